This is an optimization exercise on Yosys and OpenROAD, whose aim is small area and a short achievable clock period, not a production implementation. Where RTL was checked, it was by simulation tests only, not by an equivalence proof against the original. The runs stand in the order in which they began. Some may have run side by side, so a run need not build on the results above it, and the first need not be the original design. The series may have gaps, and a smaller design here may also do less where the tests do not look. Function not checked in run 2: the RTL went through the layout flow alone. Power is estimated from default activity; no workload was simulated.

===== config.mk =====
export PLATFORM = sky130hd
export DESIGN_NAME = cpu_trace_buffer
export DESIGN_NICKNAME = cpu_trace_buffer
export VERILOG_FILES = /design/flow/design.v
export SDC_FILE = /design/flow/constraint.sdc
export NUM_CORES = 4
export LEC_CHECK = 0
export CAP_MARGIN = 20
export CORE_MARGIN = 2
export CORE_UTILIZATION = 40
export SLEW_MARGIN = 20

===== constraint.sdc =====
create_clock -name core_clock -period 5.5 [get_ports {clk}]
set_input_delay 1.1000 -clock core_clock [delete_from_list [all_inputs] [get_ports {clk}]]
set_output_delay 1.1000 -clock core_clock [all_outputs]
set_load 0.01 [all_outputs]

===== design.v =====
`default_nettype none
package cpu_trace_pkg;
  localparam logic [1:0] TRACE_KIND_RF  = 2'b01;
  localparam logic [1:0] TRACE_KIND_MEM = 2'b10;
  localparam int TRACE_ADDR_W = 32;
  localparam int TRACE_DATA_W = 32;
  localparam int TRACE_CYC_W  = 32;
  typedef struct packed {
    logic [1:0]              kind;
    logic [TRACE_CYC_W-1:0]  cycle;
    logic [TRACE_ADDR_W-1:0] pc;
    logic [4:0]              reg_idx;
    logic [TRACE_DATA_W-1:0] rdata;
    logic [TRACE_ADDR_W-1:0] maddr;
    logic [TRACE_DATA_W-1:0] mdata;
  } trace_entry_t;
endpackage
`default_nettype wire
`default_nettype none
module trace_halt_detect #(
  parameter int ADDR_W      = 32,
  parameter int HALT_CYCLES = 4
) (
  input  logic              clk,
  input  logic              rst_n,
  input  logic              clr,
  input  logic              en,
  input  logic [ADDR_W-1:0] pc,
  output logic              halted
);
  localparam int              CNT_W       = $clog2(HALT_CYCLES);
  localparam logic [CNT_W-1:0] c_halt_last = CNT_W'(HALT_CYCLES - 1);
  localparam logic [CNT_W-1:0] c_halt_arm  = CNT_W'(HALT_CYCLES - 2);
  logic [ADDR_W-1:0] r_prev_pc;
  logic [CNT_W-1:0]  r_cnt;
  logic              r_halted;
  logic              w_same;
  assign w_same = en && (pc == r_prev_pc);
  always_ff @(posedge clk or negedge rst_n) begin
    if (!rst_n) begin
      r_prev_pc <= '0;
      r_cnt     <= '0;
      r_halted  <= 1'b0;
    end else if (clr) begin
      r_prev_pc <= '0;
      r_cnt     <= '0;
      r_halted  <= 1'b0;
    end else begin
      r_prev_pc <= pc;
      if (!r_halted) begin
        if (w_same) begin
          if (r_cnt != c_halt_last) r_cnt <= r_cnt + CNT_W'(1);
          if (r_cnt == c_halt_arm) r_halted <= 1'b1;
        end else begin
          r_cnt <= '0;
        end
      end
    end
  end
  assign halted = r_halted;
endmodule
`default_nettype wire
`default_nettype none
module cpu_trace_buffer #(
  parameter int DEPTH       = 16,
  parameter int ADDR_W      = 32,
  parameter int DATA_W      = 32,
  parameter int CYC_W       = 32,
  parameter int HALT_CYCLES = 4
) (
  input  logic                       clk,
  input  logic                       rst_n,
  input  logic                       en,
  input  logic                       clr,
  input  logic                       mode_wrap,
  input  logic [ADDR_W-1:0]          pc,
  input  logic                       rf_we,
  input  logic [4:0]                 rf_waddr,
  input  logic [DATA_W-1:0]          rf_wdata,
  input  logic                       mem_we,
  input  logic [ADDR_W-1:0]          mem_addr,
  input  logic [DATA_W-1:0]          mem_wdata,
  output logic                       rd_valid,
  input  logic                       rd_ready,
  output logic [1:0]                 rd_kind,
  output logic [CYC_W-1:0]           rd_cycle,
  output logic [ADDR_W-1:0]          rd_pc,
  output logic [4:0]                 rd_reg,
  output logic [DATA_W-1:0]          rd_rdata,
  output logic [ADDR_W-1:0]          rd_maddr,
  output logic [DATA_W-1:0]          rd_mdata,
  output logic [$clog2(DEPTH):0]     count,
  output logic                       overflow,
  output logic                       halted,
  output logic [CYC_W-1:0]           cycle
);
  localparam int PTR_W = $clog2(DEPTH);
  localparam int CNT_W = PTR_W + 1;
  logic [PTR_W-1:0] r_wr_ptr;
  logic [PTR_W-1:0] r_rd_ptr;
  logic [CNT_W-1:0] r_count;
  logic             r_overflow;
  logic [CYC_W-1:0] r_cycle;
  localparam int ENTRY_W = 2 + cpu_trace_pkg::TRACE_CYC_W + 2*cpu_trace_pkg::TRACE_ADDR_W + 5 + 2*cpu_trace_pkg::TRACE_DATA_W;
  logic [ENTRY_W-1:0] r_mem [0:DEPTH-1];
  logic         w_halted;
  logic         w_rf_ev;
  logic         w_mem_ev;
  logic         w_push;
  logic         w_pop;
  logic         w_full;
  logic         w_wr;
  cpu_trace_pkg::trace_entry_t w_entry;
  cpu_trace_pkg::trace_entry_t w_head;
  trace_halt_detect #(
    .ADDR_W      (ADDR_W),
    .HALT_CYCLES (HALT_CYCLES)
  ) u_halt (
    .clk    (clk),
    .rst_n  (rst_n),
    .clr    (clr),
    .en     (en),
    .pc     (pc),
    .halted (w_halted)
  );
  assign w_rf_ev  = rf_we && (rf_waddr != 5'd0);
  assign w_mem_ev = mem_we;
  assign w_push   = en && !w_halted && (w_rf_ev || w_mem_ev);
  assign w_pop    = rd_valid && rd_ready;
  assign w_full   = (r_count == CNT_W'(DEPTH));
  assign w_wr     = w_push && (w_pop || !w_full || mode_wrap);
  always_comb begin
    w_entry       = '0;
    w_entry.kind  = (w_rf_ev ? cpu_trace_pkg::TRACE_KIND_RF : 2'b00) | (w_mem_ev ? cpu_trace_pkg::TRACE_KIND_MEM : 2'b00);
    w_entry.cycle = cpu_trace_pkg::TRACE_CYC_W'(r_cycle);
    w_entry.pc    = cpu_trace_pkg::TRACE_ADDR_W'(pc);
    if (w_rf_ev) begin
      w_entry.reg_idx = rf_waddr;
      w_entry.rdata   = cpu_trace_pkg::TRACE_DATA_W'(rf_wdata);
    end
    if (w_mem_ev) begin
      w_entry.maddr = cpu_trace_pkg::TRACE_ADDR_W'(mem_addr);
      w_entry.mdata = cpu_trace_pkg::TRACE_DATA_W'(mem_wdata);
    end
  end
  always_ff @(posedge clk) begin
    if (!clr && w_wr) r_mem[r_wr_ptr] <= w_entry;
  end
  always_ff @(posedge clk or negedge rst_n) begin
    if (!rst_n) begin
      r_wr_ptr   <= '0;
      r_rd_ptr   <= '0;
      r_count    <= '0;
      r_overflow <= 1'b0;
      r_cycle    <= '0;
    end else if (clr) begin
      r_wr_ptr   <= '0;
      r_rd_ptr   <= '0;
      r_count    <= '0;
      r_overflow <= 1'b0;
      r_cycle    <= '0;
    end else begin
      if (en && !w_halted && (r_cycle != {CYC_W{1'b1}})) r_cycle <= r_cycle + CYC_W'(1);
      if (w_push && w_pop) begin
        r_wr_ptr <= r_wr_ptr + PTR_W'(1);
        r_rd_ptr <= r_rd_ptr + PTR_W'(1);
      end else if (w_push && !w_full) begin
        r_wr_ptr <= r_wr_ptr + PTR_W'(1);
        r_count  <= r_count + CNT_W'(1);
      end else if (w_push) begin
        r_overflow <= 1'b1;
        if (mode_wrap) begin
          r_wr_ptr <= r_wr_ptr + PTR_W'(1);
          r_rd_ptr <= r_rd_ptr + PTR_W'(1);
        end
      end else if (w_pop) begin
        r_rd_ptr <= r_rd_ptr + PTR_W'(1);
        r_count  <= r_count - CNT_W'(1);
      end
    end
  end
  assign w_head   = r_mem[r_rd_ptr];
  assign rd_valid = (r_count != '0);
  always_comb begin
    rd_kind  = '0;
    rd_cycle = '0;
    rd_pc    = '0;
    rd_reg   = '0;
    rd_rdata = '0;
    rd_maddr = '0;
    rd_mdata = '0;
    if (rd_valid) begin
      rd_kind  = w_head.kind;
      rd_cycle = CYC_W'(w_head.cycle);
      rd_pc    = ADDR_W'(w_head.pc);
      rd_reg   = w_head.reg_idx;
      rd_rdata = DATA_W'(w_head.rdata);
      rd_maddr = ADDR_W'(w_head.maddr);
      rd_mdata = DATA_W'(w_head.mdata);
    end
  end
  assign count    = r_count;
  assign overflow = r_overflow;
  assign halted   = w_halted;
  assign cycle    = r_cycle;
endmodule
`default_nettype wire

===== run.sh =====
#!/bin/bash
# synth_recipe.tcl (not shown) runs the flow's synth.tcl, then flattens the netlist and writes it again
# the make line also repeats each setting of config.mk as NAME=value (left out here)
make -C /OpenROAD-flow-scripts/flow DESIGN_CONFIG=/design/flow/config.mk WORK_HOME=/design/flow/orfs CLKGATE_MAP_FILE= SYNTH_SCRIPT=/design/flow/synth_recipe.tcl finish

==> results of run 1 <==
cells in the mapped netlist, types with 3 or more instances:
master	number
dfrtp_1	81
nor2_1	38
and2_1	271
o21ai_1	9
nor3_1	9
inv_1	12
mux2_4	5
nor2b_1	40
buf_1	19
nand2_1	18
buf_2	42
xnor2_1	36
or3_1	10
clkbuf_1	140
xor2_1	9
nand4_1	16
edfxtp_1	2672
nand3_1	15
nand2b_1	4
mux4_2	835
o211ai_1	3
nand3b_1	3
buf_6	19
mux2i_1	6
and4_1	4
ha_1	12
nor4_1	12
o31ai_1	13
buf_4	48
mux2_2	3
a21oi_1	23
or4_1	13
flip-flops by register name, summed over array words and instances (netlist names):
register / flops
r_overflow: 1
r_wr_ptr: 4
r_count: 5
u_halt.r_prev_pc: 32
r_rd_ptr: 4
u_halt.r_cnt: 2
u_halt.r_halted: 1
r_mem: 2672
r_cycle: 32
final timing paths:
kind                                   from             endpoint  slack [ps]  cells past startpoint
min in group core_clock          r_overflow           r_overflow         530                      2
worst max register to register   r_count[0]         r_mem[6][79]        1980                      7
worst max-delay path            r_rd_ptr[0]         rd_rdata[17]         310                      6
worst min-delay path                  rst_n  u_halt.r_prev_pc[4]         190                      1
worst min register to register   r_overflow           r_overflow         530                      2
max in group asynchronous             rst_n          r_rd_ptr[2]        4220                      2
power groups by stage:
| stage | logic [mW] | clock network (mW) | registers, mW |
|---|---|---|---|
| 2_1_floorplan | 6.05 | 0 | 23.6 |
| 3_3_place_gp | 10.0 | 0 | 23.7 |
| 3_5_place_dp | 10.1 | 0 | 23.7 |
| 4_1_cts | 10.1 | 20.0 | 23.3 |
| 5_1_grt | 10.4 | 20.7 | 23.3 |
| 6_report | 9.79 | 19.5 | 23.3 |
routing by layer:
metal | wire, um | part of all wire (%) | up-vias
met5 | 46 | 0.018 | -
met4 | 6828 | 2.6 | 6
met3 | 13640 | 5.2 | 387
met2 | 131700 | 50 | 1482
met1 | 109400 | 42 | 26947
li1 | - | - | 20118
worst max-delay path, stage by stage, from the launching register on:
cell and delay, ps:
dfrtp_4 640, buf_12 310, buf_4 430, mux4_2 560, mux4_2 490, and2_1 180, clkdlybuf4s50_1 510
layout make-up:
cell class	instances	area, sq um
fill	21458	140000
sequential	2753	82280
multi-input combinational	1441	23020
clock buffer	373	8075
timing repair buffer	520	5866
tap	3533	4420
clock inverter	146	1379
inverter	12	45.04
antenna	6	15.01
cells by family (layout without fill, tap and decap cells):
family | Yosys count | in the layout | share of synthesized area, %
DFF | 2753 | 2753 | 77.24
muxes | 850 | 850 | 17.83
and+or+nand+nor | 467 | 467 | 2.638
buffers and inverters | 281 | 1051 | 1.358
AOI/OAI and AO/OA | 66 | 66 | 0.4123
xor gates and xnor gates | 45 | 45 | 0.3700
adders and majority gates | 13 | 13 | 0.1598
other | 0 | 6 | 0
==> impl_metrics.yaml, run 1 <==
status:
  outcome: "timing/DRC/antenna clean"
synth:
  ys_ff_latch: 2753
  yosysSeqAreaShare_pct: 77.24
  synth_edf_count: 2672
  ys_types: 58
  syn_area_sq_um: 106500
  async_flop_share_pct: 2.942
  synth_top_area_share_pct: 75.33
  yosys_warnings: 2
  synth_area_per_cell_sq_um: 23.80
  syn-num-nets: 4629
  syn_inst: 4475
  ys.flop_type: "edfxtp_1"
  yosysTopAreaCell: "edfxtp_1"
  synth_area_leaders: "edfxtp_1, mux4_2, dfrtp_1, and2_1, clkbuf_1"
final_layout:
  instances_no_fill: 8784
  final_cell_mix: "edfxtp_1, mux4_2, clkdlybuf4s50_1"
  fin_util_pct: 47.19
  nets: 5190
  stdcell_area_sq_um: 125100
  drive_above_1_share_pct: 27.82
  syn2layout_area_growth_pct: 17.45
  layout_commonest_cell: "edfxtp_1"
clock_network:
  cts_hold_buf: 0
  cts_setup_buffers: 0
  ctsResizeCount: 0
  clock-sinks: 2753
  cts_tree: "built"
  clk_latency_ps: 950
  clockRootBuffer: "clkbuf_16"
  clk_pin_slew_ps: 60
  cts_buffers: 308
  cts_buffer_depth: 4
  htreeDepth: 5
timing:
  fin_hold_ws_ps: 188.1
  final_hold_viol_count: 0
  period_minus_slack_ps: 5195
  fin_skew_ps: 94.96
  tns_ps: 0
  fin_crit_sh_pct: 94.45
  fin_ws_ps: 305.4
  rsz0062_at_grt: "no"
  drv_slew: 0
  slew_headroom_pct: 25.59
  worstMarginPinSlew_ps: 1113
  finalSetupViolCount: 0
  timing.fmax_mhz: 192.5
global_routing:
  grt_usage_pct: 19.23
  use_met3_pct: 3.062
  grt_pass1_vias: 51528
  grt_busiest_layer: "met2"
  grtUsageMet1_pct: 26.30
  grtUsageMet2_pct: 32.03
  grt_overflow: 0
  grt_pass1_wl_um: 375200
  grt_max_degree: 98
  antenna_found_initial: 16
worst_setup_path:
  setup.worst_path.class: "reg -> out"
  start_kind: "flip-flop"
  crit_fanout: 30
  cp.required_ps: 4400
  cp-end-kind: "output pin"
  critPathArrivalTime_ps: 4090
floorplan:
  row_count: 189
  core_region_area_sq_um: 265100
  die_area_sq_um: 270400
  die_y_um: 520.0
  initial_core_util_pct: 40.18
  die_w_um: 520.0
  ios: 348
pwr:
  p_sw_mw: 12.82
  p_leak_nw: 38.03
  pwr-share-comb_pct: 18.6
  power_density_nw_per_um2: 420.4
  p_total_mw: 52.60
  p_clk_share_pct: 37.2
  p_sw_share_pct: 24.37
  seq_power_share_pct: 44.2
  power.internal_mw: 39.78
  ir_drop_uv: 386.2
placement:
  gp_routability_congestion: 0.7362
  dp_hpwl_um: 136400
  dp_cells: 8259
  place_area_sq_um: 115600
  port_buffers: 347
  place_ws_ps: 1064
detailed_routing:
  avgRoutedWirePerCell_um: 29.78
  drc_errors: 0
  dr.pass1.iters: 25
  vias_per_cell: 5.571
  num_vias: 48940
  ant_nets: 0
  drt-initial-drc-count: 5032
  wirelength_um: 261600
worst_hold_path:
  hp-class: "in -> async"
flow_run:
  drv_cap: 0
==> run 2, diff against run 1 <==
==> design.v (replaced) <==
`default_nettype none
package cpu_trace_pkg;
  localparam logic [1:0] TRACE_KIND_RF  = 2'b01;
  localparam logic [1:0] TRACE_KIND_MEM = 2'b10;
  localparam int TRACE_ADDR_W = 32;
  localparam int TRACE_DATA_W = 32;
  localparam int TRACE_CYC_W  = 32;
  localparam int TRACE_ENTRY_W = 2 + TRACE_CYC_W + TRACE_ADDR_W + 5 +
                                 TRACE_DATA_W + TRACE_ADDR_W + TRACE_DATA_W;
endpackage
`default_nettype wire
`default_nettype none
module trace_halt_detect #(
  parameter int ADDR_W      = 32,
  parameter int HALT_CYCLES = 4
) (
  input  logic              clk,
  input  logic              rst_n,
  input  logic              clr,
  input  logic              en,
  input  logic [ADDR_W-1:0] pc,
  output logic              halted
);
  localparam int              CNT_W       = $clog2(HALT_CYCLES);
  localparam logic [CNT_W-1:0] c_halt_last = CNT_W'(HALT_CYCLES - 1);
  localparam logic [CNT_W-1:0] c_halt_arm  = CNT_W'(HALT_CYCLES - 2);
  logic [ADDR_W-1:0] r_prev_pc;
  logic [CNT_W-1:0]  r_cnt;
  logic              r_halted;
  logic              w_same;
  assign w_same = en && (pc == r_prev_pc);
  always_ff @(posedge clk or negedge rst_n) begin
    if (!rst_n) begin
      r_prev_pc <= '0;
      r_cnt     <= '0;
      r_halted  <= 1'b0;
    end else if (clr) begin
      r_prev_pc <= '0;
      r_cnt     <= '0;
      r_halted  <= 1'b0;
    end else begin
      r_prev_pc <= pc;
      if (!r_halted) begin
        if (w_same) begin
          if (r_cnt != c_halt_last) r_cnt <= r_cnt + CNT_W'(1);
          if (r_cnt == c_halt_arm) r_halted <= 1'b1;
        end else begin
          r_cnt <= '0;
        end
      end
    end
  end
  assign halted = r_halted;
endmodule
`default_nettype wire
`default_nettype none
module cpu_trace_buffer #(
  parameter int DEPTH       = 16,
  parameter int ADDR_W      = 32,
  parameter int DATA_W      = 32,
  parameter int CYC_W       = 32,
  parameter int HALT_CYCLES = 4
) (
  input  logic                       clk,
  input  logic                       rst_n,
  input  logic                       en,
  input  logic                       clr,
  input  logic                       mode_wrap,
  input  logic [ADDR_W-1:0]          pc,
  input  logic                       rf_we,
  input  logic [4:0]                 rf_waddr,
  input  logic [DATA_W-1:0]          rf_wdata,
  input  logic                       mem_we,
  input  logic [ADDR_W-1:0]          mem_addr,
  input  logic [DATA_W-1:0]          mem_wdata,
  output logic                       rd_valid,
  input  logic                       rd_ready,
  output logic [1:0]                 rd_kind,
  output logic [CYC_W-1:0]           rd_cycle,
  output logic [ADDR_W-1:0]          rd_pc,
  output logic [4:0]                 rd_reg,
  output logic [DATA_W-1:0]          rd_rdata,
  output logic [ADDR_W-1:0]          rd_maddr,
  output logic [DATA_W-1:0]          rd_mdata,
  output logic [$clog2(DEPTH):0]     count,
  output logic                       overflow,
  output logic                       halted,
  output logic [CYC_W-1:0]           cycle
);
  localparam int CNT_W   = $clog2(DEPTH) + 1;
  localparam int RING    = DEPTH;
  localparam int ENTRY_W = 2 + CYC_W + ADDR_W + 5 + DATA_W + ADDR_W + DATA_W;
  logic [CNT_W-1:0]   r_count;
  logic               r_valid;    
  logic               r_rc0;      
  logic               r_full;     
  logic [RING-1:0]    r_wsel;
  logic [RING-1:0]    r_rsel;
  logic               r_overflow;
  logic [CYC_W-1:0]   r_cycle;
  logic [ENTRY_W-1:0] r_ring [0:RING-1];
  logic [ENTRY_W-1:0] r_head;
  logic [ENTRY_W-1:0] w_in;
  logic [ENTRY_W-1:0] w_ring_rd;
  logic w_halted;
  logic w_rf_ev, w_ev, w_push, w_pop, w_full_nopop;
  logic w_direct, w_drop, w_ovw, w_ring_push, w_ring_pop, w_load_head, w_ring_we;
  logic w_inc, w_dec;
  trace_halt_detect #(
    .ADDR_W      (ADDR_W),
    .HALT_CYCLES (HALT_CYCLES)
  ) u_halt (
    .clk    (clk),
    .rst_n  (rst_n),
    .clr    (clr),
    .en     (en),
    .pc     (pc),
    .halted (w_halted)
  );
  assign w_rf_ev      = rf_we && (rf_waddr != 5'd0);
  assign w_ev         = w_rf_ev || mem_we;
  assign w_push       = en && !w_halted && w_ev;
  assign w_pop        = r_valid && rd_ready;
  assign w_full_nopop = r_full && !rd_ready;
  assign w_drop       = w_push && w_full_nopop && !mode_wrap;
  assign w_ovw        = w_push && w_full_nopop && mode_wrap;
  assign w_direct     = r_rc0 && (rd_ready || !r_valid);
  assign w_ring_push  = w_push && !w_direct && !w_drop;
  assign w_ring_pop   = !r_rc0 && (w_pop || w_ovw);
  assign w_load_head  = rd_ready || !r_valid || w_ovw;
  assign w_inc        = w_push && !w_pop && !r_full;
  assign w_dec        = !w_push && w_pop;
  assign w_in = {mem_we, w_rf_ev, r_cycle, pc, rf_waddr, rf_wdata, mem_addr, mem_wdata};
  always_comb begin
    w_ring_rd = '0;
    for (int i = 0; i < RING; i++)
      w_ring_rd = w_ring_rd | ({ENTRY_W{r_rsel[i]}} & r_ring[i]);
  end
  assign w_ring_we = 1'b1;
  always_ff @(posedge clk) begin
    for (int i = 0; i < RING; i++)
      if (w_ring_we && r_wsel[i]) r_ring[i] <= w_in;
    if (w_load_head) r_head <= r_rc0 ? w_in : w_ring_rd;
  end
  always_ff @(posedge clk or negedge rst_n) begin
    if (!rst_n) begin
      r_count    <= '0;
      r_valid    <= 1'b0;
      r_rc0      <= 1'b1;
      r_full     <= 1'b0;
      r_wsel     <= RING'(1);
      r_rsel     <= RING'(1);
      r_overflow <= 1'b0;
      r_cycle    <= '0;
    end else if (clr) begin
      r_count    <= '0;
      r_valid    <= 1'b0;
      r_rc0      <= 1'b1;
      r_full     <= 1'b0;
      r_wsel     <= RING'(1);
      r_rsel     <= RING'(1);
      r_overflow <= 1'b0;
      r_cycle    <= '0;
    end else begin
      if (en && !w_halted && (r_cycle != {CYC_W{1'b1}})) r_cycle <= r_cycle + CYC_W'(1);
      if (w_push && w_full_nopop) r_overflow <= 1'b1;
      if (w_ring_push) r_wsel <= {r_wsel[RING-2:0], r_wsel[RING-1]};
      if (w_ring_pop)  r_rsel <= {r_rsel[RING-2:0], r_rsel[RING-1]};
      if (w_inc) begin
        r_count <= r_count + CNT_W'(1);
        r_valid <= 1'b1;
        r_rc0   <= (r_count == '0);
        r_full  <= (r_count == CNT_W'(DEPTH - 1));
      end else if (w_dec) begin
        r_count <= r_count - CNT_W'(1);
        r_valid <= (r_count != CNT_W'(1));
        r_rc0   <= (r_count <= CNT_W'(2));
        r_full  <= 1'b0;
      end
    end
  end
  assign rd_valid = r_valid;
  assign rd_kind  = r_head[ENTRY_W-1 -: 2];
  assign rd_cycle = r_head[ENTRY_W-3 -: CYC_W];
  assign rd_pc    = r_head[ENTRY_W-3-CYC_W -: ADDR_W];
  assign rd_reg   = r_head[2*DATA_W+ADDR_W +: 5]     & {5{r_head[ENTRY_W-2]}};
  assign rd_rdata = r_head[DATA_W+ADDR_W +: DATA_W]  & {DATA_W{r_head[ENTRY_W-2]}};
  assign rd_maddr = r_head[DATA_W +: ADDR_W]         & {ADDR_W{r_head[ENTRY_W-1]}};
  assign rd_mdata = r_head[0 +: DATA_W]              & {DATA_W{r_head[ENTRY_W-1]}};
  assign count    = r_count;
  assign overflow = r_overflow;
  assign halted   = w_halted;
  assign cycle    = r_cycle;
endmodule
`default_nettype wire
==> impl_metrics.yaml, run 2 <==
status:
  outcome: "timing/DRC/antenna clean"
synth:
  synth_top_area_share_pct: 79.32
  synth_common_cells: "edfxtp_1, a22oi_1, clkbuf_1"
  synth_edf_count: 2839
  syn_inst: 5954
  async_flop_share_pct: 3.665
  synth_area_per_cell_sq_um: 18.05
  yosys_warnings: 3
  ys.flop_type: "edfxtp_1"
  ys_ff_latch: 2947
  ys_types: 55
  syn_area_sq_um: 107500
  synth_area_leaders: "edfxtp_1, a22oi_1, dfrtp_1, a221oi_1, a22o_1"
  yosysSeqAreaShare_pct: 81.84
  syn-num-nets: 6104
  yosysTopAreaCell: "edfxtp_1"
  synth_most_common_cell: "edfxtp_1"
floorplan:
  die_w_um: 522.3
  initial_core_util_pct: 40.15
  ios: 348
  core_region_area_sq_um: 267700
  row_count: 190
  die_area_sq_um: 272800
  die_y_um: 522.3
worst_setup_path:
  r2r_end: "r_head[19]"
  critPathArrivalTime_ps: 3030
  start_kind: "flip-flop"
  setup.worst_path.class: "reg -> out"
  rr_startpoint: "u_halt.r_halted"
  critPathLaunch: "r_head[166]"
  crit_fanout: 56
  rrSetupSlack_ps: 2270
  rr_worst_depth: 5
  cp.required_ps: 4400
  cp-endpoint: "rd_maddr[17]"
  cp-end-kind: "output pin"
final_layout:
  fin_util_pct: 46.81
  regMostFlops: "r_ring"
  stdcell_area_sq_um: 125300
  reg_top3: "r_ring (2672), r_head (167)"
  syn2layout_area_growth_pct: 16.60
  largest_register_ffs: 2672
  layout_commonest_cell: "edfxtp_1"
  drive_above_1_share_pct: 9.874
  final_cell_mix: "edfxtp_1, a22oi_1, clkdlybuf4s50_1"
  nets: 6471
timing:
  period_minus_slack_ps: 4132
  final_hold_viol_count: 0
  drv_slew: 0
  rsz0062_at_grt: "no"
  fin_crit_sh_pct: 75.13
  fin_ws_ps: 1368
  tns_ps: 0
  timing.fmax_mhz: 242.0
  worstMarginPinSlew_ps: 1189
  slew_headroom_pct: 20.76
  fin_skew_ps: 60.81
  finalSetupViolCount: 0
flow_run:
  drv_cap: 0
clock_network:
  cts_hold_buf: 0
  cts_tree: "built"
  ctsResizeCount: 0
  cts_buffer_depth: 4
  clk_pin_slew_ps: 60
  htreeDepth: 5
  clockRootBuffer: "clkbuf_16"
  cts_buffers: 317
  cts_setup_buffers: 0
  clock-sinks: 2947
  clk_latency_ps: 960
pwr:
  power.internal_mw: 39.64
  p_sw_mw: 11.56
  pwr-share-comb_pct: 8.0
  ir_drop_uv: 368.8
  p_clk_share_pct: 40.6
  p_leak_nw: 39.80
  power_density_nw_per_um2: 408.6
  seq_power_share_pct: 51.3
  p_sw_share_pct: 22.58
global_routing:
  grt_pass1_vias: 60577
  grt_max_degree: 100
  antenna_found_initial: 53
  grt_usage_pct: 23.43
  grt_pass1_wl_um: 455600
  grt_overflow: 0
placement:
  gp_routability_congestion: 0.7579
  dp_hpwl_um: 157300
  place_area_sq_um: 115200
  place_ws_ps: 829.4
  port_buffers: 347
detailed_routing:
  drc_errors: 0
  num_vias: 61529
  avgRoutedWirePerCell_um: 32.28
  ant_nets: 0
  wirelength_um: 327200
  drt-initial-drc-count: 7390
  vias_per_cell: 6.070
  dr.pass1.iters: 6
worst_hold_path:
  hp-class: "in -> async"
## run 2: logic make-up after synthesis
family	Yosys count	synth area share (%)
flops	2947	81.84
mux	50	0.5029
fa+ha+maj	9	0.1048
buf+inv	576	2.248
simple gates	776	3.930
xor+xnor	55	0.4482
compound gates	1541	10.92
## run 2: worst min path at each step
stage / start / to / slack, ps / depth (start not counted)
2_1_floorplan: u_halt.r_cnt[1] / u_halt.r_cnt[1] / 480 / 2
3_3_place_gp: u_halt.r_cnt[1] / u_halt.r_cnt[1] / 510 / 2
3_5_place_dp: u_halt.r_cnt[1] / u_halt.r_cnt[1] / 550 / 2
4_1_cts: rst_n / r_cycle[31] / 210 / 1
5_1_grt: rst_n / r_cycle[25] / 250 / 1
6_report: rst_n / r_cycle[24] / 210 / 1
## run 2: per-stage QoR
| step | hold slack, ps | total power [mW] | std cells |
|---|---|---|---|
| global placement | 514.2 | 30.85 | 9551 |
| CTS | 207.6 | 51.56 | 10115 |
| global route | 253.7 | 52.66 | 10128 |
| floorplan | 483.2 | 28.45 | 5954 |
| detailed placement | 545.3 | 30.91 | 9554 |
| finish | 206.6 | 51.20 | 10137 |
## run 2: layout make-up
cell class,count,area [sq um]
clock buffer,389,8413
multi-input combinational,2431,17110
clock inverter,172,1640
sequential,2947,88080
inverter,142,533.0
antenna,22,55.05
timing repair buffer,482,5039
tap,3552,4444
fill,22549,142400
## run 2: power by group through the flow
stage / Clock (mW) / Combinational, mW / Sequential (mW)
final: 20.8 / 4.11 / 26.3
after global routing: 21.9 / 4.40 / 26.4
after CTS: 21.1 / 4.17 / 26.3
after detailed placement: 0 / 4.15 / 26.8
after global placement: 0 / 4.07 / 26.8
after floorplan: 0 / 2.05 / 26.4
## run 2: metal layers
layer | global-route usage (%) | part of all wire, % | vias to the layer above
li1 | - | - | 25228
met1 | 31.99 | 40 | 32298
met2 | 37.73 | 48 | 3384
met3 | 4.681 | 9.4 | 585
met4 | 7.578 | 3.0 | 34
met5 | 0 | 0.060 | -
## run 2: worst max-delay path, cell delays in order (launching register included)
cell and delay [ps]:
edfxtp_1 1000, buf_12 320, and2_1 190, clkdlybuf4s50_1 530
==> run 3, diff against run 2 <==
--- a/design.v
+++ b/design.v
@@ -88,7 +88,7 @@
   output logic [CYC_W-1:0]           cycle
 );
   localparam int CNT_W   = $clog2(DEPTH) + 1;
-  localparam int RING    = DEPTH;
+  localparam int RING    = DEPTH - 1;
   localparam int ENTRY_W = 2 + CYC_W + ADDR_W + 5 + DATA_W + ADDR_W + DATA_W;
   logic [CNT_W-1:0]   r_count;
   logic               r_valid;    
@@ -130,13 +130,15 @@
   assign w_load_head  = rd_ready || !r_valid || w_ovw;
   assign w_inc        = w_push && !w_pop && !r_full;
   assign w_dec        = !w_push && w_pop;
-  assign w_in = {mem_we, w_rf_ev, r_cycle, pc, rf_waddr, rf_wdata, mem_addr, mem_wdata};
+  assign w_in = {mem_we, w_rf_ev, r_cycle, pc,
+                 rf_waddr & {5{w_rf_ev}}, rf_wdata & {DATA_W{w_rf_ev}},
+                 mem_addr & {ADDR_W{mem_we}}, mem_wdata & {DATA_W{mem_we}}};
   always_comb begin
     w_ring_rd = '0;
     for (int i = 0; i < RING; i++)
       w_ring_rd = w_ring_rd | ({ENTRY_W{r_rsel[i]}} & r_ring[i]);
   end
-  assign w_ring_we = 1'b1;
+  assign w_ring_we = !r_full || rd_ready || (w_push && mode_wrap);
   always_ff @(posedge clk) begin
     for (int i = 0; i < RING; i++)
       if (w_ring_we && r_wsel[i]) r_ring[i] <= w_in;
@@ -183,10 +185,10 @@
   assign rd_kind  = r_head[ENTRY_W-1 -: 2];
   assign rd_cycle = r_head[ENTRY_W-3 -: CYC_W];
   assign rd_pc    = r_head[ENTRY_W-3-CYC_W -: ADDR_W];
-  assign rd_reg   = r_head[2*DATA_W+ADDR_W +: 5]     & {5{r_head[ENTRY_W-2]}};
-  assign rd_rdata = r_head[DATA_W+ADDR_W +: DATA_W]  & {DATA_W{r_head[ENTRY_W-2]}};
-  assign rd_maddr = r_head[DATA_W +: ADDR_W]         & {ADDR_W{r_head[ENTRY_W-1]}};
-  assign rd_mdata = r_head[0 +: DATA_W]              & {DATA_W{r_head[ENTRY_W-1]}};
+  assign rd_reg   = r_head[2*DATA_W+ADDR_W +: 5];
+  assign rd_rdata = r_head[DATA_W+ADDR_W +: DATA_W];
+  assign rd_maddr = r_head[DATA_W +: ADDR_W];
+  assign rd_mdata = r_head[0 +: DATA_W];
   assign count    = r_count;
   assign overflow = r_overflow;
   assign halted   = w_halted;
--- a/config.mk
+++ b/config.mk
@@ -7,5 +7,8 @@
 export LEC_CHECK = 0
 export CAP_MARGIN = 20
 export CORE_MARGIN = 2
-export CORE_UTILIZATION = 40
+export CORE_UTILIZATION = 70
+export CTS_CLUSTER_DIAMETER = 60
+export CTS_CLUSTER_SIZE = 24
+export SETUP_SLACK_MARGIN = 3.0
 export SLEW_MARGIN = 20
==> impl_metrics.yaml, run 3 <==
clock_network:
  cts_buffers: 152
  cts_buffer_depth: 3
  cts_tree: "built"
  clockRootBuffer: "clkbuf_16"
  clk_pin_slew_ps: 90
  cts_hold_buf: 0
  clock-sinks: 2778
  clk_latency_ps: 850
  htreeDepth: 4
placement:
  dp_hpwl_um: 135400
  dp_cells: 7808
  place_ws_ps: 781.7
  gp_routability_congestion: 0.8339
  port_buffers: 347
pwr:
  power_density_nw_per_um2: 322.6
  p_leak_nw: 41.24
  p_total_mw: 39.44
  ir_drop_uv: 254.5
global_routing:
  grt_pass1_vias: 60178
  grt_max_degree: 111
  grt_overflow: 0
  grt_pass1_wl_um: 434900
  grt_usage_pct: 41.99
  antenna_found_initial: 13
timing:
  finalSetupViolCount: 0
  period_minus_slack_ps: 2841
  drv_slew: 0
  rsz0062_at_grt: "yes"
  timing.fmax_mhz: 352.0
  fin_ws_ps: 2659
  final_hold_viol_count: 0
  worstMarginPinSlew_ps: 980.6
  slew_headroom_pct: 34.62
  tns_ps: 0
  fin_skew_ps: 37.17
  fin_crit_sh_pct: 51.66
worst_setup_path:
  max_stage_delay_ps: 720
  rrSetupSlack_ps: 2660
  critPathArrivalTime_ps: 3370
  crit_fanout: 101
  cp-endpoint: "r_head[166]"
  cp-end-kind: "flip-flop"
  rr_startpoint: "r_rsel[13]"
  cp_cell_sequence: "buf_16 > a22oi_1 > nand4_1 > nor2_1 > a21oi_1"
  slowest_stage: "dfrtp_4"
  setup.worst_path.class: "reg -> reg"
  cp.required_ps: 6030
  rr_worst_depth: 5
  r2r_end: "r_head[166]"
  start_kind: "flip-flop"
  critPathLaunch: "r_rsel[13]"
synth:
  synth_top_area_share_pct: 79.21
  syn_area_sq_um: 101300
  synth_area_per_cell_sq_um: 17.41
  syn-num-nets: 5967
  synth_common_cells: "edfxtp_1, a22oi_1, a21oi_1"
  async_flop_share_pct: 3.816
  yosysSeqAreaShare_pct: 81.83
  ys_ff_latch: 2778
  yosysTopAreaCell: "edfxtp_1"
  yosys_warnings: 3
  synth_most_common_cell: "edfxtp_1"
  ys.flop_type: "edfxtp_1"
  synth_area_leaders: "edfxtp_1, a22oi_1, dfrtp_1, nand4_1, a21oi_1"
  synth_edf_count: 2672
  syn_inst: 5817
  ys_types: 68
final_layout:
  drive_above_1_share_pct: 18.35
  regMostFlops: "r_ring"
  reg_top3: "r_ring (2505), r_head (167)"
  instances_no_fill: 8599
  fin_util_pct: 85.10
  layout_commonest_cell: "edfxtp_1"
  nets: 6719
  syn2layout_area_growth_pct: 20.69
  final_cell_mix: "edfxtp_1, a22oi_1, a21oi_1"
  largest_register_ffs: 2505
detailed_routing:
  dr.pass1.iters: 20
  drc_errors: 0
  vias_per_cell: 7.956
  num_vias: 68413
  ant_nets: 0
  drt-initial-drc-count: 15684
  avgRoutedWirePerCell_um: 42.87
  wirelength_um: 368600
flow_run:
  drv_cap: 0
status:
  outcome: "timing/DRC/antenna clean"
floorplan:
  die_w_um: 384.4
  initial_core_util_pct: 70.51
  die_area_sq_um: 147800
  die_y_um: 384.4
  ios: 348
  core_region_area_sq_um: 143700
  row_count: 139
worst_hold_path:
  hp-class: "in -> async"
==> run 3: cell types whose count changed after synthesis, sizes merged, moves of 40 or more <==
cell and delta:
nand2 +70, nor2 +172, a22oi +273, a221oi -219, and2 -90, edfxtp -167, a21oi +184, nand3 -109
nor3 -142, xor2 -40, nand4 +136, a22o -220
==> run 3: where the power goes <==
group / switching, mW / internal (mW) / leakage, nW / total, mW
logic: 1.75 / 0.912 / 12.4 / 2.66
registers: 0.214 / 23.7 / 26.5 / 23.9
clock network: 7.05 / 5.83 / 2.40 / 12.9
==> run 3: logic make-up after synthesis <==
logic type	synth area share [%]
multiplexers	0.4051
adder cells (fa/ha/maj)	0.1112
flip-flops	81.83
AND/OR/NAND/NOR	4.118
AO/OA/AOI/OAI	10.89
XOR/XNOR	0.4064
buffers and inverters	2.233
==> run 3: metrics by stage <==
step	cell area [sq um]	hold WS (ps)
floorplan	101400	502.4
global placement	107300	530.9
detailed placement	107300	542.6
CTS	116000	264.3
global route	122200	287.0
finish	122300	290.6
==> run 3: worst min path at each step <==
stage	end	slack [ps]
after floorplan	u_halt.r_cnt[0]	500
after global placement	u_halt.r_cnt[0]	530
after detailed placement	r_wsel[10]	540
after CTS	u_halt.r_prev_pc[31]	260
after global routing	u_halt.r_prev_pc[31]	290
final	u_halt.r_prev_pc[31]	290
==> run 3: layer usage <==
layer	global-route usage, %	up-vias	wire [um]
li1	-	25075	-
met4	17.06	18	31160
met2	63.85	8407	157700
met5	0	-	115
met1	58.84	33066	110700
met3	11.50	1847	68960
==> run 3: final cells by class <==
class	instances	area [sq um]
multi-input cells	2501	16730
fillers	6131	21400
repair buffers	962	14450
flip-flops and latches	2778	83060
diodes	14	35.03
clock buffers	184	4050
repair inverters	1	7.507
inverters	173	653.1
well taps	1903	2381
clock inverters	83	885.9
==> run 3: worst max-delay path, delay by kind of cell (launching register included) <==
| kind | cells | cell delay, ps |
|---|---|---|
| AND/OR/NAND/NOR | 2 | 680 |
| buffers and inverters | 1 | 430 |
| flip-flops | 1 | 720 |
| AO/OA/AOI/OAI | 2 | 680 |
==> run 3: repair_timing <==
action                     4_1_cts  5_1_grt
resized for setup             1171      247
setup buffers                  178       37
pin swaps                       18        5
gates cloned                    70      225
setup endpoints to repair     3613     2625
==> run 4, diff against run 3 <==
==> flow/run.sh (new file) <==
#!/bin/bash
# Standard layout with two changes to how it is made:
#  - every port is buffered, as standard, but with buf_4 instead of the
#    smallest buffer the tool picks (a slow delay cell);
#  - after global placement each output port's buffer is moved to its pin
#    and a flip-flop that feeds only that buffer is moved right behind it.
set -euo pipefail
WORK=$(pwd)
export BUFFER_PORTS_ARGS="-buffer_cell sky130_fd_sc_hd__buf_4"
export POST_GLOBAL_PLACE_TCL="$WORK/flow/pull_outputs.tcl"
bash standard.sh > "$WORK/standard_flow.log" 2>&1
==> flow/pull_outputs.tcl (new file) <==
# Pull each output port's buffer to its pin, and the flip-flop that feeds
# only that buffer right behind it, so the flop-to-port path is short.
set block [ord::get_db_block]
set core [$block getCoreArea]
set cx0 [$core xMin]; set cy0 [$core yMin]; set cx1 [$core xMax]; set cy1 [$core yMax]
proc clamp {v lo hi} { expr {$v < $lo ? $lo : ($v > $hi ? $hi : $v)} }
proc driver_of {net} {
  foreach it [$net getITerms] {
    if {[$it isOutputSignal]} { return $it }
  }
  return ""
}
set moved_buf 0; set moved_ff 0
foreach bterm [$block getBTerms] {
  if {[$bterm getIoType] ne "OUTPUT"} continue
  set net [$bterm getNet]
  if {$net eq "NULL" || $net eq ""} continue
  set drv [driver_of $net]
  if {$drv eq ""} continue
  set buf [$drv getInst]
  set bb [$bterm getBBox]
  set px [expr {([$bb xMin] + [$bb xMax]) / 2}]
  set py [expr {([$bb yMin] + [$bb yMax]) / 2}]
  # inward direction
  set dl [expr {$px - $cx0}]; set dr [expr {$cx1 - $px}]
  set db [expr {$py - $cy0}]; set dt [expr {$cy1 - $py}]
  set m [lsort -real [list $dl $dr $db $dt]]
  set mn [lindex $m 0]
  set dx 0; set dy 0
  if {$mn == $dl} {set dx 1} elseif {$mn == $dr} {set dx -1} elseif {$mn == $db} {set dy 1} else {set dy -1}
  set bm [$buf getMaster]
  set bw [$bm getWidth]; set bh [$bm getHeight]
  set bx [clamp [expr {$px - $bw/2}] $cx0 [expr {$cx1 - $bw}]]
  set by [clamp [expr {$py - $bh/2}] $cy0 [expr {$cy1 - $bh}]]
  $buf setLocation $bx $by
  incr moved_buf
  # flop feeding the buffer
  set ain ""
  foreach it [$buf getITerms] { if {[$it isInputSignal]} { set ain $it } }
  if {$ain eq ""} continue
  set n2 [$ain getNet]
  if {$n2 eq "NULL" || $n2 eq ""} continue
  set d2 [driver_of $n2]
  if {$d2 eq ""} continue
  set ff [$d2 getInst]
  if {![[$ff getMaster] isSequential]} continue
  set loads 0
  foreach it [$n2 getITerms] { if {[$it isInputSignal]} { incr loads } }
  if {$loads > 3} continue
  set fm [$ff getMaster]
  set fw [$fm getWidth]; set fh [$fm getHeight]
  if {$dx == 1} { set fx [expr {$bx + $bw}]; set fy $by
  } elseif {$dx == -1} { set fx [expr {$bx - $fw}]; set fy $by
  } elseif {$dy == 1} { set fx $bx; set fy [expr {$by + $bh}]
  } else { set fx $bx; set fy [expr {$by - $fh}] }
  set fx [clamp $fx $cx0 [expr {$cx1 - $fw}]]
  set fy [clamp $fy $cy0 [expr {$cy1 - $fh}]]
  $ff setLocation $fx $fy
  incr moved_ff
}
puts "pull_outputs: moved $moved_buf output buffers and $moved_ff flip-flops"
==> standard.sh (new file) <==
#!/bin/bash
# synth_recipe.tcl (not shown) runs the flow's synth.tcl, then flattens the netlist and writes it again
# the make line also repeats each setting of config.mk as NAME=value (left out here)
make -C /OpenROAD-flow-scripts/flow DESIGN_CONFIG=/design/flow/config.mk WORK_HOME=/design/flow/orfs CLKGATE_MAP_FILE= SYNTH_SCRIPT=/design/flow/synth_recipe.tcl "${@:-finish}"
removed: run.sh
==> impl_metrics.yaml, run 4 <==
status:
  outcome: "timing/DRC/antenna clean"
synth:
  synth_area_per_cell_sq_um: 17.41
  synth-compound-area-share_pct: 10.89
  async_flop_share_pct: 3.816
  synth_edf_count: 2672
  ys_types: 68
  ys_ff_latch: 2778
  syn_inst: 5817
  synth-adder-area-share_pct: 0.1112
  ys.flop_type: "edfxtp_1"
  yosysSeqAreaShare_pct: 81.83
  synth_top_area_share_pct: 79.21
  syn-num-nets: 5967
  synth_most_common_cell: "edfxtp_1"
  synth_xor_area_share_pct: 0.4064
  yosys_warnings: 3
  synth_area_leaders: "edfxtp_1, a22oi_1, dfrtp_1, nand4_1, a21oi_1"
  synth_common_cells: "edfxtp_1, a22oi_1, a21oi_1"
  synth_simple_gate_area_share_pct: 4.118
  synth.area.mux_share_pct: 0.4051
  synth_comb_area_leader: "compound AO/OA/AOI/OAI gates"
  yosysTopAreaCell: "edfxtp_1"
  syn_area_sq_um: 101300
global_routing:
  grt_pass1_wl_um: 429700
  grt_overflow: 0
  antenna_found_initial: 10
  grt_usage_pct: 41.59
  grt_pass1_vias: 59824
  grt_max_degree: 119
clock_network:
  clockRootBuffer: "clkbuf_16"
  cts_buffer_depth: 3
  clk_latency_ps: 810
  cts_buffers: 148
  clock-sinks: 2778
  cts_tree: "built"
  clk_pin_slew_ps: 90
  cts_hold_buf: 0
  htreeDepth: 4
detailed_routing:
  wirelength_um: 323400
  vias_per_cell: 7.630
  avgRoutedWirePerCell_um: 38.77
  dr.pass1.iters: 25
  num_vias: 63642
  drc_errors: 0
  ant_nets: 0
  drt-initial-drc-count: 12873
final_layout:
  regMostFlops: "r_ring"
  multi_input_area_sq_um: 16650
  layout_commonest_cell: "edfxtp_1"
  reg_top3: "r_ring (2505), r_head (167)"
  fin_util_pct: 80.88
  drive_above_1_share_pct: 17.00
  syn2layout_area_growth_pct: 14.70
  fill_cells: 7247
  nets: 6480
  stdcell_area_sq_um: 116200
  largest_register_ffs: 2505
  final-seq-area_sq_um: 83050
  final_cell_mix: "edfxtp_1, a22oi_1, buf_4"
pwr:
  power_density_nw_per_um2: 332.6
  p_leak_nw: 38.74
  p_total_mw: 38.64
  ir_drop_uv: 337.1
floorplan:
  initial_core_util_pct: 70.51
  die_y_um: 384.4
  ios: 348
  die_area_sq_um: 147800
  core_region_area_sq_um: 143700
  row_count: 139
  die_w_um: 384.4
timing:
  final_hold_viol_count: 0
  period_minus_slack_ps: 2636
  fin_skew_ps: 33.65
  worstMarginPinSlew_ps: 767.8
  finalSetupViolCount: 0
  timing.fmax_mhz: 379.3
  tns_ps: 0
  drv_slew: 0
  fin_crit_sh_pct: 47.93
  rsz0062_at_grt: "yes"
  slew_headroom_pct: 48.81
worst_setup_path:
  setup.worst_path.class: "in -> reg"
  cp.required_ps: 6010
  cp-end-kind: "flip-flop"
  start_kind: "input port"
  critPathArrivalTime_ps: 3140
  crit_fanout: 26
worst_hold_path:
  hp-class: "in -> async"
placement:
  dp_hpwl_um: 129200
  place_area_sq_um: 105900
  port_buffers: 347
flow_run:
  drv_cap: 0
-- run 4: cell counts after synthesis --
No cell type changed its count.
-- run 4: worst max-delay path: stages --
cell and delay, ps:
buf_6 90, or4_4 540, o21ai_4 170, buf_12 180
a21oi_4 110, a21o_4 260, and2_4 340, buf_16 270
-- run 4: what timing repair did --
action	in CTS	in global routing
hold endpoints to repair	0	0
gates resized for setup	232	94
setup buffers	138	42
gates cloned	69	63
endpoints found under the setup margin	3398	2253
pin swaps	27	7
-- run 4: logic make-up after synthesis --
logic type,after synthesis
multiplexers,40
AND/OR/NAND/NOR,818
XOR/XNOR,47
AO/OA/AOI/OAI,1564
flip-flops,2778
buffers and inverters,561
adder cells (fa/ha/maj),9
-- run 4: cell type report --
type | instances | area share, %
inverters | 173 | 0.5783
repair inverters | 6 | 0.03877
clock buffers | 179 | 3.442
flip-flops and latches | 2778 | 71.48
well taps | 1903 | 2.049
multi-input cells | 2512 | 14.33
clock inverters | 69 | 0.5686
diodes | 10 | 0.02154
repair buffers | 711 | 7.486
-- run 4: power breakdown --
part / internal [mW] / total, mW / switching (mW)
sequential: 23.7 / 23.9 / 0.184
combinational: 0.891 / 2.49 / 1.60
clock: 5.60 / 12.3 / 6.69
total: 30.2 / 38.6 / 8.47
-- run 4: stage by stage --
step / worst slack, ps / instances / hold slack, ps
floorplan: 1930 / 5817 / 502.4
global placement: 819.2 / 7770 / 528.9
detailed placement: 770.8 / 7771 / 539.1
CTS: 2903 / 8226 / 256.4
global route: 2885 / 8332 / 278.6
finish: 2864 / 8341 / 268.7
-- run 4: path summary, 6_finish.rpt --
kind | start | end | slack (ps) | cells after the start
worst max-delay path | rf_waddr[4] | r_ring[10][37] | 2860 | 8
min in group core_clock | u_halt.r_cnt[0] | u_halt.r_cnt[0] | 550 | 1
worst min register to register | u_halt.r_cnt[0] | u_halt.r_cnt[0] | 550 | 1
max in group asynchronous | rst_n | r_cycle[23] | 4190 | 2
worst min-delay path | rst_n | r_cycle[4] | 270 | 1
worst max register to register | u_halt.r_halted | r_ring[10][79] | 2930 | 6
-- run 4: per-layer routing --
metal	track usage [%]	wire length, um	share of wire, %
met1	58.64	107200	33
met2	63.73	147900	46
met3	9.661	52050	16
met4	17.83	16300	5.0
met5	0	0	0
==> run 5, diff against run 4 <==
--- a/design.v
+++ b/design.v
@@ -19,7 +19,9 @@
   input  logic              clr,
   input  logic              en,
   input  logic [ADDR_W-1:0] pc,
-  output logic              halted
+  output logic              halted,     
+  output logic              halted_i,   
+  output logic              halted_nx   
 );
   localparam int              CNT_W       = $clog2(HALT_CYCLES);
   localparam logic [CNT_W-1:0] c_halt_last = CNT_W'(HALT_CYCLES - 1);
@@ -27,19 +29,25 @@
   logic [ADDR_W-1:0] r_prev_pc;
   logic [CNT_W-1:0]  r_cnt;
   logic              r_halted;
+  logic              r_halted_o;   
   logic              w_same;
+  logic              w_arm;
   assign w_same = en && (pc == r_prev_pc);
+  assign w_arm  = w_same && (r_cnt == c_halt_arm);
   always_ff @(posedge clk or negedge rst_n) begin
     if (!rst_n) begin
-      r_prev_pc <= '0;
-      r_cnt     <= '0;
-      r_halted  <= 1'b0;
+      r_prev_pc  <= '0;
+      r_cnt      <= '0;
+      r_halted   <= 1'b0;
+      r_halted_o <= 1'b0;
     end else if (clr) begin
-      r_prev_pc <= '0;
-      r_cnt     <= '0;
-      r_halted  <= 1'b0;
+      r_prev_pc  <= '0;
+      r_cnt      <= '0;
+      r_halted   <= 1'b0;
+      r_halted_o <= 1'b0;
     end else begin
       r_prev_pc <= pc;
+      if (w_arm) r_halted_o <= 1'b1;
       if (!r_halted) begin
         if (w_same) begin
           if (r_cnt != c_halt_last) r_cnt <= r_cnt + CNT_W'(1);
@@ -50,7 +58,9 @@
       end
     end
   end
-  assign halted = r_halted;
+  assign halted    = r_halted_o;
+  assign halted_i  = r_halted;
+  assign halted_nx = !clr && (r_halted || w_arm);
 endmodule
 `default_nettype wire
 `default_nettype none
@@ -95,14 +105,21 @@
   logic               r_rc0;      
   logic               r_full;     
   logic [RING-1:0]    r_wsel;
-  logic [RING-1:0]    r_rsel;
+  localparam int RSEL_N = 4;
+  localparam int SLICE  = (ENTRY_W + RSEL_N - 1) / RSEL_N;
+  logic [RING-1:0]    r_rsel [0:RSEL_N-1];
   logic               r_overflow;
   logic [CYC_W-1:0]   r_cycle;
+  logic [CNT_W-1:0]   r_count_o;
+  logic               r_valid_o;
+  logic [CYC_W-1:0]   r_cycle_o;
   logic [ENTRY_W-1:0] r_ring [0:RING-1];
   logic [ENTRY_W-1:0] r_head;
   logic [ENTRY_W-1:0] w_in;
   logic [ENTRY_W-1:0] w_ring_rd;
-  logic w_halted;
+  logic w_halted, w_halted_nx;
+  logic r_fnh;      
+  logic w_full_nx;
   logic w_rf_ev, w_ev, w_push, w_pop, w_full_nopop;
   logic w_direct, w_drop, w_ovw, w_ring_push, w_ring_pop, w_load_head, w_ring_we;
   logic w_inc, w_dec;
@@ -110,12 +127,14 @@
     .ADDR_W      (ADDR_W),
     .HALT_CYCLES (HALT_CYCLES)
   ) u_halt (
-    .clk    (clk),
-    .rst_n  (rst_n),
-    .clr    (clr),
-    .en     (en),
-    .pc     (pc),
-    .halted (w_halted)
+    .clk      (clk),
+    .rst_n    (rst_n),
+    .clr      (clr),
+    .en       (en),
+    .pc       (pc),
+    .halted    (halted),
+    .halted_i  (w_halted),
+    .halted_nx (w_halted_nx)
   );
   assign w_rf_ev      = rf_we && (rf_waddr != 5'd0);
   assign w_ev         = w_rf_ev || mem_we;
@@ -123,7 +142,7 @@
   assign w_pop        = r_valid && rd_ready;
   assign w_full_nopop = r_full && !rd_ready;
   assign w_drop       = w_push && w_full_nopop && !mode_wrap;
-  assign w_ovw        = w_push && w_full_nopop && mode_wrap;
+  assign w_ovw        = r_fnh && !rd_ready && en && w_ev && mode_wrap;
   assign w_direct     = r_rc0 && (rd_ready || !r_valid);
   assign w_ring_push  = w_push && !w_direct && !w_drop;
   assign w_ring_pop   = !r_rc0 && (w_pop || w_ovw);
@@ -135,53 +154,70 @@
                  mem_addr & {ADDR_W{mem_we}}, mem_wdata & {DATA_W{mem_we}}};
   always_comb begin
     w_ring_rd = '0;
-    for (int i = 0; i < RING; i++)
-      w_ring_rd = w_ring_rd | ({ENTRY_W{r_rsel[i]}} & r_ring[i]);
-  end
-  assign w_ring_we = !r_full || rd_ready || (w_push && mode_wrap);
+    for (int b = 0; b < ENTRY_W; b++)
+      for (int i = 0; i < RING; i++)
+        w_ring_rd[b] = w_ring_rd[b] | (r_rsel[b / SLICE][i] & r_ring[i][b]);
+  end
+  assign w_ring_we = !r_full || rd_ready || (r_fnh && en && w_ev && mode_wrap);
   always_ff @(posedge clk) begin
     for (int i = 0; i < RING; i++)
       if (w_ring_we && r_wsel[i]) r_ring[i] <= w_in;
     if (w_load_head) r_head <= r_rc0 ? w_in : w_ring_rd;
   end
+  assign w_full_nx = w_inc ? (r_count == CNT_W'(DEPTH - 1)) : (w_dec ? 1'b0 : r_full);
   always_ff @(posedge clk or negedge rst_n) begin
     if (!rst_n) begin
       r_count    <= '0;
       r_valid    <= 1'b0;
       r_rc0      <= 1'b1;
       r_full     <= 1'b0;
+      r_fnh      <= 1'b0;
       r_wsel     <= RING'(1);
-      r_rsel     <= RING'(1);
+      for (int k = 0; k < RSEL_N; k++) r_rsel[k] <= RING'(1);
       r_overflow <= 1'b0;
       r_cycle    <= '0;
+      r_count_o  <= '0;
+      r_valid_o  <= 1'b0;
+      r_cycle_o  <= '0;
     end else if (clr) begin
       r_count    <= '0;
       r_valid    <= 1'b0;
       r_rc0      <= 1'b1;
       r_full     <= 1'b0;
+      r_fnh      <= 1'b0;
       r_wsel     <= RING'(1);
-      r_rsel     <= RING'(1);
+      for (int k = 0; k < RSEL_N; k++) r_rsel[k] <= RING'(1);
       r_overflow <= 1'b0;
       r_cycle    <= '0;
+      r_count_o  <= '0;
+      r_valid_o  <= 1'b0;
+      r_cycle_o  <= '0;
     end else begin
       if (en && !w_halted && (r_cycle != {CYC_W{1'b1}})) r_cycle <= r_cycle + CYC_W'(1);
+      if (en && !w_halted && (r_cycle_o != {CYC_W{1'b1}})) r_cycle_o <= r_cycle_o + CYC_W'(1);
       if (w_push && w_full_nopop) r_overflow <= 1'b1;
       if (w_ring_push) r_wsel <= {r_wsel[RING-2:0], r_wsel[RING-1]};
-      if (w_ring_pop)  r_rsel <= {r_rsel[RING-2:0], r_rsel[RING-1]};
+      if (w_ring_pop)
+        for (int k = 0; k < RSEL_N; k++) r_rsel[k] <= {r_rsel[k][RING-2:0], r_rsel[k][RING-1]};
+      r_fnh <= w_full_nx && !w_halted_nx;
       if (w_inc) begin
         r_count <= r_count + CNT_W'(1);
         r_valid <= 1'b1;
         r_rc0   <= (r_count == '0);
         r_full  <= (r_count == CNT_W'(DEPTH - 1));
+        r_count_o <= r_count_o + CNT_W'(1);
+        r_valid_o <= 1'b1;
       end else if (w_dec) begin
         r_count <= r_count - CNT_W'(1);
         r_valid <= (r_count != CNT_W'(1));
         r_rc0   <= (r_count <= CNT_W'(2));
         r_full  <= 1'b0;
+        r_count_o <= r_count_o - CNT_W'(1);
+        r_valid_o <= (r_count_o != CNT_W'(1));
       end
     end
   end
-  assign rd_valid = r_valid;
+  assign rd_valid = r_valid_o;
   assign rd_kind  = r_head[ENTRY_W-1 -: 2];
   assign rd_cycle = r_head[ENTRY_W-3 -: CYC_W];
   assign rd_pc    = r_head[ENTRY_W-3-CYC_W -: ADDR_W];
@@ -189,9 +225,8 @@
   assign rd_rdata = r_head[DATA_W+ADDR_W +: DATA_W];
   assign rd_maddr = r_head[DATA_W +: ADDR_W];
   assign rd_mdata = r_head[0 +: DATA_W];
-  assign count    = r_count;
+  assign count    = r_count_o;
   assign overflow = r_overflow;
-  assign halted   = w_halted;
-  assign cycle    = r_cycle;
+  assign cycle    = r_cycle_o;
 endmodule
 `default_nettype wire
--- a/flow/run.sh
+++ b/flow/run.sh
@@ -3,7 +3,9 @@
 #  - every port is buffered, as standard, but with buf_4 instead of the
 #    smallest buffer the tool picks (a slow delay cell);
 #  - after global placement each output port's buffer is moved to its pin
-#    and a flip-flop that feeds only that buffer is moved right behind it.
+#    and a flip-flop that feeds only that buffer is moved right behind it
+#    (a flip-flop that also feeds other logic keeps its place and gets its
+#    port buffer beside it).
 set -euo pipefail
 WORK=$(pwd)
 export BUFFER_PORTS_ARGS="-buffer_cell sky130_fd_sc_hd__buf_4"
--- a/flow/pull_outputs.tcl
+++ b/flow/pull_outputs.tcl
@@ -1,5 +1,6 @@
 # Pull each output port's buffer to its pin, and the flip-flop that feeds
-# only that buffer right behind it, so the flop-to-port path is short.
+# only that buffer right behind it, so the flop-to-port path is short. A flop
+# that also feeds other logic stays, and its port buffer goes beside it.
 set block [ord::get_db_block]
 set core [$block getCoreArea]
 set cx0 [$core xMin]; set cy0 [$core yMin]; set cx1 [$core xMax]; set cy1 [$core yMax]
@@ -32,21 +33,32 @@
   set bw [$bm getWidth]; set bh [$bm getHeight]
   set bx [clamp [expr {$px - $bw/2}] $cx0 [expr {$cx1 - $bw}]]
   set by [clamp [expr {$py - $bh/2}] $cy0 [expr {$cy1 - $bh}]]
+  # the flop feeding the buffer, if any
+  set ff ""
+  set loads 0
+  foreach it [$buf getITerms] { if {[$it isInputSignal]} { set ain $it } }
+  set n2 [$ain getNet]
+  if {$n2 ne "NULL" && $n2 ne ""} {
+    set d2 [driver_of $n2]
+    if {$d2 ne "" && [[[$d2 getInst] getMaster] isSequential]} {
+      set ff [$d2 getInst]
+      foreach it [$n2 getITerms] { if {[$it isInputSignal]} { incr loads } }
+    }
+  }
+  if {$ff ne "" && $loads > 1} {
+    # the flop also feeds logic of its own: leave it, and put the buffer
+    # right beside it so the flop drives a short wire
+    set loc [$ff getLocation]
+    set fw [[$ff getMaster] getWidth]
+    set bx [clamp [expr {[lindex $loc 0] + $fw}] $cx0 [expr {$cx1 - $bw}]]
+    set by [clamp [lindex $loc 1] $cy0 [expr {$cy1 - $bh}]]
+    $buf setLocation $bx $by
+    incr moved_buf
+    continue
+  }
   $buf setLocation $bx $by
   incr moved_buf
-  # flop feeding the buffer
-  set ain ""
-  foreach it [$buf getITerms] { if {[$it isInputSignal]} { set ain $it } }
-  if {$ain eq ""} continue
-  set n2 [$ain getNet]
-  if {$n2 eq "NULL" || $n2 eq ""} continue
-  set d2 [driver_of $n2]
-  if {$d2 eq ""} continue
-  set ff [$d2 getInst]
-  if {![[$ff getMaster] isSequential]} continue
-  set loads 0
-  foreach it [$n2 getITerms] { if {[$it isInputSignal]} { incr loads } }
-  if {$loads > 3} continue
+  if {$ff eq ""} continue
   set fm [$ff getMaster]
   set fw [$fm getWidth]; set fh [$fm getHeight]
   if {$dx == 1} { set fx [expr {$bx + $bw}]; set fy $by
--- a/config.mk
+++ b/config.mk
@@ -7,7 +7,7 @@
 export LEC_CHECK = 0
 export CAP_MARGIN = 20
 export CORE_MARGIN = 2
-export CORE_UTILIZATION = 70
+export CORE_UTILIZATION = 66
 export CTS_CLUSTER_DIAMETER = 60
 export CTS_CLUSTER_SIZE = 24
 export SETUP_SLACK_MARGIN = 3.0
==> impl_metrics.yaml, run 5 <==
worst_hold_path:
  hp-class: "in -> async"
detailed_routing:
  vias_per_cell: 7.299
  drc_errors: 0
  drt-initial-drc-count: 10433
  avgRoutedWirePerCell_um: 35.57
  num_vias: 61731
  ant_nets: 0
  wirelength_um: 300900
  dr.pass1.iters: 14
worst_setup_path:
  rr_startpoint: "r_cycle[0]"
  rrSetupSlack_ps: 2970
  r2r_end: "r_cycle[31]"
  start_kind: "input port"
  setup.worst_path.class: "in -> reg"
  cp.required_ps: 5940
  crit_fanout: 21
  cp-end-kind: "flip-flop"
  critPathArrivalTime_ps: 3050
  rr_worst_depth: 7
global_routing:
  grt_overflow: 0
  grtUsageMet2_pct: 57.21
  grt_pass1_vias: 58929
  grt_pass1_wl_um: 424400
  grtUsageMet1_pct: 54.38
  use_met3_pct: 7.193
  grt_busiest_layer: "met2"
  grt_usage_pct: 36.69
  antenna_found_initial: 13
  grt_max_degree: 142
floorplan:
  initial_core_util_pct: 66.36
  die_y_um: 402.8
  core_region_area_sq_um: 158200
  die_w_um: 402.8
  die_area_sq_um: 162300
  row_count: 146
  ios: 348
final_layout:
  drive_above_1_share_pct: 15.72
  layout_commonest_cell: "edfxtp_1"
  final_cell_mix: "edfxtp_1, a22oi_1, buf_4"
  nets: 6421
  largest_register_ffs: 2505
  syn2layout_area_growth_pct: 11.65
  regMostFlops: "r_ring"
  reg_top3: "r_ring (2505), r_head (167), r_rsel (60)"
clock_network:
  htreeDepth: 4
  clockRootBuffer: "clkbuf_16"
  clk_latency_ps: 810
  cts_tree: "built"
  cts_hold_buf: 0
  clock-sinks: 2863
  cts_buffers: 158
  cts_buffer_depth: 3
  clk_pin_slew_ps: 90
synth:
  synth_top_area_share_pct: 76.43
  yosysTopAreaCell: "edfxtp_1"
  synth_most_common_cell: "edfxtp_1"
  ys_types: 63
  async_flop_share_pct: 6.671
  yosys_warnings: 4
  synth_edf_count: 2672
  ys_ff_latch: 2863
  syn-num-nets: 6059
  yosysSeqAreaShare_pct: 80.99
  synth_area_leaders: "edfxtp_1, a22oi_1, dfrtp_1, nand4_1, clkbuf_1"
  ys.flop_type: "edfxtp_1"
  synth_area_per_cell_sq_um: 17.78
  syn_inst: 5905
  synth_common_cells: "edfxtp_1, a22oi_1, clkbuf_1"
  syn_area_sq_um: 105000
timing:
  finalSetupViolCount: 0
  fin_crit_sh_pct: 47.40
  final_hold_viol_count: 0
  rsz0062_at_grt: "yes"
  slew_headroom_pct: 28.73
  drv_slew: 0
  period_minus_slack_ps: 2607
  worstMarginPinSlew_ps: 1069
  timing.fmax_mhz: 383.6
  fin_skew_ps: 28.37
  tns_ps: 0
status:
  outcome: "timing/DRC/antenna clean"
pwr:
  p_total_mw: 43.13
  p_leak_nw: 38.11
  power_density_nw_per_um2: 368.0
  ir_drop_uv: 341.8
flow_run:
  drv_cap: 0
placement:
  port_buffers: 347
  dp_hpwl_um: 140400
## run 5: changes by cell type after synthesis, sizes merged, moves of 82 or more
cell and delta:
o22a +155, dfrtp +82, a21oi -117, nor2 -174, and2 +103, inv -145
## run 5: final cells by class
cell class,instances,area [sq um]
Antenna cell,10,25.02
Clock buffer,180,4089
Clock inverter,89,957.2
Fill cell,9314,40990
Inverter,28,121.4
Multi-Input combinational cell,2643,18760
Sequential cell,2863,85160
Tap cell,2072,2592
Timing Repair Buffer,573,5490
## run 5: where the power goes
part | internal, mW | switching, mW
Combinational | 1.84 | 3.08
Clock | 5.93 | 7.03
Sequential | 24.9 | 0.378
Total | 32.6 | 10.5
## run 5: timing repair
action,CTS,global route
endpoints found under the setup margin,2896,486
gates resized for setup,122,62
setup buffers,78,17
cloned,36,2
pin swaps,17,3
## run 5: per-stage QoR
step	hold WS [ps]	area, sq um	worst slack (ps)	instances	utilization (%)
after CTS	334.5	116800	2981	8429	73.86
after floorplan	489.6	105000	659.2	5905	-
after global routing	362.8	117200	2924	8449	74.07
after global placement	522.7	110000	779.1	8044	69.52
after detailed placement	492.9	110000	807.7	8046	69.56
final	300.4	117200	2893	8458	74.09
## run 5: critical path, cell delays in order
cell and delay, ps:
buf_4 110, nor2_2 50, a21boi_4 300, o2111ai_4 150, buf_12 200, nand2_4 460
and2_4 620
## run 5: routing by layer
layer	routed length, um	share of wire [%]
met5	31	0.010
met2	141700	47
met4	7416	2.5
met3	37870	13
met1	113900	38
## run 5: worst max path at each step
stage,start,to,slack (ps),cells past startpoint
2_1_floorplan,rf_waddr[1],r_ring[14][0],660,4
3_3_place_gp,rf_waddr[1],r_ring[2][107],780,7
5_1_grt,r_cycle[0],r_cycle[31],2920,7
4_1_cts,rf_waddr[3],r_ring[2][48],2980,8
6_report,rf_waddr[3],r_ring[5][165],2890,7
3_5_place_dp,rf_waddr[2],r_ring[13][140],810,7
## run 5: kinds of logic (layout without fill, tap and decap cells)
family / Yosys count / count (layout) / share of synthesized area (%)
xor gates and xnor gates: 53 / 53 / 0.4422
AOI/OAI and AO/OA: 1646 / 1646 / 11.47
and+or+nand+nor: 824 / 847 / 4.595
buffers and inverters: 422 / 870 / 1.534
DFF: 2863 / 2863 / 80.99
other: 0 / 10 / 0
adders and majority gates: 13 / 13 / 0.1550
muxes: 84 / 84 / 0.8117
==> run 6, diff against run 5 <==
--- a/design.v
+++ b/design.v
@@ -117,6 +117,7 @@
   logic [ENTRY_W-1:0] r_head;
   logic [ENTRY_W-1:0] w_in;
   logic [ENTRY_W-1:0] w_ring_rd;
+  logic [ENTRY_W-1:0] w_ring_head;
   logic w_halted, w_halted_nx;
   logic r_fnh;      
   logic w_full_nx;
@@ -158,11 +159,13 @@
       for (int i = 0; i < RING; i++)
         w_ring_rd[b] = w_ring_rd[b] | (r_rsel[b / SLICE][i] & r_ring[i][b]);
   end
+  assign w_ring_head = {w_ring_rd[ENTRY_W-1], |w_ring_rd[2*DATA_W+ADDR_W +: 5],
+                        w_ring_rd[ENTRY_W-3:0]};
   assign w_ring_we = !r_full || rd_ready || (r_fnh && en && w_ev && mode_wrap);
   always_ff @(posedge clk) begin
     for (int i = 0; i < RING; i++)
       if (w_ring_we && r_wsel[i]) r_ring[i] <= w_in;
-    if (w_load_head) r_head <= r_rc0 ? w_in : w_ring_rd;
+    if (w_load_head) r_head <= r_rc0 ? w_in : w_ring_head;
   end
   assign w_full_nx = w_inc ? (r_count == CNT_W'(DEPTH - 1)) : (w_dec ? 1'b0 : r_full);
   always_ff @(posedge clk or negedge rst_n) begin
==> impl_metrics.yaml, run 6 <==
status:
  outcome: "timing/DRC/antenna clean"
final_layout:
  largest_register_ffs: 2490
  instances_no_fill: 8645
  nets: 6621
  reg_top3: "r_ring (2490), r_head (167), r_rsel (60)"
  final_cell_mix: "edfxtp_1, a22oi_1, buf_4"
  layout_commonest_cell: "edfxtp_1"
  regMostFlops: "r_ring"
  syn2layout_area_growth_pct: 16.09
  drive_above_1_share_pct: 18.97
synth:
  async_flop_share_pct: 6.706
  synth_area_leaders: "edfxtp_1, a22oi_1, dfrtp_1, nand4_1, clkbuf_1"
  syn_inst: 5882
  synth_most_common_cell: "edfxtp_1"
  synth_top_area_share_pct: 76.39
  synth_common_cells: "edfxtp_1, a22oi_1, clkbuf_1"
  yosysTopAreaCell: "edfxtp_1"
  ys_ff_latch: 2848
  ys.flop_type: "edfxtp_1"
  synth_edf_count: 2657
  syn-num-nets: 6036
  syn_area_sq_um: 104400
  ys_types: 66
  yosys_warnings: 4
  synth_area_per_cell_sq_um: 17.76
  yosysSeqAreaShare_pct: 80.97
clock_network:
  htreeDepth: 4
  cts_buffer_depth: 3
  clk_pin_slew_ps: 90
  cts_buffers: 158
  clk_latency_ps: 830
  clock-sinks: 2848
  cts_tree: "built"
  clockRootBuffer: "clkbuf_16"
worst_setup_path:
  rrSetupSlack_ps: 2860
  slowest_stage: "or3_4"
  crit_fanout: 16
  setup.worst_path.class: "in -> reg"
  max_stage_delay_ps: 440
  cp.required_ps: 6050
  critPathArrivalTime_ps: 3240
  cp-end-kind: "flip-flop"
  start_kind: "input port"
  cp_cell_sequence: "buf_6 > or3_4 > o31a_4 > o2111ai_4 > buf_12 > nand2_4 > and2_4 > clkbuf_16"
global_routing:
  grt_usage_pct: 36.86
  grt_busiest_layer: "met2"
  grt_overflow: 0
  use_met3_pct: 7.154
  grtUsageMet2_pct: 56.89
  grt_max_degree: 136
  grt_pass1_vias: 59846
  grt_pass1_wl_um: 427700
  grtUsageMet1_pct: 54.98
  antenna_found_initial: 10
timing:
  fin_hold_ws_ps: 191.1
  fin_crit_sh_pct: 48.99
  final_hold_viol_count: 0
  finalSetupViolCount: 0
  worstMarginPinSlew_ps: 1030
  drv_slew: 0
  slew_headroom_pct: 31.25
  fin_skew_ps: 47.47
  fin_ws_ps: 2806
  period_minus_slack_ps: 2694
  timing.fmax_mhz: 371.2
  rsz0062_at_grt: "yes"
worst_hold_path:
  hp-class: "in -> async"
detailed_routing:
  ant_nets: 0
  drt-initial-drc-count: 12359
  vias_per_cell: 7.395
  avgRoutedWirePerCell_um: 37.22
  drc_errors: 0
  dr.pass1.iters: 6
  wirelength_um: 321800
  num_vias: 63929
placement:
  dp_hpwl_um: 145000
  place_ws_ps: 1542
  port_buffers: 347
  dp_cells: 8050
floorplan:
  die_y_um: 401.8
  die_area_sq_um: 161500
  initial_core_util_pct: 66.63
  core_region_area_sq_um: 156800
  die_w_um: 401.8
  row_count: 145
  ios: 348
pwr:
  p_leak_nw: 39.68
  ir_drop_uv: 332.6
  power_density_nw_per_um2: 337.1
flow_run:
  drv_cap: 0
run 6: worst max-delay path: cells and delay by family:
kind	cells	cell delay (ps)
simple gates	3	1010
buf+inv	3	550
compound gates	2	550
run 6: what timing repair did:
action | CTS | global route
setup buffers | 110 | 41
endpoints found under the setup margin | 2674 | 2068
gates cloned | 51 | 113
pin swaps | 18 | 5
gates resized for setup | 184 | 160
hold buffers | 0 | 0
endpoints found under the hold margin | 0 | 0
run 6: worst paths after layout:
| path | from | endpoint | cells past startpoint |
|---|---|---|---|
| max in group asynchronous | rst_n | r_cycle[2] | 2 |
| setup reg to reg | r_full | r_ring[10][45] | 5 |
| hold reg to reg | r_valid_o | r_valid_o | 1 |
| setup / recovery | rf_waddr[1] | r_ring[10][45] | 8 |
| min in group core_clock | r_valid_o | r_valid_o | 1 |
| hold / removal | rst_n | r_cycle[1] | 1 |
run 6: logic make-up (layout without fill, tap and decap cells):
kind of cell | Yosys count | in the layout | share of synthesized area (%)
multiplexers | 89 | 89 | 0.8709
adder cells (fa/ha/maj) | 13 | 13 | 0.1557
XOR/XNOR | 37 | 37 | 0.3103
buffers and inverters | 418 | 1091 | 1.526
flip-flops | 2848 | 2848 | 80.97
other | 0 | 3 | 0
AO/OA/AOI/OAI | 1643 | 1643 | 11.45
AND/OR/NAND/NOR | 834 | 863 | 4.715
run 6: final cells by class:
cell class	instances	area, sq um
Timing Repair Buffer	785	9803
Antenna cell	3	7.507
Multi-Input combinational cell	2645	18770
Tap cell	2058	2575
Clock inverter	92	1027
Fill cell	8599	35490
Sequential cell	2848	84730
Inverter	29	121.4
Clock buffer	185	4223
run 6: metal layers:
metal | part of all wire [%] | vias up
met5 | 0.0084 | -
met4 | 3.5 | 4
met3 | 14 | 544
met2 | 46 | 5349
met1 | 36 | 32589
li1 | - | 25443
run 6: power breakdown:
| group | total, mW | switching (mW) | internal, mW |
|---|---|---|---|
| Clock | 13.3 | 7.09 | 6.18 |
| Sequential | 24.5 | 0.243 | 24.3 |
| Combinational | 3.08 | 1.90 | 1.18 |
| Total | 40.9 | 9.24 | 31.6 |
run 6: stage by stage:
step	util (%)	instance area [sq um]	power, mW	TNS [ps]
3_5_place_dp	70.30	110200	27.75	0
6_report	77.36	121300	40.88	0
4_1_cts	75.37	118100	40.66	0
2_1_floorplan	-	104500	26.25	-882090
5_1_grt	77.35	121300	41.79	0
3_3_place_gp	70.30	110200	27.71	0
==> run 7, diff against run 6 <==
--- a/config.mk
+++ b/config.mk
@@ -7,7 +7,7 @@
 export LEC_CHECK = 0
 export CAP_MARGIN = 20
 export CORE_MARGIN = 2
-export CORE_UTILIZATION = 66
+export CORE_UTILIZATION = 68
 export CTS_CLUSTER_DIAMETER = 60
 export CTS_CLUSTER_SIZE = 24
 export SETUP_SLACK_MARGIN = 3.0
==> impl_metrics.yaml, run 7 <==
floorplan:
  ios: 348
  die_y_um: 395.9
  row_count: 143
  core_region_area_sq_um: 152300
  initial_core_util_pct: 68.60
  die_w_um: 395.9
  die_area_sq_um: 156700
timing:
  tns_ps: 0
  rsz0062_at_grt: "yes"
  worstMarginPinSlew_ps: 1072
  final_hold_viol_count: 0
  fin_crit_sh_pct: 48.93
  fin_skew_ps: 33.16
  period_minus_slack_ps: 2691
  slew_headroom_pct: 28.01
  drv_slew: 0
  finalSetupViolCount: 0
  timing.fmax_mhz: 371.6
final_layout:
  nets: 6541
  instances_no_fill: 8550
  syn2layout_area_growth_pct: 14.75
  regMostFlops: "r_ring"
  fill_cells: 8090
  largest_register_ffs: 2490
  final_cell_mix: "edfxtp_1, a22oi_1, buf_4"
  reg_top3: "r_ring (2490), r_head (167), r_rsel (60)"
  drive_above_1_share_pct: 17.82
  layout_commonest_cell: "edfxtp_1"
detailed_routing:
  num_vias: 63384
  ant_nets: 0
  drc_errors: 0
  avgRoutedWirePerCell_um: 36.43
  vias_per_cell: 7.413
  wirelength_um: 311400
  drt-initial-drc-count: 11594
  dr.pass1.iters: 6
synth:
  synth_area_leaders: "edfxtp_1, a22oi_1, dfrtp_1, nand4_1, clkbuf_1"
  yosysSeqAreaShare_pct: 80.97
  synth_area_per_cell_sq_um: 17.76
  syn_inst: 5882
  ys_types: 66
  syn_area_sq_um: 104400
  ys_ff_latch: 2848
  async_flop_share_pct: 6.706
  synth_edf_count: 2657
  synth_top_area_share_pct: 76.39
  yosysTopAreaCell: "edfxtp_1"
  yosys_warnings: 4
  synth_common_cells: "edfxtp_1, a22oi_1, clkbuf_1"
  ys.flop_type: "edfxtp_1"
  syn-num-nets: 6036
  synth_most_common_cell: "edfxtp_1"
clock_network:
  clock-sinks: 2848
  clk_pin_slew_ps: 90
  cts_buffer_depth: 3
  cts_tree: "built"
  htreeDepth: 4
  clockRootBuffer: "clkbuf_16"
  cts_buffers: 159
  cts_hold_buf: 0
  clk_latency_ps: 830
global_routing:
  antenna_found_initial: 10
  grt_pass1_wl_um: 416600
  grt_pass1_vias: 59682
  grt_overflow: 0
  grt_max_degree: 121
  grt_usage_pct: 36.93
pwr:
  ir_drop_uv: 310.8
  power.internal_mw: 31.70
  p_sw_mw: 9.367
  p_leak_nw: 39.15
  seq_power_share_pct: 59.8
  power_density_nw_per_um2: 342.6
  pwr-share-comb_pct: 7.8
  p_clk_share_pct: 32.4
  p_total_mw: 41.06
  p_sw_share_pct: 22.81
flow_run:
  drv_cap: 0
placement:
  dp_hpwl_um: 142400
  port_buffers: 347
  dp_cells: 8022
worst_setup_path:
  critPathArrivalTime_ps: 3220
  rrSetupSlack_ps: 2970
  crit_fanout: 42
  cp.required_ps: 6030
  start_kind: "input port"
  setup.worst_path.class: "in -> reg"
  cp-end-kind: "flip-flop"
worst_hold_path:
  hp-class: "in -> async"
status:
  outcome: "timing/DRC/antenna clean"
==> run 7: cell types whose count changed in the layout (fill, tap and decap cells not counted), sizes merged, moves of 4 or more <==
cell	before	now
and2	144	135
diode	3	11
clkinvlp	7	11
buf	717	657
inv	59	68
clkbuf	253	249
clkinv	45	33
==> run 7: logic make-up after synthesis <==
family	count (synthesis)	share of synthesized area [%]
simple gates	834	4.715
xor+xnor	37	0.3103
fa+ha+maj	13	0.1557
flops	2848	80.97
mux	89	0.8709
compound gates	1643	11.45
buf+inv	418	1.526
==> run 7: worst max-delay path, cell delays in order <==
cell and delay [ps]:
buf_6 90, or3_4 450, o31a_4 380, o2111ai_4 220
buf_12 170, nand2_8 110, and2_4 360, buf_12 260
==> run 7: layer usage <==
metal / vias to the layer above / track usage, % / routed length [um]
li1: 25278 / - / -
met1: 32083 / 54.34 / 112500
met2: 5431 / 56.96 / 144400
met3: 588 / 7.825 / 43590
met4: 4 / 10.96 / 10830
met5: - / 0 / 25
==> run 7: area by class of cell <==
class | instances | area [sq um] | share of cell area [%]
Sequential cell | 2848 | 84720 | 70.69
Antenna cell | 11 | 27.53 | 0.02297
Multi-Input combinational cell | 2635 | 18670 | 15.58
Timing Repair Buffer | 714 | 8477 | 7.073
Inverter | 29 | 121.4 | 0.1013
Clock buffer | 192 | 4238 | 3.536
Tap cell | 2030 | 2540 | 2.119
Clock inverter | 91 | 1052 | 0.8780
==> run 7: timing repair <==
action                                  in CTS  in global routing
setup buffers                               74                 46
pin swaps                                   16                  9
gates resized for setup                    191                151
cloned                                      20                 94
endpoints found under the setup margin    2728               2083
==> run 7: power by group through the flow <==
stage	sequential [mW]	combinational [mW]	clock, mW
floorplan	25.1	1.15	0
global placement	25.1	2.59	0
detailed placement	25.0	2.72	0
CTS	24.5	2.97	13.3
global route	24.6	3.32	14.1
finish	24.6	3.19	13.3
==> run 7: through the flow <==
stage	hold WS, ps	instance area, sq um	worst slack [ps]	util, %
after CTS	319.7	117000	2907	76.84
after floorplan	489.7	104500	-2027	-
after detailed placement	497.5	110100	1503	72.28
final	304.7	119800	2809	78.71
after global placement	504.6	110000	1452	72.27
after global routing	359.1	119800	2832	78.70
==> run 7: final timing paths <==
| check | from | end | cells past startpoint |
|---|---|---|---|
| min | rst_n | r_cycle[9] | 1 |
| max | rf_waddr[0] | r_ring[11][64] | 8 |
| max reg2reg | r_rc0 | r_head[148] | 3 |
| min in group core_clock | r_cycle[24] | r_cycle[24] | 1 |
| min reg2reg | r_cycle[24] | r_cycle[24] | 1 |
| max in group asynchronous | rst_n | r_rsel[2][11] | 2 |

[static timing again, ports no longer ideal]
No port has a modelled driver above. Below, the same layouts with a new extraction and two added sets of constraints.
Step 1, drivers: a clkbuf_16 drives clk and a buf_2 each remaining input, both assumed.
Step 2 adds t to the input delays and takes it off the output delays; t is the mean of the earliest and latest rising clock arrival at the registers after step 1. Input paths then give back, and output paths get back, about the clock's delay inside the block.
Slacks: ideal / step 1 / step 2; pairs: ideal / step 1.
run | t, ns | setup WS [ns] | worst hold slack (ns)
run 1 | 0.996 | 0.305 / 0.211 / 1.048 | 0.188 / 0.125 / 0.527
run 2 | 1.022 | 1.368 / 1.270 / 0.810 | 0.207 / 0.157 / 0.561
run 3 | 0.922 | 2.659 / 2.659 / 1.862 | 0.291 / 0.222 / 0.573
run 4 | 0.885 | 2.864 / 2.836 / 2.026 | 0.269 / 0.204 / 0.552
run 5 | 0.887 | 2.893 / 2.921 / 2.033 | 0.300 / 0.258 / 0.542
run 6 | 0.893 | 2.806 / 2.856 / 1.963 | 0.191 / 0.155 / 0.545
run 7 | 0.909 | 2.809 / 2.870 / 1.961 | 0.305 / 0.259 / 0.513
After both steps setup and hold are still met in every run listed. The setup slack of run 5, which loses most, moves by +0.028 ns with the drivers and by -0.860 ns with both steps.
